What follows belongs to an exercise in optimizing a design on an open flow for small area; a production flow would make more cautious choices.
Function was checked by simulation only, so behaviour that the tests miss may differ from the original.
Runs are listed by start time; runs that overlapped did not see each other's results, and the first one shown may already differ from the original design.
Not every run is shown, and edits may drop behaviour that the tests do not exercise.
Power is estimated from default activity; no workload was simulated.

$ cat flow/design.v
module aq_ifu_ibuf_queue #(
  parameter int DEPTH   = 16,
  parameter int CRT_NUM = 3,
  parameter int RET_NUM = 2,
  parameter int HINFO_W = 22,
  localparam int PTR_W  = $clog2(DEPTH),
  localparam int CNT_W  = $clog2(DEPTH+1)
) (
  input  logic                         forever_cpuclk,
  input  logic                         cpurst_b,
  input  logic                         ibuf_flush_en,
  input  logic [CRT_NUM-1:0]           ibuf_create_vld,
  input  logic [16*CRT_NUM-1:0]        ibuf_create_inst,
  input  logic [2*CRT_NUM-1:0]         ibuf_create_pred_taken,
  input  logic [HINFO_W*CRT_NUM-1:0]   ibuf_create_halt_info,
  input  logic [CRT_NUM-1:0]           ibuf_create_acc_err,
  input  logic [CRT_NUM-1:0]           ibuf_create_pgflt,
  output logic                         ibuf_create_rdy,
  input  logic [RET_NUM-1:0]           ibuf_retire_en,
  output logic [RET_NUM-1:0]           ibuf_head_vld,
  output logic [16*RET_NUM-1:0]        ibuf_head_inst,
  output logic [2*RET_NUM-1:0]         ibuf_head_pred_taken,
  output logic [HINFO_W*RET_NUM-1:0]   ibuf_head_halt_info,
  output logic [RET_NUM-1:0]           ibuf_head_acc_err,
  output logic [RET_NUM-1:0]           ibuf_head_pgflt,
  output logic [CNT_W-1:0]             ibuf_entry_cnt
);
  logic [PTR_W-1:0] r_wptr, r_rptr;
  logic [CNT_W-1:0] r_cnt;
  logic [DEPTH-1:0][15:0]         r_inst;
  logic [DEPTH-1:0][1:0]          r_pt;
  logic [DEPTH-1:0][HINFO_W-1:0]  r_hinfo;
  logic [DEPTH-1:0]               r_acc;
  logic [DEPTH-1:0]               r_pgf;
  logic [DEPTH-1:0]               w_we;
  logic [DEPTH-1:0][15:0]         w_inst;
  logic [DEPTH-1:0][1:0]          w_pt;
  logic [DEPTH-1:0][HINFO_W-1:0]  w_hinfo;
  logic [DEPTH-1:0]               w_acc;
  logic [DEPTH-1:0]               w_pgf;
  logic                           w_rdy;
  logic [CNT_W-1:0]               w_crt_cnt;
  logic [CNT_W-1:0]               w_ret_cnt;
  logic [RET_NUM-1:0][PTR_W-1:0]  w_hidx;
  assign w_rdy = ({1'b0, r_cnt} + (CNT_W+1)'(CRT_NUM)) <= (CNT_W+1)'(DEPTH);
  assign ibuf_create_rdy = w_rdy;
  assign ibuf_entry_cnt  = r_cnt;
  always_comb begin : crt_count
    logic run;
    run       = 1'b1;
    w_crt_cnt = '0;
    for (int k = 0; k < CRT_NUM; k++) begin
      if (run && ibuf_create_vld[k]) w_crt_cnt = w_crt_cnt + CNT_W'(1);
      else                           run       = 1'b0;
    end
    if (!w_rdy || ibuf_flush_en) w_crt_cnt = '0;
  end
  always_comb begin : ret_count
    logic run;
    run       = 1'b1;
    w_ret_cnt = '0;
    for (int k = 0; k < RET_NUM; k++) begin
      if (run && ibuf_retire_en[k]) w_ret_cnt = w_ret_cnt + CNT_W'(1);
      else                          run       = 1'b0;
    end
    if (w_ret_cnt > r_cnt) w_ret_cnt = r_cnt;
  end
  always_comb begin
    w_we    = '0;
    w_inst  = '0;
    w_pt    = '0;
    w_hinfo = '0;
    w_acc   = '0;
    w_pgf   = '0;
    for (int e = 0; e < DEPTH; e++) begin
      for (int k = 0; k < CRT_NUM; k++) begin
        if ((CNT_W'(k) < w_crt_cnt) && ((r_wptr + PTR_W'(k)) == PTR_W'(e))) begin
          w_we[e]    = 1'b1;
          w_inst[e]  = ibuf_create_inst[16*k +: 16];
          w_pt[e]    = ibuf_create_pred_taken[2*k +: 2];
          w_hinfo[e] = ibuf_create_halt_info[HINFO_W*k +: HINFO_W];
          w_acc[e]   = ibuf_create_acc_err[k];
          w_pgf[e]   = ibuf_create_pgflt[k];
        end
      end
    end
  end
  always_ff @(posedge forever_cpuclk or negedge cpurst_b) begin
    if (!cpurst_b) begin
      r_wptr <= '0;
      r_rptr <= '0;
      r_cnt  <= '0;
    end else if (ibuf_flush_en) begin
      r_wptr <= '0;
      r_rptr <= '0;
      r_cnt  <= '0;
    end else begin
      r_wptr <= r_wptr + PTR_W'(w_crt_cnt);
      r_rptr <= r_rptr + PTR_W'(w_ret_cnt);
      r_cnt  <= r_cnt + w_crt_cnt - w_ret_cnt;
    end
  end
  always_ff @(posedge forever_cpuclk or negedge cpurst_b) begin
    if (!cpurst_b) begin
      r_pt    <= '0;
      r_hinfo <= '0;
      r_acc   <= '0;
      r_pgf   <= '0;
    end else begin
      for (int e = 0; e < DEPTH; e++) begin
        if (w_we[e]) begin
          r_pt[e]    <= w_pt[e];
          r_hinfo[e] <= w_hinfo[e];
          r_acc[e]   <= w_acc[e];
          r_pgf[e]   <= w_pgf[e];
        end
      end
    end
  end
  always_ff @(posedge forever_cpuclk) begin
    for (int e = 0; e < DEPTH; e++) begin
      if (w_we[e]) r_inst[e] <= w_inst[e];
    end
  end
  for (genvar i = 0; i < RET_NUM; i++) begin : g_head
    assign w_hidx[i]                                 = r_rptr + PTR_W'(i);
    assign ibuf_head_vld[i]                          = r_cnt > CNT_W'(i);
    assign ibuf_head_inst[16*i +: 16]                = r_inst[w_hidx[i]];
    assign ibuf_head_pred_taken[2*i +: 2]            = r_pt[w_hidx[i]];
    assign ibuf_head_halt_info[HINFO_W*i +: HINFO_W] = r_hinfo[w_hidx[i]];
    assign ibuf_head_acc_err[i]                      = r_acc[w_hidx[i]];
    assign ibuf_head_pgflt[i]                        = r_pgf[w_hidx[i]];
  end
endmodule
$ cat flow/run.sh
#!/bin/bash
# synth_recipe.tcl (not shown) runs the flow's synth.tcl, then flattens the netlist and writes it again
# the make line also repeats each setting of config.mk as NAME=value (left out here)
make -C /OpenROAD-flow-scripts/flow DESIGN_CONFIG=/design/flow/config.mk WORK_HOME=/design/flow/orfs CLKGATE_MAP_FILE= SYNTH_SCRIPT=/design/flow/synth_recipe.tcl finish
$ cat flow/config.mk
export PLATFORM = sky130hd
export DESIGN_NAME = aq_ifu_ibuf_queue
export DESIGN_NICKNAME = aq_ifu_ibuf_queue
export VERILOG_FILES = /design/flow/design.v
export SDC_FILE = /design/flow/constraint.sdc
export NUM_CORES = 4
export LEC_CHECK = 0
export CAP_MARGIN = 20
export CORE_MARGIN = 2
export CORE_UTILIZATION = 25
export SLEW_MARGIN = 20
$ cat flow/constraint.sdc
create_clock -name core_clock -period 6.0 [get_ports {forever_cpuclk}]
set_input_delay 1.2000 -clock core_clock [delete_from_list [all_inputs] [get_ports {forever_cpuclk}]]
set_output_delay 1.2000 -clock core_clock [all_outputs]
set_load 0.01 [all_outputs]
==> results.cfg, run 1 <==
[run_status]
outcome = finished clean

[timing]
worst_pin_slew_ns = 1.30
rsz0062_at_grt = no
finalHoldViolCount = 0
fin_crit_sh_pct = 96.0
finClkSkew_ns = 0.0329
setup_tns_ns = 0
setup_ws_ns = 0.241
period_minus_slack_ns = 5.76
slew_violations = 0
fmax_mhz = 174
hold_slack_ns = 0.497
setup_viol = 0
relSlewSlack_pct = 13.4

[logic_synthesis]
async_flop_share_pct = 62.6
synthCells = 4497
syn_area_um2 = 46200
ys_seq_area_share_pct = 39.9
synth_common_cells = nand2_1 (682), dfrtp_1 (429), clkbuf_1 (361)
synth_edf_count = 256
yosys_warnings = 1
synth_top_cell_area_share_pct = 23.3
synth_most_common_cell = nand2_1
syn_avg_cell_area_um2 = 10.3
ys_seq_elements = 685
synth_ff_type = dfrtp_1
yosysTopAreaCell = dfrtp_1
synth_top_cells_by_area = dfrtp_1 (23%), edfxtp_1 (17%), mux4_2 (14%)
yosysUniqueCellTypes = 90

[worst_setup_path]
worstPathArrival_ns = 4.56
critPathLaunchType = flip-flop
reg2reg_from = r_wptr[2]$_DFF_PN0_
worstSetupPathType = flip-flop to output pin
critPathCaptureType = output pin
reg2reg_depth = 8
startpoint = r_rptr[2]$_DFF_PN0_
crit_fanout = 16
rrSetupSlack_ns = 1.40
timing.rr.end = r_inst[118]$_DFFE_PP_
required_ns = 4.80
endpoint = ibuf_head_pred_taken[2]

[power]
p_leak_nw = 20.2
vdd_drop_max_v = 0.000277
power_density_nw_per_um2 = 421

[grt]
busiest_layer = met2
overflow = 0
met2_usage_pct = 38.2
grt_pass1_wl_mm = 360
use_met3_pct = 10.8
grt_use_total_pct = 27.0
grt_max_degree = 141
grtUsageMet1_pct = 31.7
grt_pass1_vias = 44800
antenna_found_initial = 48

[detailed_routing]
drc = 0
wl_mm = 262
drt_first_iter_violations = 9292
final_antenna_net_count = 0
route.vias.total = 47300
viasPerCell = 6.74
wl_per_cell_um = 37.3
drtPass1Iterations = 8

[clock_network]
cts_made_buffers = 75
clockBufferDepth = 3
ctsHoldBuffers = 0
post_cts_buffers = 0
ctsResizeCount = 0
cts_tree = built
clkTransAtPathRegs_ns = 0.06
h-tree-depth = 3
root_buffer = clkbuf_16
cts_sinks = 685
insertion_delay_ns = 0.72

[final_layout]
area_delta_synth_final_pct = 17.3
fin_util_pct = 29.5
final_nets = 4609
drive_gt1_share_pct = 17.8

[floorplanning]
io_pins = 226
num_rows = 157
dieArea_um2 = 188000
die_h_um = 434
coreArea_um2 = 183000
die_w_um = 434
start_util_pct = 25.2

[place]
dp_hpwl_mm = 165
place_ws_ns = 1.24
portBuffers = 225
gp_congestion = 1.06

[hold_path]
hold_path.class = primary input to async pin

[flow_run]
drv_cap = 0
[final cells by class]
| class | instances | area (µm²) |
|---|---|---|
| clock buffers | 106 | 2080 |
| diodes | 42 | 105 |
| well taps | 2464 | 3080 |
| flip-flops and latches | 685 | 18400 |
| repair buffers | 454 | 4260 |
| clock inverters | 30 | 335 |
| inverters | 97 | 364 |
| multi-input cells | 3144 | 25500 |
| fillers | 18800 | 129000 |
[stage by stage]
step           total power, mW  instances  cell area (µm²)
4_1_cts                   22.5       6980            54000
5_1_grt                   23.4       7005            54100
6_report                  22.8       7022            54200
2_1_floorplan             13.1       4499            46200
3_3_place_gp              17.5       6843            51600
3_5_place_dp              17.7       6844            51600
[per-layer routing]
layer | vias up | routed length, µm
met3 | 1464 | 38300
met4 | 16 | 26900
met1 | 23300 | 87700
li1 | 17600 | -
met5 | - | 90
met2 | 4950 | 109000
[registers in the layout, indices dropped and copies added, names as in the netlist]
name,count
r_pt,32
r_cnt,5
r_hinfo,352
r_rptr,4
r_acc,16
r_wptr,4
r_inst,256
r_pgf,16
[cell families after synthesis]
group,synth area share (%)
AOI/OAI and AO/OA,24.2
and+or+nand+nor,10.9
DFF,39.9
buffers and inverters,5.97
muxes,18.1
adders and majority gates,0.553
xor gates and xnor gates,0.306
other,0.00813
[how the worst min path moves through the flow]
stage                     slack [ns]  cells past startpoint                startpoint                        to
final                           0.50                      1                  cpurst_b  r_hinfo[338]$_DFFE_PN0P_
after global routing            0.51                      1   r_hinfo[96]$_DFFE_PN0P_   r_hinfo[96]$_DFFE_PN0P_
after detailed placement        0.49                      1   r_hinfo[96]$_DFFE_PN0P_   r_hinfo[96]$_DFFE_PN0P_
after floorplan                 0.45                      2  r_hinfo[324]$_DFFE_PN0P_  r_hinfo[324]$_DFFE_PN0P_
after global placement          0.47                      1     r_acc[11]$_DFFE_PN0P_     r_acc[11]$_DFFE_PN0P_
after CTS                       0.50                      1   r_hinfo[96]$_DFFE_PN0P_   r_hinfo[96]$_DFFE_PN0P_
[placed cells by master, fill, tap and decap left out, types with 65 or more instances in the layout]
| cell type | count |
|---|---|
| inv_1 | 94 |
| a21oi_1 | 157 |
| mux4_2 | 294 |
| a222oi_1 | 69 |
| a22oi_1 | 353 |
| buf_4 | 207 |
| nor2_1 | 227 |
| clkbuf_16 | 75 |
| clkdlybuf4s50_1 | 224 |
| a221o_1 | 179 |
| dfrtp_1 | 423 |
| o21ai_0 | 177 |
| nand2_1 | 677 |
| o22ai_1 | 81 |
| a221oi_1 | 65 |
| edfxtp_1 | 256 |
| mux2i_1 | 127 |
[power by group]
| part | total, mW | internal [mW] | switching (mW) |
|---|---|---|---|
| Sequential | 7.03 | 5.86 | 1.17 |
| Combinational | 10.9 | 5.10 | 5.79 |
| Clock | 4.85 | 2.62 | 2.23 |
[worst max-delay path, stage by stage, from the launching register on]
cell,delay (ns)
dfrtp_2,0.80
and2_2,0.62
nand2_1,0.24
xor2_4,0.68
buf_4,0.45
mux4_2,0.48
clkdlybuf4s50_1,0.53
==> run 2: changes to the inputs <==
==> flow/design.v (replaced) <==
module aq_ifu_ibuf_queue #(
  parameter int DEPTH   = 16,
  parameter int CRT_NUM = 3,
  parameter int RET_NUM = 2,
  parameter int HINFO_W = 22,
  localparam int PTR_W  = $clog2(DEPTH),
  localparam int CNT_W  = $clog2(DEPTH+1)
) (
  input  logic                         forever_cpuclk,
  input  logic                         cpurst_b,
  input  logic                         ibuf_flush_en,
  input  logic [CRT_NUM-1:0]           ibuf_create_vld,
  input  logic [16*CRT_NUM-1:0]        ibuf_create_inst,
  input  logic [2*CRT_NUM-1:0]         ibuf_create_pred_taken,
  input  logic [HINFO_W*CRT_NUM-1:0]   ibuf_create_halt_info,
  input  logic [CRT_NUM-1:0]           ibuf_create_acc_err,
  input  logic [CRT_NUM-1:0]           ibuf_create_pgflt,
  output logic                         ibuf_create_rdy,
  input  logic [RET_NUM-1:0]           ibuf_retire_en,
  output logic [RET_NUM-1:0]           ibuf_head_vld,
  output logic [16*RET_NUM-1:0]        ibuf_head_inst,
  output logic [2*RET_NUM-1:0]         ibuf_head_pred_taken,
  output logic [HINFO_W*RET_NUM-1:0]   ibuf_head_halt_info,
  output logic [RET_NUM-1:0]           ibuf_head_acc_err,
  output logic [RET_NUM-1:0]           ibuf_head_pgflt,
  output logic [CNT_W-1:0]             ibuf_entry_cnt
);
  localparam int W = 16 + 2 + HINFO_W + 2;    
  logic [3:0] r_wptr, r_rptr;
  logic [4:0] r_cnt;
  logic [15:0][W-1:0] r_ent;
  logic [2:0][W-1:0] w_cdat;
  for (genvar k = 0; k < 3; k++) begin : g_cdat
    assign w_cdat[k] = {ibuf_create_pgflt[k], ibuf_create_acc_err[k],
                        ibuf_create_halt_info[HINFO_W*k +: HINFO_W],
                        ibuf_create_pred_taken[2*k +: 2],
                        ibuf_create_inst[16*k +: 16]};
  end
  logic w_rdy;
  assign w_rdy           = (r_cnt <= 5'd13);
  assign ibuf_create_rdy = w_rdy;
  assign ibuf_entry_cnt  = r_cnt;
  assign ibuf_head_vld[0] = (r_cnt != 5'd0);
  assign ibuf_head_vld[1] = (r_cnt[4:1] != 4'd0);
  logic w_acc, w_c1, w_c2, w_c3;
  assign w_acc = w_rdy & ~ibuf_flush_en;
  assign w_c1  = w_acc & ibuf_create_vld[0];
  assign w_c2  = w_c1 & ibuf_create_vld[1];
  assign w_c3  = w_c2 & ibuf_create_vld[2];
  logic [1:0] w_ccnt;
  assign w_ccnt = {w_c2, w_c1 & ~w_c2 | w_c3};
  logic w_r1, w_r2;
  assign w_r1 = ibuf_retire_en[0] & ibuf_head_vld[0];
  assign w_r2 = ibuf_retire_en[0] & ibuf_retire_en[1] & ibuf_head_vld[1];
  logic [1:0] w_rcnt;
  assign w_rcnt = {w_r2, w_r1 & ~w_r2};
  always_ff @(posedge forever_cpuclk or negedge cpurst_b) begin
    if (!cpurst_b) begin
      r_wptr <= '0;
      r_rptr <= '0;
      r_cnt  <= '0;
    end else if (ibuf_flush_en) begin
      r_wptr <= '0;
      r_rptr <= '0;
      r_cnt  <= '0;
    end else begin
      r_wptr <= r_wptr + {2'b0, w_ccnt};
      r_rptr <= r_rptr + {2'b0, w_rcnt};
      r_cnt  <= r_cnt + {3'b0, w_ccnt} - {3'b0, w_rcnt};
    end
  end
  logic [3:0][W-1:0] w_bdat;
  logic [3:0]        w_bwe;
  logic [3:0][1:0]   w_bslot;
  for (genvar b = 0; b < 4; b++) begin : g_bank
    logic [1:0] sel;
    assign sel = 2'(b) - r_wptr[1:0];
    assign w_bdat[b] = ({W{sel == 2'd0}} & w_cdat[0])
                     | ({W{sel == 2'd1}} & w_cdat[1])
                     | ({W{sel == 2'd2}} & w_cdat[2]);
    assign w_bwe[b]  = (sel == 2'd0) & w_c1
                     | (sel == 2'd1) & w_c2
                     | (sel == 2'd2) & w_c3;
    assign w_bslot[b] = r_wptr[3:2] + {1'b0, (2'(b) < r_wptr[1:0])};
  end
  always_ff @(posedge forever_cpuclk) begin
    for (int e = 0; e < 16; e++) begin
      if (w_bwe[e % 4] && (w_bslot[e % 4] == 2'(e / 4))) r_ent[e] <= w_bdat[e % 4];
    end
  end
  logic [2:0] w_eidx, w_oidx;
  assign w_oidx = r_rptr[3:1];
  assign w_eidx = r_rptr[3:1] + {2'b0, r_rptr[0]};
  logic [W-1:0] w_even, w_odd;
  always_comb begin
    w_even = '0;
    w_odd  = '0;
    for (int j = 0; j < 8; j++) begin
      w_even |= {W{w_eidx == 3'(j)}} & r_ent[2*j];
      w_odd  |= {W{w_oidx == 3'(j)}} & r_ent[2*j+1];
    end
  end
  logic [1:0][W-1:0] w_head;
  assign w_head[0] = r_rptr[0] ? w_odd  : w_even;
  assign w_head[1] = r_rptr[0] ? w_even : w_odd;
  for (genvar i = 0; i < 2; i++) begin : g_head
    assign ibuf_head_inst[16*i +: 16]                = w_head[i][15:0];
    assign ibuf_head_pred_taken[2*i +: 2]            = w_head[i][17:16];
    assign ibuf_head_halt_info[HINFO_W*i +: HINFO_W] = w_head[i][18 +: HINFO_W];
    assign ibuf_head_acc_err[i]                      = w_head[i][W-2];
    assign ibuf_head_pgflt[i]                        = w_head[i][W-1];
  end
endmodule
--- a/flow/config.mk
+++ b/flow/config.mk
@@ -9,3 +9,4 @@
 export CORE_MARGIN = 2
-export CORE_UTILIZATION = 25
+export CORE_UTILIZATION = 55
+export PLACE_DENSITY = 0.65
 export SLEW_MARGIN = 20
==> run 2 against run 1 <==
Net effect: sequential share of layout area is 23 points higher; clock-buffer cell count down 9; non-clock buffer count fell by 153; synthesized area fell by 34%; register-to-register slack improved by 1.2 ns; critical path type unchanged.
==> results.cfg, run 2 <==
[logic_synthesis]
synth_top_cell_area_share_pct = 66.3
yosys_warnings = 1
syn_area_um2 = 30400
synth_ff_type = edfxtp_1
ys_seq_area_share_pct = 67.4
synth_common_cells = edfxtp_1 (672), nand2_1 (159), o21ai_0 (140)
ys_seq_elements = 685
synth_edf_count = 672
syn_avg_cell_area_um2 = 14.3
synth_most_common_cell = edfxtp_1
yosysTopAreaCell = edfxtp_1
yosysUniqueCellTypes = 56
synth_top_cells_by_area = edfxtp_1 (66%), mux2_2 (4.3%), mux4_2 (4.1%)
async_flop_share_pct = 1.90
synthCells = 2122

[timing]
hold_slack_ns = 0.754
setup_tns_ns = 0
relSlewSlack_pct = 30.1
finalHoldViolCount = 0
fin_crit_sh_pct = 92.0
period_minus_slack_ns = 5.52
finClkSkew_ns = 0.0209
fmax_mhz = 181
rsz0062_at_grt = no
setup_viol = 0
worst_pin_slew_ns = 1.05
slew_violations = 0

[final_layout]
n_fill_cell = 3935
final_cell_mix = edfxtp_1 (672), clkdlybuf4s50_1 (225), nand2_1 (159), o21ai_0 (140), nand3_1 (123)
reg_top3 = r_ent x672, r_cnt x5
regMostFlops = r_ent
largest_reg_flops = 672
area_delta_synth_final_pct = 18.0
final_common_cell = edfxtp_1
drive_gt1_share_pct = 15.5
final_nets = 2500

[floorplanning]
io_pins = 226
num_rows = 86
die_h_um = 239
coreArea_um2 = 54900
dieArea_um2 = 57200
start_util_pct = 55.5
die_w_um = 239

[grt]
grt_pass1_wl_mm = 135
overflow = 0
grt_use_total_pct = 33.3
grt_pass1_vias = 19700
grt_max_degree = 123
antenna_found_initial = 7

[detailed_routing]
final_antenna_net_count = 0
drt_first_iter_violations = 2425
wl_mm = 94.8
drtPass1Iterations = 5
drc = 0
viasPerCell = 6.51
wl_per_cell_um = 30.6
route.vias.total = 20200

[power]
vdd_drop_max_v = 0.000339
p_leak_nw = 11.8
power_density_nw_per_um2 = 426

[worst_setup_path]
worstPathArrival_ns = 4.32
critPathLaunchType = flip-flop
crit_fanout = 42
required_ns = 4.80
critPathCaptureType = output pin
worstSetupPathType = flip-flop to output pin
rrSetupSlack_ns = 2.55

[clock_network]
h-tree-depth = 3
root_buffer = clkbuf_16
clkTransAtPathRegs_ns = 0.06
cts_sinks = 685
cts_made_buffers = 72
clockBufferDepth = 3
ctsHoldBuffers = 0
cts_tree = built
ctsResizeCount = 0
insertion_delay_ns = 0.62
post_cts_buffers = 0

[hold_path]
hold_path.class = flip-flop to flip-flop

[run_status]
outcome = finished clean

[flow_run]
drv_cap = 0

[place]
gp_congestion = 0.910
portBuffers = 225
dp_hpwl_mm = 62.6
[run 2: per-layer routing]
layer / global-route usage, % / wire, µm
met5: 0 / 72
met4: 14.6 / 4250
met3: 5.89 / 8580
met2: 54.8 / 45800
met1: 43.7 / 36100
[run 2: where the power goes]
part	switching [mW]	internal, mW
logic	3.10	2.22
clock network	1.83	2.44
registers	0.0935	5.62
[run 2: layout make-up]
class                      count  area, µm²  share of cell area, %
antenna                        1       2.50                0.00697
clock buffer                  97       1930                   5.36
clock inverter                30        289                  0.805
inverter                      22       82.6                  0.230
multi-input combinational   1262       9350                   26.0
sequential                   685      20500                   57.1
tap                          704        881                   2.45
timing repair buffer         301       2860                   7.96
[run 2: logic make-up after synthesis]
family | count (synthesis) | synth area share [%]
muxes | 293 | 12.4
AOI/OAI and AO/OA | 429 | 8.70
and+or+nand+nor | 505 | 7.73
adders and majority gates | 22 | 1.00
xor gates and xnor gates | 13 | 0.399
buffers and inverters | 175 | 2.40
DFF | 685 | 67.4
[run 2: stage by stage]
stage                     utilization (%)  cell area (µm²)  total power [mW]  std cells  setup slack, ns
after floorplan                         -            30400              8.45       2122            0.816
after global placement               61.4            33700              11.0       2974             1.09
after detailed placement             61.4            33700              11.1       2974             1.05
after CTS                            65.4            35900              15.3       3101            0.390
after global routing                 65.4            35900              15.8       3102            0.319
final                                65.4            35900              15.3       3102            0.481
[run 2: critical path, stage by stage (launching register included)]
cell	delay (ns)
dfrtp_4	0.78
ha_2	0.51
buf_4	0.30
nor2_1	0.82
a21oi_1	0.42
a31oi_1	0.28
clkdlybuf4s50_1	0.56
[run 2: worst paths after layout]
check	start	endpoint	cells after the start
worst max-delay path	r_rptr[2]$_DFF_PN0_	ibuf_head_halt_info[30]	6
worst min-delay path	r_cnt[0]$_DFF_PN0_	r_cnt[0]$_DFF_PN0_	2
worst max register to register	r_wptr[0]$_DFF_PN0_	r_ent[319]$_DFFE_PP_	6
worst min register to register	r_cnt[0]$_DFF_PN0_	r_cnt[0]$_DFF_PN0_	2
max in group asynchronous	cpurst_b	r_rptr[2]$_DFF_PN0_	1
min in group asynchronous	cpurst_b	r_cnt[4]$_DFF_PN0_	1
==> run 3: changes to the inputs <==
==> flow/flow/run.sh (new file) <==
#!/bin/bash
# Own layout flow: the standard ORFS flow, except that synthesis maps the
# logic with an area-oriented ABC script (flow/abc_area.script). Registers and
# everything before the ABC step are exactly the standard synthesis.
set -euo pipefail
W=$PWD
F=$W/flow
cat > $W/my_synth.tcl <<EOF
proc abc {args} {
  set i [lsearch -exact \$args -script]
  if {\$i >= 0} { lset args [expr {\$i + 1}] $F/abc_area.script }
  yosys abc {*}\$args
}
source $W/synth_recipe.tcl
EOF
EXTRA=()
[[ -f $F/make_vars.txt ]] && mapfile -t EXTRA < <(grep -v '^#' $F/make_vars.txt | grep -v '^$')
make -C $FLOW_HOME DESIGN_CONFIG=$FLOW_CONFIG WORK_HOME=$W/orfs CLKGATE_MAP_FILE= \
  SYNTH_SCRIPT=$W/my_synth.tcl "${EXTRA[@]}" finish > $W/make_finish.log 2>&1
R=$W/orfs/results/$FLOW_PLATFORM/aq_ifu_ibuf_queue/base
: # left out here: write the final layout as DEF
==> flow/flow/abc_area.script (new file) <==
strash
&get -n
&st
&dch
&nf -a -R 1000
&put
strash
dch
amap
topo
==> flow/flow/make_vars.txt (new file) <==
# extra ORFS make variables, one per line
BUFFER_PORTS_ARGS=-buffer_cell sky130_fd_sc_hd__buf_1
CTS_ARGS=-sink_clustering_enable -repair_clock_nets -dont_use_dummy_load
==> flow/standard.sh (new file) <==
#!/bin/bash
# synth_recipe.tcl (not shown) runs the flow's synth.tcl, then flattens the netlist and writes it again
# the make line also repeats each setting of config.mk as NAME=value (left out here)
make -C /OpenROAD-flow-scripts/flow DESIGN_CONFIG=/design/flow/config.mk WORK_HOME=/design/flow/orfs CLKGATE_MAP_FILE= SYNTH_SCRIPT=/design/flow/synth_recipe.tcl "${@:-finish}"
--- a/flow/config.mk
+++ b/flow/config.mk
@@ -9,4 +9,4 @@
 export CORE_MARGIN = 2
-export CORE_UTILIZATION = 55
-export PLACE_DENSITY = 0.65
+export CORE_UTILIZATION = 65
+export PLACE_DENSITY = 0.75
 export SLEW_MARGIN = 20
removed: flow/run.sh
==> run 3 against run 2 <==
Net effect: still clean on timing, DRC and antenna; synthesized area decreased by 10%; first-iteration DRC count increased by 76%; synthesized cell count decreased by 22%; worst setup slack improved by 0.038 ns; sequential cell count unchanged; clock-buffer cell count decreased by 29; wire length decreased by 17%; worst hold slack got worse by 0.074 ns; combinational power decreased by about 20%; sequential power increased by 1%; final cell count decreased by 18%; sequential share of layout area increased by 8.2 points; critical endpoint is now ibuf_head_halt_info[23]; largest cell class unchanged; largest power group unchanged.
==> results.cfg, run 3 <==
[worst_setup_path]
rrSetupSlack_ns = 2.25
crit_fanout = 17
crit_family = simple AND/OR/NAND/NOR gates
cp_cell_sequence = ha_1, ha_1, clkinv_1, nor3_4, buf_4, a222oi_1, nand2_1, a2111oi_0, o22ai_1, buf_1
timing.rr.end = r_ent[264]$_DFFE_PP_
cpMostUsedCell = ha_1
critPathMaxStageDelay_ns = 0.97
critPathCaptureType = output pin
critPathSlowestCell = nor3_4
path_buf_inv = 3
worstPathArrival_ns = 4.28
critPathLaunchType = flip-flop
reg2reg_from = r_wptr[1]$_DFF_PN0_
reg2reg_depth = 9
worstSetupPathType = flip-flop to output pin
required_ns = 4.80

[floorplanning]
io_pins = 226
start_util_pct = 65.4
coreArea_um2 = 41700
die_h_um = 209
die_w_um = 209
num_rows = 75
dieArea_um2 = 43600

[logic_synthesis]
synth_edf_count = 672
synthCells = 1658
syn_area_um2 = 27300
synth_top_cells_by_area = edfxtp_1 (74%), a222oi_1 (11%), clkinv_1 (3.0%)
synth_common_cells = edfxtp_1 (672), a222oi_1 (304), clkinv_1 (216)
async_flop_share_pct = 1.90
synth_top_cell_area_share_pct = 74.0
synth_most_common_cell = edfxtp_1
yosysUniqueCellTypes = 27
yosysTopAreaCell = edfxtp_1
synth.area.mux_share_pct = 0
synth_compound_area_share_pct = 17.3
yosys_warnings = 1
yosys.area_share.simple_pct = 3.38
syn_avg_cell_area_um2 = 16.4
synth_comb_area_leader = compound AO/OA/AOI/OAI gates
synth-xor-area-share_pct = 0
ys_seq_area_share_pct = 75.2
synth_ff_type = edfxtp_1
synthAdderAreaFrac_pct = 1.12
ys_seq_elements = 685

[grt]
antenna_found_initial = 5
grt_max_degree = 89
overflow = 0
grt_pass1_wl_mm = 115
grt_use_total_pct = 35.8
grt_pass1_vias = 19200

[place]
place_ws_ns = 1.18
placed_area_um2 = 29700
gp_congestion = 0.860
portBuffers = 225
dp_hpwl_mm = 46.9

[timing]
relSlewSlack_pct = 24.6
hold_slack_ns = 0.680
period_minus_slack_ns = 5.48
slew_violations = 0
rsz0062_at_grt = no
setup_viol = 0
worst_pin_slew_ns = 1.13
finalHoldViolCount = 0
fmax_mhz = 182
setup_ws_ns = 0.519
fin_crit_sh_pct = 91.3
setup_tns_ns = 0
finClkSkew_ns = 0.0546

[detailed_routing]
route.vias.total = 19400
drt_first_iter_violations = 4275
final_antenna_net_count = 0
drc = 0
wl_per_cell_um = 30.6
drtPass1Iterations = 14
viasPerCell = 7.59
wl_mm = 78.3

[final_layout]
drive_gt1_share_pct = 8.52
finalInstanceArea_um2 = 31400
final_common_cell = edfxtp_1
fin_util_pct = 75.4
largest_reg_flops = 672
final_nets = 2176
area_delta_synth_final_pct = 15.2
regMostFlops = r_ent
reg_top3 = r_ent x672, r_cnt x5
final_cell_mix = edfxtp_1 (672), a222oi_1 (304), buf_1 (226), clkinv_1 (215), nand2_1 (103)

[clock_network]
insertion_delay_ns = 0.59
root_buffer = clkbuf_16
cts_sinks = 685
cts_made_buffers = 68
ctsResizeCount = 0
ctsHoldBuffers = 0
post_cts_buffers = 0
h-tree-depth = 3
clockBufferDepth = 3
clkTransAtPathRegs_ns = 0.06
cts_tree = built

[power]
vdd_drop_max_v = 0.000271
p_leak_nw = 9.83
power_density_nw_per_um2 = 433

[hold_path]
hold-path-endpoint = r_rptr[3]$_DFF_PN0_
hold_depth = 1
holdCritStartpoint = r_rptr[3]$_DFF_PN0_
hold_path.class = flip-flop to flip-flop

[run_status]
outcome = finished clean

[flow_run]
drv_cap = 0
[run 3: report_power, final]
group / switching (mW) / internal (mW)
combinational: 2.91 / 1.33
clock: 1.57 / 1.99
sequential: 0.0732 / 5.72
[run 3: per-stage QoR]
stage	cells	power (mW)
finish	2559	13.6
global route	2559	14.1
CTS	2557	13.6
floorplan	1658	8.34
detailed placement	2489	10.0
global placement	2488	9.90
[run 3: final cells by class]
class,instances,area (µm²)
sequential,685,20500
timing repair buffer,292,1470
clock buffer,68,1700
tap,539,674
fill,2543,10300
inverter,216,812
multi-input combinational,757,6230
antenna,2,5.00
[run 3: layer usage]
layer | vias up | global-route usage [%] | wire length, µm
met5 | - | 0 | 39
met4 | 6 | 18.0 | 3530
met3 | 261 | 6.16 | 10200
met2 | 1685 | 57.5 | 37500
met1 | 9436 | 47.9 | 27100
li1 | 8036 | - | -
[run 3: how the worst max path moves through the flow]
stage                     cells past startpoint                start                 endpoint  slack (ns)
final                                        10  r_rptr[1]$_DFF_PN0_  ibuf_head_halt_info[23]        0.52
after global routing                         10  r_rptr[1]$_DFF_PN0_  ibuf_head_halt_info[23]        0.35
after CTS                                    10  r_rptr[1]$_DFF_PN0_  ibuf_head_halt_info[23]        0.53
after detailed placement                      9  r_rptr[1]$_DFF_PN0_       ibuf_head_inst[28]        1.18
after global placement                        9  r_rptr[1]$_DFF_PN0_       ibuf_head_inst[28]        1.30
after floorplan                               5  r_wptr[0]$_DFF_PN0_     r_ent[420]$_DFFE_PP_        0.09
[run 3: cells by family (layout without fill, tap and decap cells)]
| logic type | after synthesis | count (layout) |
|---|---|---|
| adders and majority gates | 22 | 22 |
| AOI/OAI and AO/OA | 528 | 528 |
| DFF | 685 | 685 |
| other | 0 | 2 |
| and+or+nand+nor | 207 | 207 |
| buffers and inverters | 216 | 576 |
==> run 4: changes to the inputs <==
--- a/flow/design.v
+++ b/flow/design.v
@@ -72,3 +72,3 @@
   logic [3:0][W-1:0] w_bdat;
-  logic [3:0]        w_bwe;
+  logic [3:0]        w_bwe, w_breach;
   logic [3:0][1:0]   w_bslot;
@@ -77,5 +77,5 @@
     assign sel = 2'(b) - r_wptr[1:0];
-    assign w_bdat[b] = ({W{sel == 2'd0}} & w_cdat[0])
-                     | ({W{sel == 2'd1}} & w_cdat[1])
-                     | ({W{sel == 2'd2}} & w_cdat[2]);
+    assign w_bdat[b] = ~(({W{sel == 2'd0}} & w_cdat[0])
+                       | ({W{sel == 2'd1}} & w_cdat[1])
+                       | ({W{sel == 2'd2}} & w_cdat[2]));
     assign w_bwe[b]  = (sel == 2'd0) & w_c1
@@ -84,2 +84,10 @@
     assign w_bslot[b] = r_wptr[3:2] + {1'b0, (2'(b) < r_wptr[1:0])};
+    assign w_breach[b] = w_rdy & (sel != 2'd3);
+  end
+  logic [15:0] w_we, w_hold;
+  for (genvar e = 0; e < 16; e++) begin : g_we
+    logic hit;
+    assign hit       = (w_bslot[e % 4] == 2'(e / 4));
+    assign w_we[e]   = w_bwe[e % 4] & hit;
+    assign w_hold[e] = ~(w_breach[e % 4] & hit);
   end
@@ -87,3 +95,3 @@
     for (int e = 0; e < 16; e++) begin
-      if (w_bwe[e % 4] && (w_bslot[e % 4] == 2'(e / 4))) r_ent[e] <= w_bdat[e % 4];
+      r_ent[e] <= ({W{w_we[e]}} & w_bdat[e % 4]) | ({W{w_hold[e]}} & r_ent[e]);
     end
@@ -103,4 +111,4 @@
   logic [1:0][W-1:0] w_head;
-  assign w_head[0] = r_rptr[0] ? w_odd  : w_even;
-  assign w_head[1] = r_rptr[0] ? w_even : w_odd;
+  assign w_head[0] = ~(r_rptr[0] ? w_odd  : w_even);
+  assign w_head[1] = ~(r_rptr[0] ? w_even : w_odd);
   for (genvar i = 0; i < 2; i++) begin : g_head
--- a/flow/flow/run.sh
+++ b/flow/flow/run.sh
@@ -1,5 +1,11 @@
 #!/bin/bash
-# Own layout flow: the standard ORFS flow, except that synthesis maps the
-# logic with an area-oriented ABC script (flow/abc_area.script). Registers and
-# everything before the ABC step are exactly the standard synthesis.
+# Own layout flow: the standard ORFS flow, except for the ABC step of
+# synthesis. Registers and everything before ABC are exactly the standard
+# synthesis. ABC then runs twice:
+#  1. on the load/hold select logic in front of each payload flip-flop
+#     (the cells within three levels of a dfxtp D pin), with a cell
+#     library restricted so that it maps to and-or cells (flow/abc_ff.script);
+#  2. on the rest of the logic, with an area-oriented script
+#     (flow/abc_area.script).
+# Extra ORFS make variables come from flow/make_vars.txt.
 set -euo pipefail
@@ -10,4 +16,12 @@
   set i [lsearch -exact \$args -script]
-  if {\$i >= 0} { lset args [expr {\$i + 1}] $F/abc_area.script }
-  yosys abc {*}\$args
+  set a1 \$args
+  set a2 \$args
+  lset a1 [expr {\$i + 1}] $F/abc_ff.script
+  lset a2 [expr {\$i + 1}] $F/abc_area.script
+  foreach p {*o22ai* *o21ai* *o2bb2* *a2bb2* *mux2* *o22a_* *a22oi* *o211* *a211* *o221* *a221*} {
+    lappend a1 -dont_use \$p
+  }
+  yosys select -set ffd t:sky130_fd_sc_hd__dfxtp_1 %ci1:+sky130_fd_sc_hd__dfxtp_1\[D\] %ci3 t:\\\$_* %i
+  yosys abc {*}\$a1 @ffd
+  yosys abc {*}\$a2
 }
==> flow/flow/abc_area.script (replaced) <==
strash
dch
amap
topo
==> flow/flow/abc_ff.script (new file) <==
strash
&get -n
&nf -a
&put
==> flow/flow/make_vars.txt (replaced) <==
# extra ORFS make variables, one per line
BUFFER_PORTS_ARGS=-buffer_cell sky130_fd_sc_hd__buf_1
CTS_ARGS=-sink_clustering_enable -repair_clock_nets -dont_use_dummy_load -buf_list {sky130_fd_sc_hd__clkbuf_4 sky130_fd_sc_hd__clkbuf_8} -sink_clustering_size 16 -sink_clustering_max_diameter 45
--- a/flow/config.mk
+++ b/flow/config.mk
@@ -7,3 +7,3 @@
 export LEC_CHECK = 0
-export CAP_MARGIN = 20
+export CAP_MARGIN = 10
 export CORE_MARGIN = 2
@@ -11,2 +11,2 @@
 export PLACE_DENSITY = 0.75
-export SLEW_MARGIN = 20
+export SLEW_MARGIN = 10
==> run 4 against run 3 <==
Net effect: non-clock buffer count increased by 7; sequential power about the same; wire length increased by 28%; via count increased by 34%; worst hold slack got worse by 0.20 ns; sequential cell count unchanged.
==> results.cfg, run 4 <==
[run_status]
outcome = finished clean

[timing]
setup_ws_ns = 0.358
fin_crit_sh_pct = 94.0
rsz0062_at_grt = no
slew_violations = 0
relSlewSlack_pct = 16.2
setup_viol = 0
hold_slack_ns = 0.475
period_minus_slack_ns = 5.64
worst_pin_slew_ns = 1.25
finClkSkew_ns = 0.101
fmax_mhz = 177
setup_tns_ns = 0
finalHoldViolCount = 0

[logic_synthesis]
synth_ff_type = dfxtp_1
synth_top_cell_area_share_pct = 51.7
async_flop_share_pct = 1.90
synth_common_cells = a22o_1 (710), dfxtp_1 (672), a222oi_1 (264)
syn_avg_cell_area_um2 = 11.6
yosysUniqueCellTypes = 24
synth_most_common_cell = a22o_1
synth_compound_area_share_pct = 39.9
synth_comb_area_leader = compound AO/OA/AOI/OAI gates
ys_seq_elements = 685
synth.area.mux_share_pct = 0
ys_seq_area_share_pct = 53.0
yosys.area_share.simple_pct = 4.96
yosysTopAreaCell = dfxtp_1
yosys_warnings = 1
synth_edf_count = 0
synthAdderAreaFrac_pct = 1.17
syn_area_um2 = 26000
synth_top_cells_by_area = dfxtp_1 (52%), a22o_1 (24%), a222oi_1 (10%)
synthCells = 2240
synth-xor-area-share_pct = 0

[grt]
grt_pass1_vias = 25100
antenna_found_initial = 0
overflow = 0
grt_pass1_wl_mm = 149
grt_use_total_pct = 46.6
grt_max_degree = 73

[worst_setup_path]
critPathLaunchType = flip-flop
required_ns = 4.80
crit_fanout = 16
critPathCaptureType = output pin
worstSetupPathType = flip-flop to output pin
worstPathArrival_ns = 4.44

[flow_run]
drv_cap = 0

[final_layout]
final_cell_mix = a22o_1 (710), dfxtp_1 (672), a222oi_1 (264), buf_1 (225), nand2_1 (112)
fin_util_pct = 73.4
n_fill_cell = 2850
final_common_cell = a22o_1
finalInstanceArea_um2 = 29100
regMostFlops = r_ent
antennaDiodeCount = 0
drive_gt1_share_pct = 6.27
final_nets = 2758
area_delta_synth_final_pct = 11.9
reg_top3 = r_ent x672, r_cnt x5
largest_reg_flops = 672
instances_no_fill = 3125

[clock_network]
cts_sinks = 685
clockBufferDepth = 3
h-tree-depth = 2
cts_made_buffers = 61
insertion_delay_ns = 0.76
clkTransAtPathRegs_ns = 0.07
root_buffer = clkbuf_8
cts_tree = built

[power]
power_frac_comb_pct = 37.1
vdd_drop_max_v = 0.000555
clockPowerShare_pct = 18.3
power_frac_seq_pct = 44.6
switchingPower_mw = 5.18
p_leak_nw = 10.7
p_int_mw = 7.80
power_density_nw_per_um2 = 446
p_sw_share_pct = 39.9
power_mw = 13.0

[floorplanning]
die_w_um = 204
die_h_um = 204
start_util_pct = 65.6
num_rows = 73
io_pins = 226
coreArea_um2 = 39600
dieArea_um2 = 41600

[place]
gp_congestion = 0.866
portBuffers = 225
placed_cells = 3062
placed_area_um2 = 28200
dp_hpwl_mm = 54.8
place_ws_ns = 0.817

[detailed_routing]
viasPerCell = 8.30
drt_first_iter_violations = 6247
wl_per_cell_um = 32.2
drc = 0
final_antenna_net_count = 0
route.vias.total = 25900
wl_mm = 101
drtPass1Iterations = 15

[hold_path]
hold_path.class = flip-flop to flip-flop
-- run 4: changes by cell type after synthesis, moves of 44 or more --
cell      previous run  this run
edfxtp_1           672         0
nand4_1              0        44
a22oi_1             14        66
clkinv_1           216        65
a22o_1              15       710
dfxtp_1              0       672
-- run 4: cell families (layout without fill, tap and decap cells) --
group	after synthesis	in the layout
AND/OR/NAND/NOR	279	279
flip-flops	685	685
buffers and inverters	65	425
adder cells (fa/ha/maj)	22	22
AO/OA/AOI/OAI	1189	1189
-- run 4: area by class of cell --
cell class                 count  area, µm²  share of cell area [%]
sequential                   685      13800                    47.4
multi-input combinational   1490      12200                    41.9
timing repair buffer         299       1400                    4.81
clock buffer                  61        840                    2.88
tap                          525        657                    2.26
inverter                      65        244                   0.838
-- run 4: repair_timing --
item,4_1_cts,5_1_grt
gates resized for setup,0,1
setup endpoints to repair,0,68
hold endpoints to repair,0,0
hold buffers,0,0
setup buffers,0,2
-- run 4: critical path: stages (launching register included) --
cell and delay [ns]:
dfrtp_1 0.57, ha_1 0.22, ha_1 0.18, nor2_1 0.06
a21oi_2 0.43, clkinv_1 0.42, nor3_4 0.70, buf_4 0.48
a222oi_1 0.17, nand4_1 0.25, o22ai_1 0.11, buf_1 0.17
-- run 4: layer usage --
layer	part of all wire (%)	vias up	track usage (%)	routed length, µm
met2	42	2610	69.3	42500
met3	16	542	14.4	16300
met5	0	-	0.238	0
li1	-	10500	-	-
met4	6.1	0	26.2	6150
met1	35	12200	60.5	35700
-- run 4: final timing paths --
check	slack, ns	depth (start not counted)	startpoint	endpoint
worst min register to register	0.48	1	r_ent[347]$_DFF_P_	r_ent[347]$_DFF_P_
max in group asynchronous	4.81	1	cpurst_b	r_rptr[0]$_DFF_PN0_
worst max register to register	2.09	8	r_wptr[1]$_DFF_PN0_	r_ent[405]$_DFF_P_
worst min-delay path	0.48	1	r_ent[347]$_DFF_P_	r_ent[347]$_DFF_P_
min in group asynchronous	0.58	1	cpurst_b	r_rptr[2]$_DFF_PN0_
worst max-delay path	0.36	11	r_rptr[1]$_DFF_PN0_	ibuf_head_halt_info[27]
-- run 4: power groups by stage --
stage / Combinational, mW / Clock (mW) / Sequential [mW]
after floorplan: 2.81 / 0 / 5.76
after global placement: 4.47 / 0 / 5.81
after detailed placement: 4.58 / 0 / 5.83
after CTS: 4.60 / 2.37 / 5.74
after global routing: 5.00 / 2.53 / 5.84
final: 4.82 / 2.38 / 5.78
==> run 5: changes to the inputs <==
==> flow/flow/abc_area.script (replaced) <==
strash
dch
amap -F 1000
topo
==> flow/flow/make_vars.txt (replaced) <==
# extra ORFS make variables, one per line
BUFFER_PORTS_ARGS=-buffer_cell sky130_fd_sc_hd__buf_1
CTS_ARGS=-sink_clustering_enable -repair_clock_nets -dont_use_dummy_load -buf_list {sky130_fd_sc_hd__clkbuf_8 sky130_fd_sc_hd__clkbuf_16} -root_buf sky130_fd_sc_hd__clkbuf_16 -tree_buf sky130_fd_sc_hd__clkbuf_16 -sink_clustering_buffer sky130_fd_sc_hd__clkbuf_8 -sink_clustering_size 16 -sink_clustering_max_diameter 45
==> run 5 against run 4 <==
Net effect: still clean; non-clock buffer count is 1 lower; sequential share of layout area hardly changed; power about the same.
==> results.cfg, run 5 <==
[run_status]
outcome = finished clean

[clock_network]
clockBufferDepth = 3
post_cts_buffers = 0
h-tree-depth = 2
ctsHoldBuffers = 0
ctsResizeCount = 0
cts_made_buffers = 61
insertion_delay_ns = 0.61
cts_sinks = 685
root_buffer = clkbuf_16
cts_tree = built
clkTransAtPathRegs_ns = 0.06

[floorplanning]
die_h_um = 204
num_rows = 73
start_util_pct = 65.6
die_w_um = 204
coreArea_um2 = 39500
io_pins = 226
dieArea_um2 = 41500

[power]
p_leak_nw = 10.6
clockPowerShare_pct = 19.1
p_int_mw = 7.80
p_sw_share_pct = 39.8
power_frac_seq_pct = 44.4
switchingPower_mw = 5.17
power_density_nw_per_um2 = 445
power_frac_comb_pct = 36.5
vdd_drop_max_v = 0.000474

[place]
placed_area_um2 = 28200
portBuffers = 225
place_ws_ns = 1.55
gp_congestion = 0.889
dp_hpwl_mm = 56.3

[timing]
fmax_mhz = 194
relSlewSlack_pct = 18.1
setup_tns_ns = 0
setup_ws_ns = 0.834
worst_pin_slew_ns = 1.22
hold_slack_ns = 0.476
slew_violations = 0
rsz0062_at_grt = no
finalHoldViolCount = 0
fin_crit_sh_pct = 86.1
finClkSkew_ns = 0.0629
period_minus_slack_ns = 5.17
setup_viol = 0

[logic_synthesis]
async_flop_share_pct = 1.90
yosysUniqueCellTypes = 25
syn_avg_cell_area_um2 = 11.6
yosys_warnings = 1
yosysTopAreaCell = dfxtp_1
syn_area_um2 = 25900
synthCells = 2233
ys_seq_area_share_pct = 53.1
synth_edf_count = 0
synth_ff_type = dfxtp_1
synth_common_cells = a22o_1 (672), dfxtp_1 (672), a222oi_1 (280)
ys_seq_elements = 685
synth_top_cells_by_area = dfxtp_1 (52%), a22o_1 (23%), a222oi_1 (11%)
synth_top_cell_area_share_pct = 51.9

[worst_setup_path]
required_ns = 4.80
cp_cell_sequence = ha_1, ha_1, clkinv_1, nor3_4, buf_4, a222oi_1, nand4_1, o22ai_1, buf_1
cpMostUsedCell = ha_1
worstSetupPathType = flip-flop to output pin
worstPathArrival_ns = 3.97
timing.rr.end = r_ent[19]$_DFF_P_
critPathLaunchType = flip-flop
reg2reg_from = r_wptr[1]$_DFF_PN0_
critPathMaxStageDelay_ns = 0.68
rrSetupSlack_ns = 1.77
critPathCaptureType = output pin
crit_fanout = 42
reg2reg_depth = 9
critPathSlowestCell = buf_4

[grt]
grt_pass1_wl_mm = 151
grt_pass1_vias = 25100
antenna_found_initial = 2
grt_max_degree = 92
overflow = 0
use_met3_pct = 13.7
busiest_layer = met2
grtUsageMet1_pct = 62.0
met2_usage_pct = 70.0
grt_use_total_pct = 47.1

[final_layout]
finalInstanceArea_um2 = 29100
reg_top3 = r_ent x672, r_cnt x5
area_delta_synth_final_pct = 12.3
regMostFlops = r_ent
final_nets = 2750
final_cell_mix = a22o_1 (672), dfxtp_1 (672), a222oi_1 (280), buf_1 (225), nand2_1 (121)
drive_gt1_share_pct = 6.17
fin_util_pct = 73.6
largest_reg_flops = 672

[detailed_routing]
drt_first_iter_violations = 6192
route.vias.total = 26200
wl_mm = 102
viasPerCell = 8.41
drc = 0
drtPass1Iterations = 14
wl_per_cell_um = 32.5
final_antenna_net_count = 0

[flow_run]
drv_cap = 0

[hold_path]
hold_path.class = flip-flop to flip-flop
hold-path-endpoint = r_ent[521]$_DFF_P_
hold_depth = 1
holdCritStartpoint = r_ent[521]$_DFF_P_
run 5: cell count changes in the layout (fill, tap and decap cells not counted), sizes merged, moves of 4 or more:
cell    delta
nand2      +9
a221oi    -38
a211oi     -5
a22oi     +50
nand4     +40
nor2      -10
a22o      -38
nand3     -40
a221o      -4
a222oi    +16
run 5: worst max-delay path by stage:
stage	startpoint	to	cells past startpoint
finish	r_rptr[1]$_DFF_PN0_	ibuf_head_acc_err[0]	9
global route	r_rptr[1]$_DFF_PN0_	ibuf_head_halt_info[2]	9
CTS	r_rptr[1]$_DFF_PN0_	ibuf_head_acc_err[0]	9
detailed placement	r_rptr[1]$_DFF_PN0_	ibuf_head_acc_err[1]	9
global placement	r_rptr[1]$_DFF_PN0_	ibuf_head_acc_err[1]	9
floorplan	r_wptr[0]$_DFF_PN0_	r_ent[630]$_DFF_P_	5
run 5: final cells by class:
type	instances	area, µm²
Timing Repair Buffer	298	1430
Inverter	65	244
Fill cell	2870	10400
Multi-Input combinational cell	1483	12100
Clock buffer	61	896
Sequential cell	685	13800
Tap cell	525	657
Antenna cell	3	7.51
run 5: logic make-up after synthesis:
| family | synth area share, % |
|---|---|
| and+or+nand+nor | 5.24 |
| buffers and inverters | 0.941 |
| xor gates and xnor gates | 0.0676 |
| AOI/OAI and AO/OA | 39.4 |
| DFF | 53.1 |
| adders and majority gates | 1.18 |
run 5: worst max-delay path: cells and delay by family, from the launching register on:
kind	cells	cell delay, ns
adder cells (fa/ha/maj)	2	0.78
AND/OR/NAND/NOR	2	0.54
buffers and inverters	3	1.25
AO/OA/AOI/OAI	2	0.30
flip-flops	1	0.51
run 5: metrics by stage:
stage	total power [mW]	cells
3_3_place_gp	10.1	3056
2_1_floorplan	8.43	2233
4_1_cts	12.7	3117
5_1_grt	13.3	3119
3_5_place_dp	10.3	3056
6_report	13.0	3120
run 5: power groups by stage:
stage	logic (mW)	registers, mW	clock network [mW]
floorplan	2.70	5.73	0
global placement	4.36	5.78	0
detailed placement	4.48	5.80	0
CTS	4.49	5.72	2.45
global route	4.89	5.81	2.61
finish	4.73	5.76	2.47
run 5: routing by layer:
layer / share of wire [%] / wire [µm]
met1: 35 / 35700
met2: 42 / 43000
met3: 17 / 17200
met4: 5.6 / 5640
met5: 0 / 0
==> run 6: changes to the inputs <==
--- a/flow/design.v
+++ b/flow/design.v
@@ -28,3 +28,3 @@
   localparam int W = 16 + 2 + HINFO_W + 2;    
-  logic [3:0] r_wptr, r_rptr;
+  logic [3:0] r_rptr, w_wptr;
   logic [4:0] r_cnt;
@@ -56,5 +56,6 @@
   assign w_rcnt = {w_r2, w_r1 & ~w_r2};
+  logic [2:0] w_delta;
+  assign w_delta = {1'b0, w_ccnt} - {1'b0, w_rcnt};
   always_ff @(posedge forever_cpuclk or negedge cpurst_b) begin
     if (!cpurst_b) begin
-      r_wptr <= '0;
       r_rptr <= '0;
@@ -62,3 +63,2 @@
     end else if (ibuf_flush_en) begin
-      r_wptr <= '0;
       r_rptr <= '0;
@@ -66,7 +66,7 @@
     end else begin
-      r_wptr <= r_wptr + {2'b0, w_ccnt};
       r_rptr <= r_rptr + {2'b0, w_rcnt};
-      r_cnt  <= r_cnt + {3'b0, w_ccnt} - {3'b0, w_rcnt};
+      r_cnt  <= r_cnt + {{2{w_delta[2]}}, w_delta};
     end
   end
+  assign w_wptr = r_rptr + r_cnt[3:0];
   logic [3:0][W-1:0] w_bdat;
@@ -76,3 +76,3 @@
     logic [1:0] sel;
-    assign sel = 2'(b) - r_wptr[1:0];
+    assign sel = 2'(b) - w_wptr[1:0];
     assign w_bdat[b] = ~(({W{sel == 2'd0}} & w_cdat[0])
@@ -83,3 +83,3 @@
                      | (sel == 2'd2) & w_c3;
-    assign w_bslot[b] = r_wptr[3:2] + {1'b0, (2'(b) < r_wptr[1:0])};
+    assign w_bslot[b] = w_wptr[3:2] + {1'b0, (2'(b) < w_wptr[1:0])};
     assign w_breach[b] = w_rdy & (sel != 2'd3);
--- a/flow/flow/make_vars.txt
+++ b/flow/flow/make_vars.txt
@@ -3 +3,2 @@
 CTS_ARGS=-sink_clustering_enable -repair_clock_nets -dont_use_dummy_load -buf_list {sky130_fd_sc_hd__clkbuf_8 sky130_fd_sc_hd__clkbuf_16} -root_buf sky130_fd_sc_hd__clkbuf_16 -tree_buf sky130_fd_sc_hd__clkbuf_16 -sink_clustering_buffer sky130_fd_sc_hd__clkbuf_8 -sink_clustering_size 16 -sink_clustering_max_diameter 45
+ADDER_MAP_FILE=
--- a/flow/config.mk
+++ b/flow/config.mk
@@ -7,3 +7,3 @@
 export LEC_CHECK = 0
-export CAP_MARGIN = 10
+export CAP_MARGIN = 25
 export CORE_MARGIN = 2
@@ -11,2 +11,2 @@
 export PLACE_DENSITY = 0.75
-export SLEW_MARGIN = 10
+export SLEW_MARGIN = 25
==> run 6 against run 5 <==
Net effect: worst setup slack got worse by 0.58 ns; die area is 1.2% lower; clock-buffer cell count down 3; sequential power up 22%; sequential cell count fell by 4; sequential share of layout area increased by 0.13 points; final cell count down 0.42%; wire length shrank 0.37%; fmax down 10%; cell area fell by 1.0%; clock power shrank 2%; power grew 44%; critical path type unchanged; largest cell class unchanged; highest routed layer unchanged.
==> results.cfg, run 6 <==
[worst_setup_path]
crit_fanout = 87
required_ns = 4.80
critPathLaunchType = flip-flop
critPathCaptureType = output pin
worstSetupPathType = flip-flop to output pin
worstPathArrival_ns = 4.55

[final_layout]
drive_gt1_share_pct = 6.26
largest_reg_flops = 672
instances_no_fill = 3107
seqCellArea_um2 = 13700
multiInputGateArea_um2 = 11900
regMostFlops = r_ent
reg_top3 = r_ent x672, r_cnt x5, r_rptr x4
final_cell_mix = a22o_1 (672), dfxtp_1 (672), a222oi_1 (301), buf_1 (225), nand2_1 (149)
final_nets = 2723
area_delta_synth_final_pct = 12.5
n_fill_cell = 2758

[clock_network]
clockBufferDepth = 3
post_cts_buffers = 0
root_buffer = clkbuf_16
h-tree-depth = 2
cts_made_buffers = 58
clkTransAtPathRegs_ns = 0.05
cts_sinks = 681
ctsHoldBuffers = 0
cts_tree = built
insertion_delay_ns = 0.60
ctsResizeCount = 0

[grt]
grt_pass1_vias = 24300
grt_max_degree = 88
overflow = 0
grt_pass1_wl_mm = 148
antenna_found_initial = 2
grt_use_total_pct = 46.9

[timing]
setup_viol = 0
worst_pin_slew_ns = 1.10
finalHoldViolCount = 0
fmax_mhz = 174
fin_crit_sh_pct = 95.8
setup_tns_ns = 0
period_minus_slack_ns = 5.75
rsz0062_at_grt = no
relSlewSlack_pct = 25.9
finClkSkew_ns = 0.0473
slew_violations = 0

[logic_synthesis]
yosys_warnings = 1
synth_common_cells = a22o_1 (672), dfxtp_1 (672), a222oi_1 (301)
synth_edf_count = 0
synth_top_cells_by_area = dfxtp_1 (53%), a22o_1 (23%), a222oi_1 (12%)
syn_avg_cell_area_um2 = 11.5
ys_seq_area_share_pct = 53.4
synthCells = 2228
synth_top_cell_area_share_pct = 52.5
synth_ff_type = dfxtp_1
yosysUniqueCellTypes = 23
async_flop_share_pct = 1.32
ys_seq_elements = 681
yosysTopAreaCell = dfxtp_1
syn_area_um2 = 25600

[flow_run]
drv_cap = 0

[floorplanning]
num_rows = 72
die_w_um = 202
dieArea_um2 = 41000
io_pins = 226
die_h_um = 202
start_util_pct = 66.1
coreArea_um2 = 38700

[place]
portBuffers = 225
placed_cells = 3047
dp_hpwl_mm = 56.8
gp_congestion = 0.923

[power]
clockPowerShare_pct = 13.0
power_frac_seq_pct = 37.8
vdd_drop_max_v = 0.000941
p_int_mw = 9.96
power_density_nw_per_um2 = 646
p_sw_share_pct = 46.5
power_frac_comb_pct = 49.2
p_leak_nw = 10.6
switchingPower_mw = 8.65

[detailed_routing]
final_antenna_net_count = 0
wl_per_cell_um = 32.5
wl_mm = 101
drt_first_iter_violations = 6682
viasPerCell = 8.50
drtPass1Iterations = 17
drc = 0
route.vias.total = 26400

[hold_path]
hold_path.class = flip-flop to flip-flop

[run_status]
outcome = finished clean
==> run 6: cell count changes in the layout (fill, tap and decap cells not counted), moves of 5 or more <==
cell	before	now
nor3_4	8	2
clkinv_1	64	53
o22ai_1	84	95
nand2_1	121	149
nor3_1	11	4
o21ai_0	10	18
a222oi_1	280	301
a22oi_1	116	79
nor2_1	19	27
ha_1	18	0
nor2b_1	6	1
nor2_4	7	15
==> run 6: critical path, cell delays in order (launching register included) <==
cell,delay [ns]
dfrtp_4,0.71
clkinv_2,0.13
buf_4,0.77
a21oi_1,0.25
or2_0,0.39
nor2_4,0.76
buf_4,0.38
a222oi_1,0.10
nand4_1,0.19
o22ai_1,0.10
buf_1,0.17
==> run 6: cell families after synthesis <==
| group | after synthesis | synth area share, % |
|---|---|---|
| and+or+nand+nor | 309 | 5.60 |
| buffers and inverters | 56 | 0.821 |
| DFF | 681 | 53.4 |
| AOI/OAI and AO/OA | 1182 | 40.2 |
==> run 6: per-stage QoR <==
step | hold WS, ns | setup WS, ns | instance area (µm²) | utilization, % | power (mW)
2_1_floorplan | 0.438 | 0.0587 | 25700 | - | 12.2
3_3_place_gp | 0.451 | 0.880 | 27900 | 71.9 | 15.4
5_1_grt | 0.488 | 0.207 | 28800 | 74.4 | 19.1
3_5_place_dp | 0.452 | 1.00 | 28000 | 72.2 | 15.7
6_report | 0.477 | 0.255 | 28800 | 74.4 | 18.6
4_1_cts | 0.473 | 0.414 | 28800 | 74.4 | 18.0
==> run 6: per-layer routing <==
| layer | part of all wire [%] | track usage [%] | up-vias | routed length [µm] |
|---|---|---|---|---|
| li1 | - | - | 10500 | - |
| met2 | 42 | 69.3 | 2859 | 42300 |
| met3 | 17 | 12.6 | 549 | 17600 |
| met5 | 0 | 0 | - | 0 |
| met1 | 35 | 62.6 | 12500 | 35100 |
| met4 | 6.1 | 26.0 | 0 | 6180 |
==> run 6: layout make-up <==
class	count	share of cell area, %
antenna	2	0.0174
clock buffer	58	2.97
inverter	56	0.742
multi-input combinational	1491	41.2
sequential	681	47.5
tap	518	2.25
timing repair buffer	301	5.30
==> run 6: path summary, 6_finish.rpt <==
kind	slack, ns	cells past startpoint	from	end
max	0.25	10	r_rptr[0]$_DFF_PN0_	ibuf_head_halt_info[36]
min	0.48	1	r_ent[90]$_DFF_P_	r_ent[90]$_DFF_P_
max reg2reg	0.75	13	r_rptr[1]$_DFF_PN0_	r_ent[291]$_DFF_P_
min reg2reg	0.48	1	r_ent[90]$_DFF_P_	r_ent[90]$_DFF_P_
max in group asynchronous	5.00	1	cpurst_b	r_rptr[0]$_DFF_PN0_
min in group asynchronous	0.57	1	cpurst_b	r_cnt[2]$_DFF_PN0_
==> run 6: power by group through the flow <==
stage               Sequential (mW)  Clock [mW]  Combinational [mW]
global route                   7.13        2.55                9.40
CTS                            6.95        2.39                8.66
floorplan                      6.78           0                5.43
global placement               6.97           0                8.42
detailed placement             7.01           0                8.66
finish                         7.04        2.42                9.16
==> run 7: changes to the inputs <==
==> flow/flow/make_vars.txt (replaced) <==
# extra ORFS make variables, one per line
BUFFER_PORTS_ARGS=-buffer_cell sky130_fd_sc_hd__buf_1
CTS_ARGS=-sink_clustering_enable -repair_clock_nets -dont_use_dummy_load -buf_list {sky130_fd_sc_hd__clkbuf_8 sky130_fd_sc_hd__clkbuf_16} -root_buf sky130_fd_sc_hd__clkbuf_16 -tree_buf sky130_fd_sc_hd__clkbuf_16 -sink_clustering_buffer sky130_fd_sc_hd__clkbuf_8 -sink_clustering_size 18 -sink_clustering_max_diameter 50
ADDER_MAP_FILE=
--- a/flow/config.mk
+++ b/flow/config.mk
@@ -7,3 +7,3 @@
 export LEC_CHECK = 0
-export CAP_MARGIN = 25
+export CAP_MARGIN = 40
 export CORE_MARGIN = 2
@@ -11,2 +11,2 @@
 export PLACE_DENSITY = 0.75
-export SLEW_MARGIN = 25
+export SLEW_MARGIN = 30
==> run 7 against run 6 <==
Net effect: first-iteration DRC count decreased by 3.5%; power is 0.35% lower; critical path type unchanged; synthesized cell count unchanged; sequential share of layout area barely moved; cell area hardly changed; sequential cell count is the same.
==> results.cfg, run 7 <==
[final_layout]
seqCellArea_um2 = 13700
final_cell_mix = a22o_1 (672), dfxtp_1 (672), a222oi_1 (301), buf_1 (225), nand2_1 (149)
drive_gt1_share_pct = 6.38
multiInputGateArea_um2 = 11900
area_delta_synth_final_pct = 12.6
n_fill_cell = 2766
final_nets = 2722
regMostFlops = r_ent
instances_no_fill = 3107
finalInstanceArea_um2 = 28800
reg_top3 = r_ent x672, r_cnt x5, r_rptr x4
largest_reg_flops = 672

[clock_network]
h-tree-depth = 2
clockBufferDepth = 3
ctsResizeCount = 0
insertion_delay_ns = 0.60
cts_made_buffers = 52
cts_sinks = 681
cts_tree = built
post_cts_buffers = 0
ctsHoldBuffers = 0
root_buffer = clkbuf_16
clkTransAtPathRegs_ns = 0.07

[detailed_routing]
final_antenna_net_count = 0
drt_first_iter_violations = 6448
viasPerCell = 8.46
route.vias.total = 26300
wl_per_cell_um = 32.4
drtPass1Iterations = 15
drc = 0
wl_mm = 101

[timing]
rsz0062_at_grt = no
slew_violations = 0
period_minus_slack_ns = 5.60
setup_ws_ns = 0.396
worst_pin_slew_ns = 1.04
finClkSkew_ns = 0.0627
setup_tns_ns = 0
fin_crit_sh_pct = 93.4
finalHoldViolCount = 0
fmax_mhz = 178
setup_viol = 0
relSlewSlack_pct = 30.8

[logic_synthesis]
synth-xor-area-share_pct = 0
synth_comb_area_leader = compound AO/OA/AOI/OAI gates
synth_common_cells = a22o_1 (672), dfxtp_1 (672), a222oi_1 (301)
yosysTopAreaCell = dfxtp_1
yosys.area_share.simple_pct = 5.60
yosysUniqueCellTypes = 23
ys_seq_elements = 681
synth_ff_type = dfxtp_1
syn_area_um2 = 25600
syn_avg_cell_area_um2 = 11.5
ys_seq_area_share_pct = 53.4
synthAdderAreaFrac_pct = 0
synthCells = 2228
async_flop_share_pct = 1.32
synth_top_cell_area_share_pct = 52.5
synth_edf_count = 0
synth.area.mux_share_pct = 0
synth_top_cells_by_area = dfxtp_1 (53%), a22o_1 (23%), a222oi_1 (12%)
yosys_warnings = 1
synth_compound_area_share_pct = 40.2

[place]
portBuffers = 225
place_ws_ns = 1.01
dp_hpwl_mm = 57.0
placed_cells = 3048
gp_congestion = 0.923
placed_area_um2 = 28000

[grt]
overflow = 0
grt_use_total_pct = 47.0
grt_pass1_wl_mm = 149
antenna_found_initial = 2
grt_pass1_vias = 24400
grt_max_degree = 88

[power]
p_int_mw = 9.92
p_sw_share_pct = 46.5
p_leak_nw = 10.7
power_density_nw_per_um2 = 643
vdd_drop_max_v = 0.000958
switchingPower_mw = 8.63
power_frac_comb_pct = 49.7
power_frac_seq_pct = 37.9
clockPowerShare_pct = 12.4

[worst_setup_path]
startpoint = r_rptr[1]$_DFF_PN0_
reg2reg_from = r_rptr[1]$_DFF_PN0_
worstSetupPathType = flip-flop to output pin
rrSetupSlack_ns = 1.15
critPathSlowestCell = nor2_4
critPathCaptureType = output pin
worstPathArrival_ns = 4.40
timing.rr.end = r_ent[223]$_DFF_P_
critPathMaxStageDelay_ns = 0.72
required_ns = 4.80
critPathLaunchType = flip-flop
cp_cell_sequence = clkinv_1, nor2_1, nand2_1, a22oi_1, clkinv_1, nor2_4, buf_12, a222oi_1, nand4_1, o22ai_1, buf_1
crit_fanout = 24
reg2reg_depth = 12
endpoint = ibuf_head_halt_info[31]
cpMostUsedCell = clkinv_1

[floorplanning]
start_util_pct = 66.1
die_h_um = 202
die_w_um = 202
dieArea_um2 = 41000
coreArea_um2 = 38700
num_rows = 72
io_pins = 226

[hold_path]
hold_path.class = flip-flop to flip-flop

[run_status]
outcome = finished clean

[flow_run]
drv_cap = 0
-- run 7: worst max-delay path: cells and delay by family, from the launching register on --
family / cells / cell delay [ns]
and+or+nand+nor: 4 / 1.36
buffers and inverters: 4 / 1.17
AOI/OAI and AO/OA: 3 / 0.78
DFF: 1 / 0.53
-- run 7: logic make-up (layout without fill, tap and decap cells) --
| group | Yosys count | after routing |
|---|---|---|
| DFF | 681 | 681 |
| AOI/OAI and AO/OA | 1182 | 1182 |
| other | 0 | 3 |
| buffers and inverters | 56 | 414 |
| and+or+nand+nor | 309 | 309 |
-- run 7: cell type report --
class | instances | share of cell area [%]
sequential | 681 | 47.4
multi-input combinational | 1491 | 41.2
timing repair buffer | 306 | 5.62
clock buffer | 52 | 2.68
tap | 518 | 2.25
inverter | 56 | 0.759
antenna | 3 | 0.0260
-- run 7: metrics by stage --
stage / power (mW) / utilization (%) / hold WS, ns
floorplan: 12.2 / - / 0.438
global placement: 15.4 / 71.9 / 0.451
detailed placement: 15.7 / 72.2 / 0.453
CTS: 17.9 / 74.2 / 0.476
global route: 19.0 / 74.4 / 0.485
finish: 18.6 / 74.4 / 0.479
-- run 7: worst min-delay path by stage --
stage	endpoint	cells after the start	from	slack [ns]
floorplan	r_ent[125]$_DFF_P_	1	r_ent[125]$_DFF_P_	0.44
global placement	r_ent[460]$_DFF_P_	1	r_ent[460]$_DFF_P_	0.45
detailed placement	r_ent[592]$_DFF_P_	1	r_ent[592]$_DFF_P_	0.45
CTS	r_ent[540]$_DFF_P_	1	r_ent[540]$_DFF_P_	0.48
global route	r_ent[616]$_DFF_P_	1	r_ent[616]$_DFF_P_	0.48
finish	r_ent[332]$_DFF_P_	1	r_ent[332]$_DFF_P_	0.48
-- run 7: power groups by stage --
stage / sequential, mW / combinational [mW] / clock [mW]
floorplan: 6.78 / 5.43 / 0
global placement: 6.97 / 8.42 / 0
detailed placement: 7.01 / 8.67 / 0
CTS: 6.94 / 8.69 / 2.28
global route: 7.13 / 9.47 / 2.44
finish: 7.03 / 9.21 / 2.31
-- run 7: routing by layer --
metal  track usage, %  vias up  share of wire, %
met3             13.2      514                17
met5                0        -                 0
met1             62.4    12400                35
li1                 -    10600                 -
met2             69.4     2830                42
met4             26.3        0               5.7
==> run 8: changes to the inputs <==
==> flow/flow/make_vars.txt (replaced) <==
# extra ORFS make variables, one per line
BUFFER_PORTS_ARGS=-buffer_cell sky130_fd_sc_hd__buf_1
CTS_ARGS=-sink_clustering_enable -repair_clock_nets -dont_use_dummy_load -buf_list {sky130_fd_sc_hd__clkbuf_8 sky130_fd_sc_hd__clkbuf_16} -root_buf sky130_fd_sc_hd__clkbuf_16 -tree_buf sky130_fd_sc_hd__clkbuf_16 -sink_clustering_buffer sky130_fd_sc_hd__clkbuf_8 -sink_clustering_size 16 -sink_clustering_max_diameter 45
ADDER_MAP_FILE=
--- a/flow/config.mk
+++ b/flow/config.mk
@@ -7,6 +7,6 @@
 export LEC_CHECK = 0
-export CAP_MARGIN = 40
+export CAP_MARGIN = 25
 export CORE_MARGIN = 2
-export CORE_UTILIZATION = 65
-export PLACE_DENSITY = 0.75
-export SLEW_MARGIN = 30
+export CORE_UTILIZATION = 75
+export PLACE_DENSITY = 0.85
+export SLEW_MARGIN = 25
==> run 8 against run 7 <==
Net effect: still clean on timing, DRC and antenna; final cell count is 2.3% lower; non-clock buffer count is 5 lower; global-route usage is 6.6 points higher; wire length is 0.72% lower; synthesized area stayed put; fmax is 3.1% lower; power hardly changed; combinational power hardly changed; utilization is 11 points higher; sequential power hardly changed; synthesized cell count stayed put; critical path type unchanged.
==> results.cfg, run 8 <==
[floorplanning]
start_util_pct = 76.2
die_h_um = 189
io_pins = 226
coreArea_um2 = 33600
die_w_um = 189
dieArea_um2 = 35600
num_rows = 67

[hold_path]
hold_path.class = flip-flop to flip-flop
holdCritStartpoint = r_ent[578]$_DFF_P_
hold_depth = 1

[final_layout]
area_delta_synth_final_pct = 12.0
instances_no_fill = 3034
largest_reg_flops = 672
final_nets = 2719
finalInstanceArea_um2 = 28700
drive_gt1_share_pct = 6.04
final_cell_mix = a22o_1 (672), dfxtp_1 (672), a222oi_1 (301), buf_1 (225), nand2_1 (149)
reg_top3 = r_ent x672, r_cnt x5, r_rptr x4
fin_util_pct = 85.3
regMostFlops = r_ent

[grt]
antenna_found_initial = 2
grt_pass1_vias = 25800
grt_use_total_pct = 53.7
overflow = 0
grt_pass1_wl_mm = 148
grt_max_degree = 67

[logic_synthesis]
async_flop_share_pct = 1.32
syn_avg_cell_area_um2 = 11.5
syn_area_um2 = 25600
ys_seq_elements = 681
yosys_warnings = 1
synth_ff_type = dfxtp_1
synth_edf_count = 0
synth_common_cells = a22o_1 (672), dfxtp_1 (672), a222oi_1 (301)
synthCells = 2228
synth_top_cell_area_share_pct = 52.5
ys_seq_area_share_pct = 53.4
yosysTopAreaCell = dfxtp_1
synth_top_cells_by_area = dfxtp_1 (53%), a22o_1 (23%), a222oi_1 (12%)
yosysUniqueCellTypes = 23

[timing]
setup_viol = 0
setup_tns_ns = 0
period_minus_slack_ns = 5.78
finClkSkew_ns = 0.0689
rsz0062_at_grt = no
slew_violations = 0
fin_crit_sh_pct = 96.4
fmax_mhz = 173
finalHoldViolCount = 0
relSlewSlack_pct = 29.8
worst_pin_slew_ns = 1.05

[place]
placed_area_um2 = 27800
gp_congestion = 0.941
placed_cells = 2971
portBuffers = 225
dp_hpwl_mm = 55.0

[worst_setup_path]
startpoint = r_rptr[1]$_DFF_PN0_
worstPathArrival_ns = 4.58
required_ns = 4.80
critPathLaunchType = flip-flop
reg2reg_depth = 14
reg2reg_from = r_rptr[1]$_DFF_PN0_
worstSetupPathType = flip-flop to output pin
critPathCaptureType = output pin
crit_fanout = 26

[clock_network]
cts_sinks = 681
ctsHoldBuffers = 0
cts_tree = built
ctsResizeCount = 0
insertion_delay_ns = 0.59
clkTransAtPathRegs_ns = 0.07
h-tree-depth = 2
root_buffer = clkbuf_16
cts_made_buffers = 54
clockBufferDepth = 3
post_cts_buffers = 0

[detailed_routing]
drc = 0
drtPass1Iterations = 20
final_antenna_net_count = 0
route.vias.total = 27100
viasPerCell = 8.93
wl_per_cell_um = 32.9
wl_mm = 100
drt_first_iter_violations = 7455

[power]
p_leak_nw = 10.6
vdd_drop_max_v = 0.00137
power_mw = 18.5
power_density_nw_per_um2 = 647

[flow_run]
drv_cap = 0

[run_status]
outcome = finished clean
## run 8: cell types whose count changed in the layout (fill, tap and decap cells not counted), moves of 2 or more
cell and delta:
buf_8 +2, buf_16 -2, clkbuf_8 +2, clkinv_1 +6
buf_12 -3, clkinv_2 -6
## run 8: layer usage
metal | vias to the layer above | part of all wire [%] | track usage, %
li1 | 10500 | - | -
met1 | 12400 | 32 | 65.7
met2 | 3268 | 42 | 78.2
met3 | 823 | 18 | 20.4
met4 | 0 | 8.1 | 37.5
met5 | - | 0 | 0
## run 8: metrics by stage
step	worst slack, ns	hold slack (ns)
3_5_place_dp	1.06	0.453
3_3_place_gp	1.16	0.451
4_1_cts	0.484	0.476
6_report	0.219	0.474
2_1_floorplan	0.0587	0.438
5_1_grt	0.201	0.485
## run 8: critical path, stage by stage, from the launching register on
cell and delay (ns):
dfrtp_1 0.53, clkinv_1 0.40, nor2_1 0.33, nand2_1 0.12, a22oi_1 0.51, clkinv_1 0.33, nor2_4 0.56, buf_4 0.53
a222oi_1 0.14, nand4_1 0.28, o22ai_1 0.11, buf_1 0.16
## run 8: path summary, 6_finish.rpt
path / slack [ns] / end
max: 0.22 / ibuf_head_halt_info[38]
min: 0.47 / r_ent[578]$_DFF_P_
max reg2reg: 1.00 / r_ent[185]$_DFF_P_
min reg2reg: 0.47 / r_ent[578]$_DFF_P_
max in group asynchronous: 4.99 / r_rptr[0]$_DFF_PN0_
min in group asynchronous: 0.59 / r_cnt[4]$_DFF_PN0_
## run 8: cell families (layout without fill, tap and decap cells)
| group | after synthesis | after routing | share of synthesized area [%] |
|---|---|---|---|
| flip-flops | 681 | 681 | 53.4 |
| other | 0 | 3 | 0 |
| AO/OA/AOI/OAI | 1182 | 1182 | 40.2 |
| buffers and inverters | 56 | 411 | 0.821 |
| AND/OR/NAND/NOR | 309 | 309 | 5.60 |
## run 8: layout make-up
type | count | area, µm²
repair buffers | 301 | 1520
well taps | 448 | 561
inverters | 56 | 211
clock buffers | 54 | 800
flip-flops and latches | 681 | 13700
fillers | 1878 | 4940
diodes | 3 | 7.51
multi-input cells | 1491 | 11900
## run 8: power by group
part	internal, mW	leakage (nW)	switching (mW)
Sequential	6.09	5.61	0.937
Combinational	2.94	4.58	6.26
Clock	0.886	0.414	1.44
Total	9.91	10.6	8.63
==> run 9: changes to the inputs <==
==> flow/flow/make_vars.txt (replaced) <==
# extra ORFS make variables, one per line
BUFFER_PORTS_ARGS=-buffer_cell sky130_fd_sc_hd__buf_1
CTS_ARGS=-sink_clustering_enable -repair_clock_nets -dont_use_dummy_load -buf_list {sky130_fd_sc_hd__clkbuf_4 sky130_fd_sc_hd__clkbuf_16} -root_buf sky130_fd_sc_hd__clkbuf_16 -tree_buf sky130_fd_sc_hd__clkbuf_16 -sink_clustering_buffer sky130_fd_sc_hd__clkbuf_4 -sink_clustering_size 10 -sink_clustering_max_diameter 40
ADDER_MAP_FILE=
--- a/flow/config.mk
+++ b/flow/config.mk
@@ -9,4 +9,4 @@
 export CORE_MARGIN = 2
-export CORE_UTILIZATION = 75
-export PLACE_DENSITY = 0.85
+export CORE_UTILIZATION = 65
+export PLACE_DENSITY = 0.75
 export SLEW_MARGIN = 25
==> run 9 against run 8 <==
Net effect: still clean on timing, DRC and antenna; fmax up 0.51%; non-clock buffer count unchanged; clock power up 5%; power up 0.46%; clock skew down 0.013 ns; final cell count up 3.5%; sequential cell count unchanged; sequential power about the same; combinational power down 0.4%; worst hold slack better by 0.0027 ns; largest cell class unchanged.
==> results.cfg, run 9 <==
[timing]
worst_pin_slew_ns = 1.12
setup_viol = 0
fmax_mhz = 174
relSlewSlack_pct = 24.8
setup_ws_ns = 0.248
setup_tns_ns = 0
finClkSkew_ns = 0.0560
slew_violations = 0
rsz0062_at_grt = no
finalHoldViolCount = 0
period_minus_slack_ns = 5.75
fin_crit_sh_pct = 95.9

[clock_network]
root_buffer = clkbuf_16
insertion_delay_ns = 0.61
ctsHoldBuffers = 0
clkTransAtPathRegs_ns = 0.06
h-tree-depth = 3
clockBufferDepth = 3
ctsResizeCount = 0
post_cts_buffers = 0
cts_made_buffers = 92
cts_sinks = 681
cts_tree = built

[place]
placed_cells = 3047
place_ws_ns = 1.00
dp_hpwl_mm = 56.8
portBuffers = 225
gp_congestion = 0.923

[final_layout]
drive_gt1_share_pct = 7.48
reg_top3 = r_ent x672, r_cnt x5, r_rptr x4
seqCellArea_um2 = 13700
final_nets = 2757
regMostFlops = r_ent
multiInputGateArea_um2 = 11900
final_cell_mix = a22o_1 (672), dfxtp_1 (672), a222oi_1 (301), buf_1 (225), nand2_1 (149)
n_fill_cell = 2777
area_delta_synth_final_pct = 12.5
instances_no_fill = 3141
largest_reg_flops = 672

[worst_setup_path]
required_ns = 4.80
crit_fanout = 87
worstPathArrival_ns = 4.55
reg2reg_depth = 13
reg2reg_from = r_rptr[1]$_DFF_PN0_
critPathLaunchType = flip-flop
worstSetupPathType = flip-flop to output pin
critPathCaptureType = output pin
rrSetupSlack_ns = 0.73
startpoint = r_rptr[0]$_DFF_PN0_
timing.rr.end = r_ent[273]$_DFF_P_

[floorplanning]
num_rows = 72
die_h_um = 202
die_w_um = 202
start_util_pct = 66.1
io_pins = 226
coreArea_um2 = 38700
dieArea_um2 = 41000

[grt]
grt_max_degree = 88
overflow = 0
antenna_found_initial = 2
grt_pass1_wl_mm = 149
grt_pass1_vias = 24600
grt_use_total_pct = 47.4

[logic_synthesis]
syn_area_um2 = 25600
synth_top_cell_area_share_pct = 52.5
yosysUniqueCellTypes = 23
yosysTopAreaCell = dfxtp_1
synthCells = 2228
yosys_warnings = 1
synth_common_cells = a22o_1 (672), dfxtp_1 (672), a222oi_1 (301)
syn_avg_cell_area_um2 = 11.5
synth_edf_count = 0
async_flop_share_pct = 1.32
synth_ff_type = dfxtp_1
synth_top_cells_by_area = dfxtp_1 (53%), a22o_1 (23%), a222oi_1 (12%)
ys_seq_area_share_pct = 53.4
ys_seq_elements = 681

[power]
switchingPower_mw = 8.70
power_density_nw_per_um2 = 647
clockPowerShare_pct = 13.1
vdd_drop_max_v = 0.000987
power_frac_seq_pct = 37.7
p_sw_share_pct = 46.7
power_frac_comb_pct = 49.2
p_leak_nw = 10.7
p_int_mw = 9.93

[detailed_routing]
viasPerCell = 8.45
wl_per_cell_um = 32.4
final_antenna_net_count = 0
route.vias.total = 26500
drt_first_iter_violations = 6646
drtPass1Iterations = 17
wl_mm = 102
drc = 0

[run_status]
outcome = finished clean

[hold_path]
hold_depth = 1
hold-path-endpoint = r_ent[572]$_DFF_P_
holdCritStartpoint = r_ent[572]$_DFF_P_
hold_path.class = flip-flop to flip-flop

[flow_run]
drv_cap = 0
run 9: worst max-delay path, stage by stage, from the launching register on:
cell and delay [ns]:
dfrtp_4 0.72, clkinv_2 0.13, buf_4 0.76, a21oi_1 0.25, or2_0 0.39, nor2_4 0.79, buf_4 0.38, a222oi_1 0.10
nand4_1 0.19, o22ai_1 0.10, buf_1 0.17
run 9: metal layers:
metal  vias to the layer above  share of wire [%]  global-route usage [%]
met4                         0                6.3                    27.2
met2                      2916                 42                    69.6
met1                     12400                 35                    63.2
li1                      10600                  -                       -
met3                       588                 17                    12.8
met5                         -                  0                       0
run 9: cell families after synthesis:
logic type,after synthesis,share of synthesized area (%)
compound gates,1182,40.2
flops,681,53.4
simple gates,309,5.60
buf+inv,56,0.821
run 9: per-stage QoR:
stage	cell area, µm²	utilization, %	total power [mW]	hold WS (ns)
2_1_floorplan	25700	-	12.2	0.438
3_3_place_gp	27900	71.9	15.4	0.451
3_5_place_dp	28000	72.2	15.7	0.452
4_1_cts	28800	74.4	18.0	0.475
5_1_grt	28800	74.4	19.1	0.489
6_report	28800	74.4	18.6	0.477
run 9: power by group through the flow:
stage	clock [mW]	combinational, mW	sequential [mW]
3_5_place_dp	0	8.66	7.01
6_report	2.44	9.16	7.03
3_3_place_gp	0	8.42	6.97
4_1_cts	2.42	8.66	6.94
2_1_floorplan	0	5.43	6.78
5_1_grt	2.60	9.40	7.13
run 9: how the worst max path moves through the flow:
| stage | to | slack [ns] | cells after the start |
|---|---|---|---|
| global route | ibuf_head_inst[11] | 0.19 | 10 |
| global placement | r_ent[400]$_DFF_P_ | 0.88 | 10 |
| floorplan | r_ent[546]$_DFF_P_ | 0.06 | 7 |
| CTS | ibuf_head_halt_info[36] | 0.42 | 10 |
| finish | ibuf_head_halt_info[36] | 0.25 | 10 |
| detailed placement | ibuf_head_halt_info[36] | 1.00 | 10 |
run 9: area by class of cell:
cell class | count | area share [%]
Tap cell | 518 | 2.25
Multi-Input combinational cell | 1491 | 41.3
Antenna cell | 2 | 0.0174
Clock buffer | 92 | 2.94
Sequential cell | 681 | 47.5
Inverter | 56 | 0.743
Timing Repair Buffer | 301 | 5.30
==> run 10: changes to the inputs <==
==> flow/flow/make_vars.txt (replaced) <==
# extra ORFS make variables, one per line
BUFFER_PORTS_ARGS=-buffer_cell sky130_fd_sc_hd__buf_1
CTS_ARGS=-sink_clustering_enable -repair_clock_nets -dont_use_dummy_load -buf_list {sky130_fd_sc_hd__clkbuf_8 sky130_fd_sc_hd__clkbuf_16} -root_buf sky130_fd_sc_hd__clkbuf_16 -tree_buf sky130_fd_sc_hd__clkbuf_16 -sink_clustering_buffer sky130_fd_sc_hd__clkbuf_8 -sink_clustering_size 16 -sink_clustering_max_diameter 45
ADDER_MAP_FILE=
--- a/flow/config.mk
+++ b/flow/config.mk
@@ -9,4 +9,4 @@
 export CORE_MARGIN = 2
-export CORE_UTILIZATION = 65
-export PLACE_DENSITY = 0.75
+export CORE_UTILIZATION = 80
+export PLACE_DENSITY = 0.9
 export SLEW_MARGIN = 25
==> run 10 against run 9 <==
Net effect: die area shrank 18%; synthesized area is the same; sequential cell count is the same; final cell count shrank 5.3%; largest power group unchanged.
==> results.cfg, run 10 <==
[worst_setup_path]
critPathLaunchType = flip-flop
cp_cell_sequence = buf_4, clkinv_2, nor2_1, nand2_1, a22oi_1, clkinv_1, nor2_4, buf_4, a222oi_1, nand4_1, o22ai_1, buf_1
endpoint = ibuf_head_halt_info[12]
path_buf_inv = 5
timing.rr.end = r_ent[108]$_DFF_P_
worstSetupPathType = flip-flop to output pin
reg2reg_from = r_rptr[0]$_DFF_PN0_
path_depth = 12
cpMostUsedCell = buf_4
reg2reg_depth = 12
crit_fanout = 46
critPathSlowestCell = buf_4
crit_family = buffers and inverters
startpoint = r_rptr[0]$_DFF_PN0_
required_ns = 4.80
rrSetupSlack_ns = 1.03
critPathCaptureType = output pin
critPathMaxStageDelay_ns = 0.59
worstPathArrival_ns = 4.37

[final_layout]
final_nets = 2706
area_delta_synth_final_pct = 11.0
largest_reg_flops = 672
final_cell_mix = a22o_1 (672), dfxtp_1 (672), a222oi_1 (301), buf_1 (225), nand2_1 (149)
reg_top3 = r_ent x672, r_cnt x5, r_rptr x4
n_fill_cell = 1414
drive_gt1_share_pct = 5.60
fin_util_pct = 90.1
regMostFlops = r_ent
instances_no_fill = 2973

[timing]
fin_crit_sh_pct = 92.8
relSlewSlack_pct = 21.8
finalHoldViolCount = 0
finClkSkew_ns = 0.0562
setup_viol = 0
setup_tns_ns = 0
rsz0062_at_grt = no
hold_slack_ns = 0.477
slew_violations = 0
worst_pin_slew_ns = 1.17
fmax_mhz = 180
period_minus_slack_ns = 5.57

[detailed_routing]
route.vias.total = 27800
wl_per_cell_um = 34.0
drt_first_iter_violations = 7950
wl_mm = 101
drtPass1Iterations = 21
drc = 0
final_antenna_net_count = 0
viasPerCell = 9.36

[floorplanning]
coreArea_um2 = 31600
dieArea_um2 = 33500
io_pins = 226
die_h_um = 183
num_rows = 65
start_util_pct = 81.1
die_w_um = 183

[flow_run]
drv_cap = 0

[logic_synthesis]
ys_seq_elements = 681
ys_seq_area_share_pct = 53.4
synthCells = 2228
async_flop_share_pct = 1.32
synth_top_cells_by_area = dfxtp_1 (53%), a22o_1 (23%), a222oi_1 (12%)
syn_area_um2 = 25600
yosysTopAreaCell = dfxtp_1
synth_ff_type = dfxtp_1
synth_top_cell_area_share_pct = 52.5
yosys_warnings = 1
syn_avg_cell_area_um2 = 11.5
synth_edf_count = 0
yosysUniqueCellTypes = 23
synth_common_cells = a22o_1 (672), dfxtp_1 (672), a222oi_1 (301)

[clock_network]
cts_tree = built
insertion_delay_ns = 0.59
root_buffer = clkbuf_16
cts_sinks = 681
ctsHoldBuffers = 0
cts_made_buffers = 54
ctsResizeCount = 0
h-tree-depth = 2
post_cts_buffers = 0
clockBufferDepth = 3
clkTransAtPathRegs_ns = 0.07

[place]
dp_hpwl_mm = 54.7
gp_congestion = 0.921
placed_cells = 2917
portBuffers = 225

[hold_path]
hold_path.class = flip-flop to flip-flop
hold_depth = 1

[grt]
overflow = 0
antenna_found_initial = 1
grt_pass1_vias = 26800
grt_use_total_pct = 57.6
grt_pass1_wl_mm = 150
grt_max_degree = 87

[power]
p_leak_nw = 10.5
power_density_nw_per_um2 = 659
vdd_drop_max_v = 0.00208

[run_status]
outcome = finished clean
-- run 10: metal layers --
layer,wire length (µm),part of all wire [%],vias to the layer above,global-route usage [%]
met2,40400,40,3723,82.1
met5,0,0,-,0
met4,9590,9.5,0,42.2
met1,31200,31,12400,71.2
li1,-,-,10500,-
met3,20000,20,1133,22.1
-- run 10: layout make-up --
class / count / area [µm²] / area share, %
repair buffers: 288 / 1340 / 4.70
inverters: 56 / 213 / 0.748
clock buffers: 54 / 800 / 2.81
multi-input cells: 1491 / 11900 / 41.8
well taps: 402 / 503 / 1.77
diodes: 1 / 2.50 / 0.00881
flip-flops and latches: 681 / 13700 / 48.1
-- run 10: how the worst min path moves through the flow --
stage                                  start            endpoint
after global routing      r_ent[508]$_DFF_P_  r_ent[508]$_DFF_P_
final                     r_ent[286]$_DFF_P_  r_ent[286]$_DFF_P_
after floorplan           r_ent[125]$_DFF_P_  r_ent[125]$_DFF_P_
after global placement    r_ent[166]$_DFF_P_  r_ent[166]$_DFF_P_
after CTS                 r_ent[286]$_DFF_P_  r_ent[286]$_DFF_P_
after detailed placement  r_ent[628]$_DFF_P_  r_ent[628]$_DFF_P_
-- run 10: worst reg2reg max path, cell delays in order, from the launching register on --
cell and delay, ns:
dfrtp_2 0.36, buf_4 0.41, nand2_1 0.19, o21ai_0 0.79, clkinv_1 0.45, nor2_4 0.24, buf_4 0.64, a222oi_1 0.25
nor2_1 0.16, nand2_1 0.09, clkinv_1 0.58, buf_4 0.51, a22o_1 0.23
-- run 10: where the power goes --
part | internal [mW] | leakage (nW) | switching, mW | total (mW)
sequential | 6.09 | 5.61 | 0.996 | 7.08
combinational | 2.90 | 4.49 | 6.38 | 9.28
clock | 0.886 | 0.414 | 1.46 | 2.35
-- run 10: cell families (layout without fill, tap and decap cells) --
| kind of cell | count (synthesis) | count (layout) | synth area share [%] |
|---|---|---|---|
| AND/OR/NAND/NOR | 309 | 309 | 5.60 |
| buffers and inverters | 56 | 398 | 0.821 |
| other | 0 | 1 | 0 |
| AO/OA/AOI/OAI | 1182 | 1182 | 40.2 |
| flip-flops | 681 | 681 | 53.4 |
-- run 10: stage by stage --
stage,power (mW),worst slack [ns],instance area (µm²)
final,18.7,0.434,28400
after global routing,18.9,0.428,28400
after CTS,17.8,0.717,28400
after detailed placement,15.5,1.13,27600
after global placement,15.0,1.42,27600
after floorplan,12.2,0.0587,25700

==> separate check: timing with driven ports <==
Ports are ideal in the flow. The routed layouts listed here were re-timed in OpenROAD.
Step 1: set_driving_cell puts a clkbuf_16 on forever_cpuclk and a buf_2 on each other input, an assumption about the parent block.
Step 2 also shifts input and output timing later by t, the mid clock arrival at the registers, as if the neighbouring blocks saw the same clock.
a / b / c = ideal ports / drivers / drivers and shift; a / b = the first two.
| run | t, ns | setup slack, ns | latest minus earliest clock arrival (ns) | worst data-port slew with drivers (ns) | cell pins on the clock port's net |
|---|---|---|---|---|---|
| run 1 | 0.800 | 0.241 / 0.156 / 0.863 | 0.048 / 0.048 | 0.22 | 1 |
| run 2 | 0.662 | 0.481 / 0.423 / 1.085 | 0.024 / 0.024 | 0.13 | 1 |
| run 3 | 0.617 | 0.519 / 0.462 / 1.080 | 0.055 / 0.055 | 0.09 | 1 |
| run 4 | 0.770 | 0.358 / 0.298 / 1.068 | 0.104 / 0.104 | 0.07 | 1 |
| run 5 | 0.639 | 0.834 / 0.774 / 1.414 | 0.063 / 0.063 | 0.10 | 1 |
| run 6 | 0.633 | 0.255 / 0.198 / 0.749 | 0.050 / 0.051 | 0.10 | 1 |
| run 7 | 0.633 | 0.396 / 0.335 / 0.968 | 0.063 / 0.063 | 0.10 | 1 |
| run 8 | 0.609 | 0.219 / 0.163 / 0.771 | 0.069 / 0.069 | 0.09 | 1 |
| run 9 | 0.630 | 0.248 / 0.189 / 0.727 | 0.071 / 0.070 | 0.10 | 1 |
| run 10 | 0.617 | 0.434 / 0.376 / 0.646 | 0.056 / 0.057 | 0.10 | 1 |
After both steps every run listed still meets setup and hold.
